This is an optimization exercise on Yosys and OpenROAD, whose aim is a short achievable clock period and few clock cycles per item, not a production implementation.
RTL that was checked went through simulation tests only; none was proved equivalent to the original.
Order is by start time. A run may have started before the one above it ended, and the first run may already hold edits.
Some runs may be left out. An edit can pass the tests and still lose a function that they never use.
Only the layout flow was run in runs 1 to 3 and 5; the RTL was not checked for function there.
Power is estimated from default activity; no workload was simulated.

<file path="flow/design.v">
`timescale 1ns/10ps
`default_nettype none
package lc4_pkg;
   typedef logic [15:0] word_t;
   typedef logic [2:0]  reg_idx_t;
   typedef logic [2:0]  nzp_t;
   localparam word_t RESET_PC = 16'h8200;
   typedef enum logic [3:0] {
      OP_NOP     = 4'b0000,    
      OP_ARITH   = 4'b0001,
      OP_LOGIC   = 4'b0101,
      OP_LDR     = 4'b0110,
      OP_STR     = 4'b0111,
      OP_CONST   = 4'b1001,
      OP_HICONST = 4'b1101
   } opcode_e;
   typedef enum logic [3:0] {
      ALU_ADD       = 4'd0,
      ALU_MUL       = 4'd1,
      ALU_SUB       = 4'd2,
      ALU_AND       = 4'd3,
      ALU_NOT       = 4'd4,
      ALU_OR        = 4'd5,
      ALU_XOR       = 4'd6,
      ALU_PASS_IMM9 = 4'd7,
      ALU_HICONST   = 4'd8,
      ALU_ADDR6     = 4'd9    
   } alu_op_e;
   typedef enum logic [1:0] {
      STALL_NONE     = 2'd0,
      STALL_FLUSH    = 2'd2,    
      STALL_LOAD_USE = 2'd3
   } stall_e;
   localparam logic [1:0] BYP_REG = 2'd0;
   localparam logic [1:0] BYP_MX  = 2'd1;
   localparam logic [1:0] BYP_WX  = 2'd2;
   typedef struct packed {
      reg_idx_t r1sel;
      logic     r1re;
      reg_idx_t r2sel;
      logic     r2re;
      reg_idx_t wsel;
      logic     regfile_we;
      logic     nzp_we;
      logic     is_load;
      logic     is_store;
      alu_op_e  alu_op;
   } ctrl_t;
   typedef struct packed {
      word_t  pc;
      word_t  insn;
      stall_e stall;
      ctrl_t  ctrl;
   } stage_t;
   typedef struct packed {
      stall_e   stall;
      word_t    pc;
      word_t    insn;
      logic     regfile_we;
      reg_idx_t wsel;
      word_t    wdata;
      logic     nzp_we;
      nzp_t     nzp_bits;
      logic     dmem_we;
      word_t    dmem_addr;
      word_t    dmem_data;
   } trace_t;
endpackage
`default_nettype wire
`timescale 1ns/10ps
`default_nettype none
module lc4_decoder (
   input  wire  lc4_pkg::word_t i_insn,
   output lc4_pkg::ctrl_t       o_ctrl
);
   lc4_pkg::opcode_e op;
   lc4_pkg::ctrl_t   c;
   always_comb begin
      op = lc4_pkg::opcode_e'(i_insn[15:12]);
      c       = '0;
      c.r1sel = i_insn[8:6];
      c.r2sel = i_insn[2:0];
      c.wsel  = i_insn[11:9];
      case (op)
         lc4_pkg::OP_ARITH: begin
            if (i_insn[5:3] != 3'b011) begin
               c.r1re       = 1'b1;
               c.r2re       = !i_insn[5];
               c.regfile_we = 1'b1;
               c.nzp_we     = 1'b1;
               case (i_insn[5:3])
                  3'b001:  c.alu_op = lc4_pkg::ALU_MUL;
                  3'b010:  c.alu_op = lc4_pkg::ALU_SUB;
                  default: c.alu_op = lc4_pkg::ALU_ADD;    
               endcase
            end
         end
         lc4_pkg::OP_LOGIC: begin
            c.r1re       = 1'b1;
            c.r2re       = !i_insn[5] && (i_insn[4:3] != 2'b01);
            c.regfile_we = 1'b1;
            c.nzp_we     = 1'b1;
            case (i_insn[5:3])
               3'b001:  c.alu_op = lc4_pkg::ALU_NOT;
               3'b010:  c.alu_op = lc4_pkg::ALU_OR;
               3'b011:  c.alu_op = lc4_pkg::ALU_XOR;
               default: c.alu_op = lc4_pkg::ALU_AND;
            endcase
         end
         lc4_pkg::OP_LDR: begin
            c.r1re       = 1'b1;
            c.regfile_we = 1'b1;
            c.nzp_we     = 1'b1;
            c.is_load    = 1'b1;
            c.alu_op     = lc4_pkg::ALU_ADDR6;
         end
         lc4_pkg::OP_STR: begin
            c.r1re     = 1'b1;
            c.r2sel    = i_insn[11:9];
            c.r2re     = 1'b1;
            c.is_store = 1'b1;
            c.alu_op   = lc4_pkg::ALU_ADDR6;
         end
         lc4_pkg::OP_CONST: begin
            c.regfile_we = 1'b1;
            c.nzp_we     = 1'b1;
            c.alu_op     = lc4_pkg::ALU_PASS_IMM9;
         end
         lc4_pkg::OP_HICONST: begin
            if (i_insn[8]) begin
               c.r1sel      = i_insn[11:9];
               c.r1re       = 1'b1;
               c.regfile_we = 1'b1;
               c.nzp_we     = 1'b1;
               c.alu_op     = lc4_pkg::ALU_HICONST;
            end
         end
         default: c = c;
      endcase
      o_ctrl = c;
   end
endmodule
`default_nettype wire
`timescale 1ns/10ps
`default_nettype none
module lc4_regfile (
   input  wire                    gwe,
   input  wire                    i_rst_n,
   input  wire  lc4_pkg::reg_idx_t i_rs,
   input  wire  lc4_pkg::reg_idx_t i_rt,
   input  wire  lc4_pkg::reg_idx_t i_rd,
   input  wire  lc4_pkg::word_t   i_wdata,
   input  wire                    i_rd_we,
   output lc4_pkg::word_t         o_rs_data,
   output lc4_pkg::word_t         o_rt_data
);
   lc4_pkg::word_t regs [8];
   always_ff @(posedge gwe or negedge i_rst_n) begin
      if (!i_rst_n) begin
         for (int i = 0; i < 8; i++) begin
            regs[i] <= '0;
         end
      end else if (i_rd_we) begin
         regs[i_rd] <= i_wdata;
      end
   end
   always_comb begin
      o_rs_data = regs[i_rs];
      o_rt_data = regs[i_rt];
      if (i_rd_we && i_rd == i_rs) begin
         o_rs_data = i_wdata;
      end
      if (i_rd_we && i_rd == i_rt) begin
         o_rt_data = i_wdata;
      end
   end
endmodule
`default_nettype wire
`timescale 1ns/10ps
`default_nettype none
module lc4_alu (
   input  wire  lc4_pkg::alu_op_e i_op,
   input  wire  lc4_pkg::word_t   i_insn,
   input  wire  lc4_pkg::word_t   i_rs_data,
   input  wire  lc4_pkg::word_t   i_rt_data,
   output lc4_pkg::word_t         o_result
);
   lc4_pkg::word_t imm5;
   lc4_pkg::word_t imm6;
   lc4_pkg::word_t imm9;
   lc4_pkg::word_t opnd_b;
   lc4_pkg::word_t prod;
   assign imm5 = {{11{i_insn[4]}}, i_insn[4:0]};
   assign imm6 = {{10{i_insn[5]}}, i_insn[5:0]};
   assign imm9 = {{7{i_insn[8]}}, i_insn[8:0]};
   assign opnd_b = i_insn[5] ? imm5 : i_rt_data;
   assign prod = i_rs_data * i_rt_data;
   always_comb begin
      case (i_op)
         lc4_pkg::ALU_ADD:       o_result = i_rs_data + opnd_b;
         lc4_pkg::ALU_MUL:       o_result = prod;
         lc4_pkg::ALU_SUB:       o_result = i_rs_data - i_rt_data;
         lc4_pkg::ALU_AND:       o_result = i_rs_data & opnd_b;
         lc4_pkg::ALU_NOT:       o_result = ~i_rs_data;
         lc4_pkg::ALU_OR:        o_result = i_rs_data | i_rt_data;
         lc4_pkg::ALU_XOR:       o_result = i_rs_data ^ i_rt_data;
         lc4_pkg::ALU_PASS_IMM9: o_result = imm9;
         lc4_pkg::ALU_HICONST:   o_result = {i_insn[7:0], i_rs_data[7:0]};
         lc4_pkg::ALU_ADDR6:     o_result = i_rs_data + imm6;
         default:                o_result = '0;
      endcase
   end
endmodule
`default_nettype wire
`timescale 1ns/10ps
`default_nettype none
module lc4_hazard (
   input  wire  lc4_pkg::ctrl_t i_ctrl_d,
   input  wire  lc4_pkg::ctrl_t i_ctrl_x,
   input  wire  lc4_pkg::ctrl_t i_ctrl_m,
   input  wire  lc4_pkg::ctrl_t i_ctrl_w,
   output logic [1:0]           o_rs_sel,
   output logic [1:0]           o_rt_sel,
   output logic                 o_stall
);
   logic rs_hit;
   logic rt_hit;
   assign o_rs_sel =
      (i_ctrl_x.r1re && i_ctrl_m.regfile_we && !i_ctrl_m.is_load &&
       i_ctrl_m.wsel == i_ctrl_x.r1sel) ? lc4_pkg::BYP_MX :
      (i_ctrl_x.r1re && i_ctrl_w.regfile_we &&
       i_ctrl_w.wsel == i_ctrl_x.r1sel) ? lc4_pkg::BYP_WX : lc4_pkg::BYP_REG;
   assign o_rt_sel =
      (i_ctrl_x.r2re && i_ctrl_m.regfile_we && !i_ctrl_m.is_load &&
       i_ctrl_m.wsel == i_ctrl_x.r2sel) ? lc4_pkg::BYP_MX :
      (i_ctrl_x.r2re && i_ctrl_w.regfile_we &&
       i_ctrl_w.wsel == i_ctrl_x.r2sel) ? lc4_pkg::BYP_WX : lc4_pkg::BYP_REG;
   assign rs_hit = i_ctrl_d.r1re && i_ctrl_d.r1sel == i_ctrl_x.wsel;
   assign rt_hit = i_ctrl_d.r2re && !i_ctrl_d.is_store && i_ctrl_d.r2sel == i_ctrl_x.wsel;
   assign o_stall = i_ctrl_x.is_load && i_ctrl_x.regfile_we && (rs_hit || rt_hit);
endmodule
`default_nettype wire
`timescale 1ns/10ps
`default_nettype none
module lc4_pipeline #(
   parameter logic [15:0] RESET_PC = 16'h8200
) (
   input  wire         gwe,
   input  wire         i_rst_n,
   output logic [15:0] o_cur_pc,
   input  wire  [15:0] i_cur_insn,
   output logic [15:0] o_dmem_addr,
   output logic        o_dmem_we,
   output logic [15:0] o_dmem_towrite,
   input  wire  [15:0] i_cur_dmem_data,
   output logic [1:0]  o_trace_stall,
   output logic [15:0] o_trace_pc,
   output logic [15:0] o_trace_insn,
   output logic        o_trace_regfile_we,
   output logic [2:0]  o_trace_wsel,
   output logic [15:0] o_trace_wdata,
   output logic        o_trace_nzp_we,
   output logic [2:0]  o_trace_nzp_bits,
   output logic        o_trace_dmem_we,
   output logic [15:0] o_trace_dmem_addr,
   output logic [15:0] o_trace_dmem_data
);
   localparam int R_ADD = 0, R_SUB = 1, R_AND = 2, R_OR = 3, R_XOR = 4, R_NOT = 5,
                  R_PASSB = 6, R_HI = 7;
   logic [15:0] f_insn;
   logic [3:0]  f_op;
   logic [2:0]  f_sub;
   logic        f_arith, f_logic, f_ld, f_st, f_const, f_hic;
   logic        f_we, f_mul, f_rare, f_rbre, f_bimm;
   logic [2:0]  f_ra, f_rb, f_rd;
   logic [15:0] f_bval;
   logic [7:0]  f_rsel;
   assign f_insn = i_cur_insn;
   always_comb begin
      f_op    = f_insn[15:12];
      f_sub   = f_insn[5:3];
      f_arith = (f_op == 4'b0001);
      f_logic = (f_op == 4'b0101);
      f_ld    = (f_op == 4'b0110);
      f_st    = (f_op == 4'b0111);
      f_const = (f_op == 4'b1001);
      f_hic   = (f_op == 4'b1101) && f_insn[8];
      f_we    = (f_arith && f_sub != 3'b011) || f_logic || f_ld || f_const || f_hic;
      f_mul   = f_arith && f_sub == 3'b001;
      f_rare  = (f_arith && f_sub != 3'b011) || f_logic || f_ld || f_st || f_hic;
      f_rbre  = (f_arith && !f_sub[2] && f_sub != 3'b011) ||
                (f_logic && !f_sub[2] && f_sub != 3'b001);
      f_bimm  = !f_rbre;
      f_ra    = f_hic ? f_insn[11:9] : f_insn[8:6];
      f_rb    = f_insn[2:0];
      f_rd    = f_insn[11:9];
      if (f_ld || f_st)  f_bval = {{10{f_insn[5]}}, f_insn[5:0]};
      else if (f_const)  f_bval = {{7{f_insn[8]}}, f_insn[8:0]};
      else if (f_hic)    f_bval = {f_insn[7:0], 8'h00};
      else               f_bval = {{11{f_insn[4]}}, f_insn[4:0]};
      f_rsel = '0;
      f_rsel[R_ADD]   = (f_arith && (f_sub == 3'b000 || f_sub[2])) || f_ld || f_st;
      f_rsel[R_SUB]   = f_arith && f_sub == 3'b010;
      f_rsel[R_AND]   = f_logic && (f_sub == 3'b000 || f_sub[2]);
      f_rsel[R_OR]    = f_logic && f_sub == 3'b010;
      f_rsel[R_XOR]   = f_logic && f_sub == 3'b011;
      f_rsel[R_NOT]   = f_logic && f_sub == 3'b001;
      f_rsel[R_PASSB] = f_const;
      f_rsel[R_HI]    = f_hic;
   end
   logic [15:0] pc_q;
   logic [1:0]  d_code;
   logic        d_we, d_mul, d_ld, d_st, d_rare, d_rbre, d_bimm;
   logic [2:0]  d_ra, d_rb, d_rd;
   logic [15:0] d_bval, d_pc, d_insn;
   logic [7:0]  d_rsel;
   logic [1:0]  x_code;
   logic        x_we, x_mul, x_ld, x_st, x_long, x_sd_late;
   logic [2:0]  x_rd;
   logic [15:0] x_pc, x_insn, x_a, x_b, x_sd;
   logic [7:0]  x_rsel;
   logic [1:0]  m_code;
   logic        m_we, m_mul, m_ld, m_st;
   logic [2:0]  m_rd;
   logic [15:0] m_pc, m_insn, m_res, m_addr, m_sd;
   logic [15:0] m_pp0, m_pp1, m_pp2, m_pp3;
   logic [1:0]  w_code;
   logic        w_we, w_dwe;
   logic [2:0]  w_rd;
   logic [15:0] w_pc, w_insn, w_wdata, w_daddr, w_ddata;
   logic [1:0]  t_code;
   logic        t_we, t_dwe;
   logic [2:0]  t_rd, t_nzp;
   logic [15:0] t_pc, t_insn, t_wdata, t_daddr, t_ddata;
   logic [15:0] rf [8];
   logic [15:0] x_sum, x_diff, x_res;
   always_comb begin
      x_sum  = x_a + x_b;
      x_diff = x_a - x_b;
      x_res  = ({16{x_rsel[R_ADD]}}   & x_sum) |
               ({16{x_rsel[R_SUB]}}   & x_diff) |
               ({16{x_rsel[R_AND]}}   & (x_a & x_b)) |
               ({16{x_rsel[R_OR]}}    & (x_a | x_b)) |
               ({16{x_rsel[R_XOR]}}   & (x_a ^ x_b)) |
               ({16{x_rsel[R_NOT]}}   & ~x_a) |
               ({16{x_rsel[R_PASSB]}} & x_b) |
               ({16{x_rsel[R_HI]}}    & {x_b[15:8], x_a[7:0]});
   end
   function automatic logic [15:0] csa_s(input logic [15:0] p, input logic [15:0] q,
                                         input logic [15:0] r);
      csa_s = p ^ q ^ r;
   endfunction
   function automatic logic [15:0] csa_c(input logic [15:0] p, input logic [15:0] q,
                                         input logic [15:0] r);
      logic [15:0] c;
      c = (p & q) | (p & r) | (q & r);
      csa_c = {c[14:0], 1'b0};
   endfunction
   logic [15:0] pp [16];
   logic [15:0] l1 [11];
   logic [15:0] l2 [8];
   logic [15:0] l3 [6];
   logic [15:0] l4 [4];
   always_comb begin
      for (int i = 0; i < 16; i++) pp[i] = (x_a << i) & {16{x_b[i]}};
      for (int g = 0; g < 5; g++) begin
         l1[2*g] = csa_s(pp[3*g], pp[3*g+1], pp[3*g+2]); l1[2*g+1] = csa_c(pp[3*g], pp[3*g+1], pp[3*g+2]);
      end
      l1[10] = pp[15];
      l2[0] = csa_s(l1[0], l1[1], l1[2]); l2[1] = csa_c(l1[0], l1[1], l1[2]);
      l2[2] = csa_s(l1[3], l1[4], l1[5]); l2[3] = csa_c(l1[3], l1[4], l1[5]);
      l2[4] = csa_s(l1[6], l1[7], l1[8]); l2[5] = csa_c(l1[6], l1[7], l1[8]);
      l2[6] = l1[9];
      l2[7] = l1[10];
      l3[0] = csa_s(l2[0], l2[1], l2[2]); l3[1] = csa_c(l2[0], l2[1], l2[2]);
      l3[2] = csa_s(l2[3], l2[4], l2[5]); l3[3] = csa_c(l2[3], l2[4], l2[5]);
      l3[4] = l2[6];
      l3[5] = l2[7];
      l4[0] = csa_s(l3[0], l3[1], l3[2]); l4[1] = csa_c(l3[0], l3[1], l3[2]);
      l4[2] = csa_s(l3[3], l3[4], l3[5]); l4[3] = csa_c(l3[3], l3[4], l3[5]);
   end
   logic [15:0] m_prod, m_late;
   logic [15:0] k0, k1, k2, k3;
   always_comb begin
      k0 = csa_s(m_pp0, m_pp1, m_pp2); k1 = csa_c(m_pp0, m_pp1, m_pp2);
      k2 = csa_s(k0, k1, m_pp3); k3 = csa_c(k0, k1, m_pp3);
      m_prod = k2 + k3;
      m_late = m_ld ? i_cur_dmem_data : m_prod;
   end
   function automatic logic [15:0] fwd(input logic [2:0] r,
                                       input logic        hx, input logic hm, input logic hw,
                                       input logic [15:0] xres, input logic [15:0] mval,
                                       input logic [15:0] wval, input logic [15:0] rval);
      logic [15:0] early;
      early = hw ? wval : rval;
      if (hx)      fwd = xres;
      else if (hm) fwd = mval;
      else         fwd = early;
   endfunction
   logic        hx_a, hm_a, hw_a, hx_b, hm_b, hw_b, hx_d, hm_d, hw_d;
   logic [15:0] m_val, op_a, op_b, op_d;
   logic        stall;
   always_comb begin
      hx_a = x_we && x_rd == d_ra;
      hm_a = m_we && m_rd == d_ra;
      hw_a = w_we && w_rd == d_ra;
      hx_b = x_we && x_rd == d_rb;
      hm_b = m_we && m_rd == d_rb;
      hw_b = w_we && w_rd == d_rb;
      hx_d = x_we && x_rd == d_rd;
      hm_d = m_we && m_rd == d_rd;
      hw_d = w_we && w_rd == d_rd;
      m_val = (m_ld || m_mul) ? m_late : m_res;
      op_a = fwd(d_ra, hx_a, hm_a, hw_a, x_res, m_val, w_wdata, rf[d_ra]);
      op_b = d_bimm ? d_bval : fwd(d_rb, hx_b, hm_b, hw_b, x_res, m_val, w_wdata, rf[d_rb]);
      op_d = fwd(d_rd, hx_d, hm_d, hw_d, x_res, m_val, w_wdata, rf[d_rd]);
      stall = x_long && ((d_rare && hx_a) || (d_rbre && hx_b));
   end
   always_ff @(posedge gwe or negedge i_rst_n) begin
      if (!i_rst_n) begin
         pc_q   <= RESET_PC;
         d_code <= 2'd2;
         d_we   <= 1'b0;
         d_mul  <= 1'b0;
         d_ld   <= 1'b0;
         d_st   <= 1'b0;
         d_rare <= 1'b0;
         d_rbre <= 1'b0;
         x_code <= 2'd2;
         x_we   <= 1'b0;
         x_mul  <= 1'b0;
         x_ld   <= 1'b0;
         x_st   <= 1'b0;
         x_long <= 1'b0;
         m_code <= 2'd2;
         m_we   <= 1'b0;
         m_mul  <= 1'b0;
         m_ld   <= 1'b0;
         m_st   <= 1'b0;
         w_code <= 2'd2;
         w_we   <= 1'b0;
         w_dwe  <= 1'b0;
         t_code <= 2'd2;
         t_we   <= 1'b0;
         t_dwe  <= 1'b0;
         for (int i = 0; i < 8; i++) rf[i] <= '0;
      end else begin
         if (!stall) begin
            pc_q   <= pc_q + 16'd1;
            d_code <= 2'd0;
            d_we   <= f_we;
            d_mul  <= f_mul;
            d_ld   <= f_ld;
            d_st   <= f_st;
            d_rare <= f_rare;
            d_rbre <= f_rbre;
         end
         if (stall) begin
            x_code <= 2'd3;
            x_we   <= 1'b0;
            x_mul  <= 1'b0;
            x_ld   <= 1'b0;
            x_st   <= 1'b0;
            x_long <= 1'b0;
         end else begin
            x_code <= d_code;
            x_we   <= d_we;
            x_mul  <= d_mul;
            x_ld   <= d_ld;
            x_st   <= d_st;
            x_long <= d_we && (d_ld || d_mul);
         end
         m_code <= x_code;
         m_we   <= x_we;
         m_mul  <= x_mul;
         m_ld   <= x_ld;
         m_st   <= x_st;
         w_code <= m_code;
         w_we   <= m_we;
         w_dwe  <= m_st;
         t_code <= w_code;
         t_we   <= w_we;
         t_dwe  <= w_dwe;
         if (w_we) rf[w_rd] <= w_wdata;
      end
   end
   always_ff @(posedge gwe) begin
      if (!stall) begin
         d_ra   <= f_ra;
         d_rb   <= f_rb;
         d_rd   <= f_rd;
         d_bimm <= f_bimm;
         d_bval <= f_bval;
         d_rsel <= f_rsel;
         d_pc   <= pc_q;
         d_insn <= f_insn;
      end
      x_rd      <= d_rd;
      x_pc      <= d_pc;
      x_insn    <= d_insn;
      x_rsel    <= d_rsel;
      x_a       <= op_a;
      x_b       <= op_b;
      x_sd      <= op_d;
      x_sd_late <= hx_d && x_long;
      m_rd   <= x_rd;
      m_pc   <= x_pc;
      m_insn <= x_insn;
      m_res  <= x_res;
      m_addr <= x_sum;
      m_sd   <= x_sd_late ? m_late : x_sd;
      m_pp0  <= l4[0];
      m_pp1  <= l4[1];
      m_pp2  <= l4[2];
      m_pp3  <= l4[3];
      w_rd    <= m_rd;
      w_pc    <= m_pc;
      w_insn  <= m_insn;
      w_wdata <= m_val;
      w_daddr <= (m_ld || m_st) ? m_addr : 16'h0000;
      w_ddata <= m_ld ? i_cur_dmem_data : m_st ? m_sd : 16'h0000;
      t_rd    <= w_rd;
      t_pc    <= w_pc;
      t_insn  <= w_insn;
      t_wdata <= w_wdata;
      t_nzp   <= w_wdata[15] ? 3'b100 : (w_wdata == 16'h0000) ? 3'b010 : 3'b001;
      t_daddr <= w_daddr;
      t_ddata <= w_ddata;
   end
   assign o_cur_pc       = pc_q;
   assign o_dmem_addr    = m_addr;
   assign o_dmem_we      = m_st;
   assign o_dmem_towrite = m_sd;
   assign o_trace_stall      = t_code;
   assign o_trace_pc         = t_pc;
   assign o_trace_insn       = t_insn;
   assign o_trace_regfile_we = t_we;
   assign o_trace_wsel       = t_rd;
   assign o_trace_wdata      = t_wdata;
   assign o_trace_nzp_we     = t_we;
   assign o_trace_nzp_bits   = t_nzp;
   assign o_trace_dmem_we    = t_dwe;
   assign o_trace_dmem_addr  = t_daddr;
   assign o_trace_dmem_data  = t_ddata;
endmodule
`default_nettype wire
</file>
<file path="flow/run.sh">
#!/bin/bash
# synth_recipe.tcl (not shown) runs the flow's synth.tcl, then flattens the netlist and writes it again
# the make line also repeats each setting of config.mk as NAME=value (left out here)
make -C /OpenROAD-flow-scripts/flow DESIGN_CONFIG=/design/flow/config.mk WORK_HOME=/design/flow/orfs CLKGATE_MAP_FILE= SYNTH_SCRIPT=/design/flow/synth_recipe.tcl finish
</file>
<file path="flow/config.mk">
export PLATFORM = sky130hd
export DESIGN_NAME = lc4_pipeline
export DESIGN_NICKNAME = lc4_pipeline
export VERILOG_FILES = /design/flow/design.v
export SDC_FILE = /design/flow/constraint.sdc
export NUM_CORES = 4
export LEC_CHECK = 0
export CAP_MARGIN = 20
export CORE_MARGIN = 2
export CORE_UTILIZATION = 40
export SLEW_MARGIN = 20
</file>
<file path="flow/constraint.sdc">
create_clock -name core_clock -period 7.0 [get_ports {gwe}]
set_input_delay 1.4000 -clock core_clock [delete_from_list [all_inputs] [get_ports {gwe}]]
set_output_delay 1.4000 -clock core_clock [all_outputs]
set_load 0.01 [all_outputs]
</file>
==> results.py, run 1 <==
metrics = {
    "run_status": {
        "outcome": "no timing/DRC/antenna violations",
    },
    "finish": {
        "drive_above_1_share": 0.118,
        "final_cell_mix": "dfxtp_1, nand2_1, nor2_1",
        "num-nets-final": 2949,
        "postLayoutCoreUtil": 0.473,
        "top_register": "rf",
        "antenna_cells": 0,
        "syn2layout_area_growth_pct": 17.0,
        "design_area_mm2": 0.0325,
        "final_common_cell": "dfxtp_1",
        "largest_register_ffs": 128,
    },
    "detailed_routing": {
        "wl_met3_um": 6900,
        "dr.pass1.iters": 7,
        "drt_iter0_drc": 2051,
        "routedWlPerCell_um": 23.9,
        "drc": 0,
        "vias_per_cell": 5.58,
        "dr_wl_met2_um": 40600,
        "num_vias": 20802,
        "ant_nets": 0,
        "drt-met1-wl_um": 38300,
        "top_layer_used": "met4",
        "wirelength_um": 89200,
    },
    "critical_path": {
        "reg2reg_depth": 11,
        "slowest_delay_ps": 740,
        "cp.arrival_ps": 4520,
        "cp-startpoint": "d_ra[1]",
        "cp_data_required_time_ps": 7550,
        "worstReg2RegStart": "d_ra[1]",
        "critPathKind": "flip-flop to flip-flop",
        "cp-end-kind": "flip-flop",
        "start_kind": "flip-flop",
        "crit_slowest_cell": "buf_4",
        "worstPathCellList": "buf_4, xnor2_1, nand4_1, buf_4, inv_1, a21oi_1, nand2b_4, buf_4, nand4_1, nor4_1, xnor2_1",
        "cpMostUsedCell": "buf_4",
        "crit_fanout": 77,
    },
    "clock_network": {
        "cts_inserted_buffers": 67,
        "htreeDepth": 3,
        "cts_tree": "built",
        "clk-insertion-delay-late_ps": 640,
        "cts.sinks": 598,
        "ctsResizeCount": 0,
        "post_cts_buffers": 0,
        "cts_buffer_depth": 3,
        "cts.clk_slew.worst_paths_ps": 60,
        "cts-root-buf": "clkbuf_16",
        "cts_hold_buf": 0,
    },
    "placed_design": {
        "dp_hpwl_um": 63600,
        "dp_slack_ps": 3120,
        "gp_congestion": 0.946,
        "portBuffers": 173,
        "placed_cell_area_mm2": 0.0302,
    },
    "floorplan": {
        "dieWidth_um": 267,
        "rows": 96,
        "die_h_um": 267,
        "io-pin-count": 174,
        "initial_core_util": 0.405,
        "coreArea_mm2": 0.0686,
        "die-area_mm2": 0.0715,
    },
    "global_route": {
        "antenna_found_initial": 1,
        "grt_pass1_vias": 20489,
        "grt_max_degree": 78,
        "grt_util_all_layers": 0.250,
        "overflow": 0,
        "grt_pass1_wl_um": 134000,
    },
    "yosys": {
        "ys_warn_count": 7,
        "synth_top_area_cell": "dfxtp_1",
        "synth_compound_gate_area_share": 0.129,
        "synth_top_cell_area_share": 0.264,
        "synth_xor_area_frac": 0.0325,
        "synth_fp_nets": 2838,
        "synth_area_mm2": 0.0278,
        "synth_comb_area_leader": "compound AO/OA/AOI/OAI gates",
        "ys_seq_elements": 598,
        "yosys.area_share.simple": 0.106,
        "synth_edf_count": 60,
        "async_reset_ff_frac": 0.288,
        "synthAdderAreaFrac": 0.102,
        "synth_area_per_cell_um2": 10.6,
        "synthTopCellsByArea": "dfxtp_1, dfrtp_1, edfxtp_1",
        "muxShareOfSynthArea": 0.0955,
        "ys.flop_type": "dfxtp_1",
        "yosysUniqueCellTypes": 93,
        "syn_inst": 2630,
        "seq_area_frac_synth": 0.484,
    },
    "pwr": {
        "ir_drop_mv": 0.202,
        "leakage_nw": 13.7,
        "powerDensity_mw_per_mm2": 339,
    },
    "sta": {
        "worst_pin_slew_ps": 1060,
        "setup_ws_ps": 3030,
        "slew_viol_final": 0,
        "post-route-period-util": 0.567,
        "timing.hold.ws_ps": 319,
        "setup_viol": 0,
        "fin_setup_tns_ps": 0,
        "relSlewSlack": 0.290,
        "rsz0062_at_grt": "no",
        "clock_skew_ps": 40.3,
        "post-route-min-period_ps": 3970,
        "hold_viol": 0,
        "fmax_mhz": 252,
    },
    "min_path": {
        "hp-start": "x_insn[15]",
        "worstHoldPathCells": 0,
        "min_path_type": "flip-flop to flip-flop",
    },
    "job": {
        "maxCapViolations": 0,
    },
}
per-layer routing:
metal,track usage,vias up
met5,0,-
met4,0.100,0
met3,0.0442,207
met2,0.390,970
met1,0.343,10310
li1,-,9315
worst max-delay path: cells and delay by family, from the launching register on:
kind | cells | cell delay, ps
flip-flops | 1 | 330
AND/OR/NAND/NOR | 4 | 1160
buffers and inverters | 4 | 1850
AO/OA/AOI/OAI | 1 | 170
XOR/XNOR | 2 | 300
cell usage after synthesis, types with 11 or more instances:
| library cell | n |
|---|---|
| a211oi_1 | 13 |
| nor2b_1 | 35 |
| a31oi_1 | 23 |
| fa_1 | 86 |
| a22oi_1 | 20 |
| o221ai_1 | 19 |
| nand3_1 | 32 |
| a21o_1 | 11 |
| xnor2_1 | 74 |
| buf_1 | 11 |
| a221oi_1 | 30 |
| a21oi_1 | 81 |
| nand2_1 | 246 |
| nor2_1 | 205 |
| ha_1 | 88 |
| buf_2 | 43 |
| o21ai_0 | 143 |
| o21ai_1 | 16 |
| o211ai_1 | 50 |
| nor3_1 | 21 |
| dfrtp_1 | 165 |
| mux2i_1 | 79 |
| mux2_2 | 128 |
| edfxtp_1 | 60 |
| nand4_1 | 18 |
| o22ai_1 | 27 |
| clkbuf_1 | 98 |
| mux4_2 | 18 |
| a22o_1 | 11 |
| dfxtp_1 | 366 |
| nand2b_1 | 18 |
| xor2_1 | 29 |
| and2_1 | 14 |
| inv_1 | 182 |
through the flow:
stage | std cells | total power [mW]
after CTS | 3725 | 11.1
after global placement | 3602 | 7.49
final | 3725 | 11.0
after global routing | 3725 | 11.6
after detailed placement | 3603 | 7.54
after floorplan | 2630 | 6.31
cell type report:
| cell class | count | area [um^2] |
|---|---|---|
| fill | 6335 | 36100 |
| multi-input combinational | 1679 | 12900 |
| sequential | 598 | 13400 |
| inverter | 190 | 713 |
| clock inverter | 27 | 347 |
| tap | 931 | 1160 |
| timing repair buffer | 205 | 1980 |
| clock buffer | 95 | 1890 |
cells by family after synthesis:
| group | after synthesis |
|---|---|
| adders and majority gates | 174 |
| xor gates and xnor gates | 103 |
| DFF | 598 |
| muxes | 226 |
| buffers and inverters | 353 |
| and+or+nand+nor | 647 |
| AOI/OAI and AO/OA | 529 |
worst paths after layout:
kind                         endpoint  slack, ps
max                          pc_q[14]       3030
min                        m_insn[15]        320
max reg2reg                  pc_q[14]       3030
min reg2reg                m_insn[15]        320
max in group asynchronous    rf[0][2]       4900
min in group asynchronous    rf[4][9]        760
power breakdown:
group          switching (mW)  internal (mW)  leakage [nW]
Sequential              0.525           4.06          5.99
Clock                    1.53           1.98          1.07
Combinational            1.64           1.28          6.60
==> run 2: changes to the inputs <==
--- a/flow/config.mk
+++ b/flow/config.mk
@@ -5,7 +5,9 @@
 export SDC_FILE = /design/flow/constraint.sdc
 export NUM_CORES = 4
 export LEC_CHECK = 0
+export ABC_CLOCK_PERIOD_IN_PS = 2000
 export CAP_MARGIN = 20
 export CORE_MARGIN = 2
 export CORE_UTILIZATION = 40
+export SETUP_SLACK_MARGIN = 4.6
 export SLEW_MARGIN = 20
==> results.py, run 2 <==
metrics = {
    "pwr": {
        "p_int_mw": 8.05,
        "pwr-share-comb": 0.319,
        "ir_drop_mv": 0.164,
        "switching_share": 0.338,
        "power.switching_mw": 4.12,
        "leakage_nw": 15.4,
        "pwr-share-seq": 0.381,
        "powerDensity_mw_per_mm2": 335,
        "p_clk_frac": 0.300,
    },
    "clock_network": {
        "cts_tree": "built",
        "cts.clk_slew.worst_paths_ps": 60,
        "cts_hold_buf": 0,
        "cts_buffer_depth": 3,
        "cts-root-buf": "clkbuf_16",
        "htreeDepth": 3,
        "cts.sinks": 598,
        "cts_inserted_buffers": 66,
        "clk-insertion-delay-late_ps": 630,
    },
    "sta": {
        "fmax_mhz": 320,
        "relSlewSlack": 0.243,
        "setup_viol": 0,
        "rsz0062_at_grt": "yes",
        "post-route-min-period_ps": 3130,
        "setup_ws_ps": 3870,
        "post-route-period-util": 0.447,
        "clock_skew_ps": 35.0,
        "fin_setup_tns_ps": 0,
        "worst_pin_slew_ps": 1130,
        "hold_viol": 0,
        "slew_viol_final": 0,
    },
    "floorplan": {
        "rows": 96,
        "io-pin-count": 174,
        "die_h_um": 267,
        "dieWidth_um": 267,
        "die-area_mm2": 0.0715,
        "initial_core_util": 0.405,
        "coreArea_mm2": 0.0686,
    },
    "yosys": {
        "seq_area_frac_synth": 0.484,
        "ys.flop_type": "dfxtp_1",
        "async_reset_ff_frac": 0.288,
        "synth_top_cell_area_share": 0.264,
        "synth_top_area_cell": "dfxtp_1",
        "syn_inst": 2630,
        "synth_area_mm2": 0.0278,
        "synthTopCellsByCount": "dfxtp_1, nand2_1, nor2_1",
        "synth_fp_nets": 2838,
        "synthTopCellsByArea": "dfxtp_1, dfrtp_1, edfxtp_1",
        "yosysUniqueCellTypes": 93,
        "ys_seq_elements": 598,
        "synth_edf_count": 60,
        "synth_area_per_cell_um2": 10.6,
        "ys_warn_count": 7,
        "synth_most_common_cell": "dfxtp_1",
    },
    "detailed_routing": {
        "dr.pass1.iters": 6,
        "vias_per_cell": 5.57,
        "routedWlPerCell_um": 24.0,
        "ant_nets": 0,
        "wirelength_um": 94100,
        "drt_iter0_drc": 2200,
        "drc": 0,
        "num_vias": 21858,
    },
    "global_route": {
        "grt_pass1_vias": 22033,
        "grt_max_degree": 84,
        "overflow": 0,
        "antenna_found_initial": 2,
        "grt_util_all_layers": 0.260,
        "grt_pass1_wl_um": 139000,
    },
    "finish": {
        "num-nets-final": 3146,
        "syn2layout_area_growth_pct": 31.0,
        "final_cell_mix": "dfxtp_1, nand2_1, dfrtp_1",
        "multiInputGateArea_mm2": 0.0146,
        "final_common_cell": "dfxtp_1",
        "seq_area_mm2": 0.0137,
        "largest_register_ffs": 128,
        "fill_cells": 5871,
        "top_register": "rf",
        "drive_above_1_share": 0.361,
    },
    "critical_path": {
        "crit_family": "adder cells",
        "critPathKind": "flip-flop to flip-flop",
        "crit_fanout": 6,
        "start_kind": "flip-flop",
        "worstReg2RegStart": "m_pp2[11]",
        "slowest_delay_ps": 550,
        "worstPathCellList": "inv_2, fa_1, inv_2, ha_4, ha_4, nand3_1, o2111ai_4, buf_4, buf_6, xor2_4, mux2i_1, o21ai_2, o211ai_1, o21ai_1",
        "reg2reg_slack_ps": 3870,
        "reg2reg_depth": 14,
        "cp_data_required_time_ps": 7480,
        "worst-path-buf-inv": 4,
        "cp-end-kind": "flip-flop",
        "r2r_end": "x_sd[12]",
        "cp.arrival_ps": 3610,
        "crit_slowest_cell": "fa_1",
    },
    "min_path": {
        "whs_endpoint": "t_daddr[5]",
        "worstHoldPathCells": 0,
        "min_path_type": "flip-flop to flip-flop",
        "hp-start": "w_daddr[5]",
    },
    "placed_design": {
        "gp_congestion": 0.995,
        "dp_slack_ps": 3310,
        "dp_hpwl_um": 63000,
        "portBuffers": 173,
    },
    "run_status": {
        "outcome": "no timing/DRC/antenna violations",
    },
    "job": {
        "maxCapViolations": 0,
    },
}
==> run 2: cell counts after synthesis <==
Identical to the previous run, type by type.
==> run 2: final cells by class <==
| class | count | share of cell area |
|---|---|---|
| multi-input combinational | 1680 | 0.400 |
| sequential | 598 | 0.375 |
| timing repair buffer | 400 | 0.104 |
| clock buffer | 91 | 0.0517 |
| tap | 931 | 0.0320 |
| inverter | 190 | 0.0241 |
| clock inverter | 30 | 0.0121 |
| timing repair inverter | 2 | 0.000516 |
| antenna | 3 | 0.000206 |
==> run 2: how the worst max path moves through the flow <==
stage / endpoint / start / depth (start not counted)
after floorplan: m_pp0[15] / x_b[2] / 13
after global placement: x_long / d_ra[1] / 9
after detailed placement: d_ld / d_rb[0] / 8
after CTS: x_sd[14] / m_pp2[11] / 13
after global routing: x_sd[14] / m_pp2[11] / 13
final: x_sd[12] / m_pp2[11] / 14
==> run 2: logic make-up (layout without fill, tap and decap cells) <==
group / Yosys count / in the layout / synth area share
buffers and inverters: 353 / 713 / 0.0513
XOR/XNOR: 103 / 103 / 0.0325
adder cells (fa/ha/maj): 174 / 174 / 0.102
multiplexers: 226 / 226 / 0.0955
flip-flops: 598 / 598 / 0.484
AND/OR/NAND/NOR: 647 / 648 / 0.106
other: 0 / 3 / 0
AO/OA/AOI/OAI: 529 / 529 / 0.129
==> run 2: power groups by stage <==
stage / sequential (mW) / combinational [mW] / clock [mW]
detailed placement: 4.65 / 3.02 / 0
global route: 4.68 / 4.19 / 3.87
floorplan: 4.47 / 1.97 / 0
global placement: 4.63 / 3.00 / 0
finish: 4.63 / 3.88 / 3.65
CTS: 4.62 / 3.62 / 3.72
==> run 2: through the flow <==
step	std cells	hold slack (ps)	power [mW]	cell area (um^2)	utilization
floorplan	2630	310	6.44	28200	-
CTS	3872	316	12.0	35200	0.514
global placement	3604	310	7.63	30600	0.446
finish	3925	317	12.2	36400	0.530
global route	3923	322	12.7	36400	0.530
detailed placement	3605	312	7.67	30600	0.446
==> run 2: repair_timing <==
action,in CTS,in global routing
gates resized for setup,1058,182
setup buffers,143,47
endpoints found under the setup margin,354,250
gates cloned,3,3
hold endpoints to repair,0,0
pin swaps,97,73
==> run 2: per-layer routing <==
metal,global-route usage,vias up,part of all wire
li1,-,9736,-
met1,0.321,10741,0.39
met2,0.431,1071,0.48
met3,0.0493,308,0.077
met4,0.135,2,0.057
met5,0,-,0.00014
==> run 3: changes to the inputs <==
--- a/flow/design.v
+++ b/flow/design.v
@@ -309,21 +309,26 @@
       f_rsel[R_HI]    = f_hic;
    end
    logic [15:0] pc_q;
+   logic        stall;           
    logic [1:0]  d_code;
-   logic        d_we, d_mul, d_ld, d_st, d_rare, d_rbre, d_bimm;
-   logic [2:0]  d_ra, d_rb, d_rd;
+   logic        d_we, d_mul, d_ld, d_st, d_hic, d_bimm, d_rare, d_rbre;
+   logic [2:0]  d_ra, d_rd;
    logic [15:0] d_bval, d_pc, d_insn;
    logic [7:0]  d_rsel;
+   logic [15:0] d_rfs, d_rft, d_rfd;
+   logic [9:0]  d_sa, d_sb, d_sd;
+   logic        d_sd_late;              
+   logic        d_sd_mul;               
    logic [1:0]  x_code;
-   logic        x_we, x_mul, x_ld, x_st, x_long, x_sd_late;
+   logic        x_we, x_mul, x_ld, x_st, x_early, x_sd_late, x_sd_mul;
    logic [2:0]  x_rd;
-   logic [15:0] x_pc, x_insn, x_a, x_b, x_sd;
+   logic [15:0] x_pc, x_insn, x_a, x_b, x_ma, x_mb, x_sd;
    logic [7:0]  x_rsel;
    logic [1:0]  m_code;
-   logic        m_we, m_mul, m_ld, m_st;
+   logic        m_we, m_mul, m_ld, m_st, m_early;
    logic [2:0]  m_rd;
-   logic [15:0] m_pc, m_insn, m_res, m_addr, m_sd;
-   logic [15:0] m_pp0, m_pp1, m_pp2, m_pp3;
+   logic [15:0] m_pc, m_insn, m_res, m_addr, m_taddr, m_sd;
+   logic [15:0] m_pp [3];
    logic [1:0]  w_code;
    logic        w_we, w_dwe;
    logic [2:0]  w_rd;
@@ -333,18 +338,40 @@
    logic [2:0]  t_rd, t_nzp;
    logic [15:0] t_pc, t_insn, t_wdata, t_daddr, t_ddata;
    logic [15:0] rf [8];
-   logic [15:0] x_sum, x_diff, x_res;
+   function automatic logic [15:0] ks_add(input logic [15:0] a, input logic [15:0] b,
+                                          input logic cin);
+      logic [15:0] g0, p0, g1, p1, g2, p2, g3, p3, g4;
+      g0 = a & b;
+      p0 = a ^ b;
+      g0[0] = g0[0] | (p0[0] & cin);
+      for (int i = 0; i < 16; i++) begin
+         g1[i] = (i >= 1) ? g0[i] | (p0[i] & g0[i-1]) : g0[i];
+         p1[i] = (i >= 1) ? p0[i] & p0[i-1] : p0[i];
+      end
+      for (int i = 0; i < 16; i++) begin
+         g2[i] = (i >= 2) ? g1[i] | (p1[i] & g1[i-2]) : g1[i];
+         p2[i] = (i >= 2) ? p1[i] & p1[i-2] : p1[i];
+      end
+      for (int i = 0; i < 16; i++) begin
+         g3[i] = (i >= 4) ? g2[i] | (p2[i] & g2[i-4]) : g2[i];
+         p3[i] = (i >= 4) ? p2[i] & p2[i-4] : p2[i];
+      end
+      for (int i = 0; i < 16; i++) begin
+         g4[i] = (i >= 8) ? g3[i] | (p3[i] & g3[i-8]) : g3[i];
+      end
+      ks_add = p0 ^ {g4[14:0], cin};
+   endfunction
+   logic [15:0] x_sum, x_diff, x_oth, x_res;
    always_comb begin
-      x_sum  = x_a + x_b;
-      x_diff = x_a - x_b;
-      x_res  = ({16{x_rsel[R_ADD]}}   & x_sum) |
-               ({16{x_rsel[R_SUB]}}   & x_diff) |
-               ({16{x_rsel[R_AND]}}   & (x_a & x_b)) |
+      x_sum  = ks_add(x_a, x_b, 1'b0);
+      x_diff = ks_add(x_a, ~x_b, 1'b1);
+      x_oth  = ({16{x_rsel[R_AND]}}   & (x_a & x_b)) |
                ({16{x_rsel[R_OR]}}    & (x_a | x_b)) |
                ({16{x_rsel[R_XOR]}}   & (x_a ^ x_b)) |
                ({16{x_rsel[R_NOT]}}   & ~x_a) |
                ({16{x_rsel[R_PASSB]}} & x_b) |
                ({16{x_rsel[R_HI]}}    & {x_b[15:8], x_a[7:0]});
+      x_res  = ({16{x_rsel[R_ADD]}} & x_sum) | ({16{x_rsel[R_SUB]}} & x_diff) | x_oth;
    end
    function automatic logic [15:0] csa_s(input logic [15:0] p, input logic [15:0] q,
                                          input logic [15:0] r);
@@ -356,95 +383,166 @@
       c = (p & q) | (p & r) | (q & r);
       csa_c = {c[14:0], 1'b0};
    endfunction
-   logic [15:0] pp [16];
-   logic [15:0] l1 [11];
-   logic [15:0] l2 [8];
-   logic [15:0] l3 [6];
-   logic [15:0] l4 [4];
+   function automatic logic [15:0] booth_row(input logic [2:0] dig, input logic [15:0] a);
+      case (dig)
+         3'b001, 3'b010: booth_row = a;
+         3'b101, 3'b110: booth_row = ~a;
+         3'b011:         booth_row = {a[14:0], 1'b0};
+         3'b100:         booth_row = ~{a[14:0], 1'b0};
+         default:        booth_row = 16'h0000;    
+      endcase
+   endfunction
+   logic [15:0] pp [9];
+   logic [15:0] l1 [6];
+   logic [15:0] l2 [4];
+   logic [15:0] l3 [3];
    always_comb begin
-      for (int i = 0; i < 16; i++) pp[i] = (x_a << i) & {16{x_b[i]}};
-      for (int g = 0; g < 5; g++) begin
-         l1[2*g] = csa_s(pp[3*g], pp[3*g+1], pp[3*g+2]); l1[2*g+1] = csa_c(pp[3*g], pp[3*g+1], pp[3*g+2]);
-      end
-      l1[10] = pp[15];
-      l2[0] = csa_s(l1[0], l1[1], l1[2]); l2[1] = csa_c(l1[0], l1[1], l1[2]);
-      l2[2] = csa_s(l1[3], l1[4], l1[5]); l2[3] = csa_c(l1[3], l1[4], l1[5]);
-      l2[4] = csa_s(l1[6], l1[7], l1[8]); l2[5] = csa_c(l1[6], l1[7], l1[8]);
-      l2[6] = l1[9];
-      l2[7] = l1[10];
-      l3[0] = csa_s(l2[0], l2[1], l2[2]); l3[1] = csa_c(l2[0], l2[1], l2[2]);
-      l3[2] = csa_s(l2[3], l2[4], l2[5]); l3[3] = csa_c(l2[3], l2[4], l2[5]);
-      l3[4] = l2[6];
-      l3[5] = l2[7];
-      l4[0] = csa_s(l3[0], l3[1], l3[2]); l4[1] = csa_c(l3[0], l3[1], l3[2]);
-      l4[2] = csa_s(l3[3], l3[4], l3[5]); l4[3] = csa_c(l3[3], l3[4], l3[5]);
+      pp[0] = booth_row({x_mb[1:0], 1'b0}, x_ma);
+      for (int j = 1; j < 8; j++) pp[j] = booth_row(x_mb[2*j+1 -: 3], x_ma) << (2 * j);
+      pp[8] = '0;
+      pp[8][0] = x_mb[1];
+      for (int j = 1; j < 8; j++)
+         pp[8][2*j] = x_mb[2*j+1] && (x_mb[2*j+1 -: 3] != 3'b111);
+      for (int g = 0; g < 3; g++) begin
+         l1[2*g]   = csa_s(pp[3*g], pp[3*g+1], pp[3*g+2]);
+         l1[2*g+1] = csa_c(pp[3*g], pp[3*g+1], pp[3*g+2]);
+      end
+      for (int g = 0; g < 2; g++) begin
+         l2[2*g]   = csa_s(l1[3*g], l1[3*g+1], l1[3*g+2]);
+         l2[2*g+1] = csa_c(l1[3*g], l1[3*g+1], l1[3*g+2]);
+      end
+      l3[0] = csa_s(l2[0], l2[1], l2[2]);
+      l3[1] = csa_c(l2[0], l2[1], l2[2]);
+      l3[2] = l2[3];
+   end
+   logic [15:0] m_prod, k0, k1;
+   always_comb begin
+      k0     = csa_s(m_pp[0], m_pp[1], m_pp[2]);
+      k1     = csa_c(m_pp[0], m_pp[1], m_pp[2]);
+      m_prod = ks_add(k0, k1, 1'b0);
    end
-   logic [15:0] m_prod, m_late;
-   logic [15:0] k0, k1, k2, k3;
+   localparam int S_XADD = 0, S_XSUB = 1, S_XOTH = 2, S_IN = 3, S_M = 4, S_MP = 5,
+                  S_W = 6, S_RF = 7, S_IMM = 8, S_LATE = 9;
+   logic        n_rare, n_rbre, n_bimm;
+   logic [2:0]  n_ra, n_rb, n_rd, n_fs, n_ft, n_fd;
+   logic        early_go, x_late;
+   logic        nx_we, nx_add, nx_sub, nx_oth, nx_early, nx_late, nx_mul;
+   function automatic logic [10:0] sources(input logic [2:0] r, input logic imm,
+         input logic nx_we_i, input logic [2:0] nx_rd_i, input logic nx_add_i,
+         input logic nx_sub_i, input logic nx_oth_i,
+         input logic nx_early_i, input logic nx_late_i, input logic nx_mul_i,
+         input logic x_we_i, input logic [2:0] x_rd_i, input logic x_late_i, input logic x_mul_i,
+         input logic m_we_i, input logic [2:0] m_rd_i);
+      logic hx, hm, hw;
+      logic [10:0] s;
+      hx = !imm && nx_we_i && nx_rd_i == r;
+      hm = !imm && x_we_i && x_rd_i == r;
+      hw = !imm && m_we_i && m_rd_i == r;
+      s = '0;
+      s[S_XADD] = hx && nx_add_i;
+      s[S_XSUB] = hx && nx_sub_i;
+      s[S_XOTH] = hx && nx_oth_i;
+      s[S_IN]   = (hx && nx_early_i) || (!hx && hm && x_late_i);
+      s[S_M]    = !hx && hm && !x_late_i && !x_mul_i;
+      s[S_MP]   = !hx && hm && x_mul_i;
+      s[S_W]    = !hx && !hm && hw;
+      s[S_RF]   = !imm && !hx && !hm && !hw;
+      s[S_IMM]  = imm;
+      s[S_LATE] = hx && nx_late_i;
+      s[10]     = hx && nx_mul_i;
+      sources = s;
+   endfunction
+   logic [10:0] na, nb, nd;
+   logic        stall_n;
+   logic [15:0] rfw [8];
+   logic [15:0] rfs_n, rft_n, rfd_n;
+   logic [15:0] base_early, d_addr;
    always_comb begin
-      k0 = csa_s(m_pp0, m_pp1, m_pp2); k1 = csa_c(m_pp0, m_pp1, m_pp2);
-      k2 = csa_s(k0, k1, m_pp3); k3 = csa_c(k0, k1, m_pp3);
-      m_prod = k2 + k3;
-      m_late = m_ld ? i_cur_dmem_data : m_prod;
-   end
-   function automatic logic [15:0] fwd(input logic [2:0] r,
-                                       input logic        hx, input logic hm, input logic hw,
-                                       input logic [15:0] xres, input logic [15:0] mval,
-                                       input logic [15:0] wval, input logic [15:0] rval);
+      n_rare = stall ? d_rare : f_rare;
+      n_rbre = stall ? d_rbre : f_rbre;
+      n_bimm = stall ? d_bimm : f_bimm;
+      n_ra   = stall ? d_ra : f_ra;
+      n_rb   = stall ? d_insn[2:0] : f_rb;
+      n_rd   = stall ? d_rd : f_rd;
+      n_fs   = stall ? d_insn[8:6] : f_insn[8:6];
+      n_ft   = stall ? d_insn[2:0] : f_insn[2:0];
+      n_fd   = stall ? d_insn[11:9] : f_insn[11:9];
+      x_late   = x_ld && !x_early;
+      early_go = d_ld && !stall && !x_late && !x_st &&
+                 (d_sa[S_M] || d_sa[S_W] || d_sa[S_RF]);
+      nx_we    = !stall && d_we;
+      nx_add   = !d_ld && !d_mul && d_rsel[R_ADD];
+      nx_sub   = d_rsel[R_SUB];
+      nx_oth   = !d_ld && !d_mul && !d_rsel[R_ADD] && !d_rsel[R_SUB];
+      nx_early = d_ld && early_go;
+      nx_late  = d_ld && !early_go;
+      nx_mul   = d_mul;
+      na = sources(n_ra, 1'b0, nx_we, d_rd, nx_add, nx_sub, nx_oth, nx_early, nx_late,
+                   nx_mul, x_we, x_rd, x_late, x_mul, m_we, m_rd);
+      nb = sources(n_rb, n_bimm, nx_we, d_rd, nx_add, nx_sub, nx_oth, nx_early, nx_late,
+                   nx_mul, x_we, x_rd, x_late, x_mul, m_we, m_rd);
+      nd = sources(n_rd, 1'b0, nx_we, d_rd, nx_add, nx_sub, nx_oth, nx_early, nx_late,
+                   nx_mul, x_we, x_rd, x_late, x_mul, m_we, m_rd);
+      stall_n = (n_rare && (na[10] || na[S_LATE])) || (n_rbre && (nb[10] || nb[S_LATE]));
+      for (int i = 0; i < 8; i++) rfw[i] = (w_we && w_rd == 3'(i)) ? w_wdata : rf[i];
+      rfs_n = rfw[n_fs];
+      rft_n = rfw[n_ft];
+      rfd_n = rfw[n_fd];
+      base_early = ({16{d_sa[S_M]}} & m_res) | ({16{d_sa[S_W]}} & w_wdata) |
+                   ({16{d_sa[S_RF]}} & d_rfs);
+      d_addr = ks_add(base_early, d_bval, 1'b0);
+   end
+   function automatic logic [15:0] pick(input logic [9:0] s,
+         input logic [15:0] xsum, input logic [15:0] xdiff, input logic [15:0] mprod,
+         input logic [15:0] xoth, input logic [15:0] inv, input logic [15:0] mres,
+         input logic [15:0] wv, input logic [15:0] rv, input logic [15:0] iv);
       logic [15:0] early;
-      early = hw ? wval : rval;
-      if (hx)      fwd = xres;
-      else if (hm) fwd = mval;
-      else         fwd = early;
-   endfunction
-   logic        hx_a, hm_a, hw_a, hx_b, hm_b, hw_b, hx_d, hm_d, hw_d;
-   logic [15:0] m_val, op_a, op_b, op_d;
-   logic        stall;
+      early = ({16{s[S_XOTH]}} & xoth) | ({16{s[S_IN]}} & inv) | ({16{s[S_M]}} & mres) |
+              ({16{s[S_W]}} & wv) | ({16{s[S_RF]}} & rv) | ({16{s[S_IMM]}} & iv);
+      pick = ({16{s[S_XADD]}} & xsum) | ({16{s[S_XSUB]}} & xdiff) |
+             ({16{s[S_MP]}} & mprod) | early;
+   endfunction
+   logic [15:0] op_a, op_b, op_d;
    always_comb begin
-      hx_a = x_we && x_rd == d_ra;
-      hm_a = m_we && m_rd == d_ra;
-      hw_a = w_we && w_rd == d_ra;
-      hx_b = x_we && x_rd == d_rb;
-      hm_b = m_we && m_rd == d_rb;
-      hw_b = w_we && w_rd == d_rb;
-      hx_d = x_we && x_rd == d_rd;
-      hm_d = m_we && m_rd == d_rd;
-      hw_d = w_we && w_rd == d_rd;
-      m_val = (m_ld || m_mul) ? m_late : m_res;
-      op_a = fwd(d_ra, hx_a, hm_a, hw_a, x_res, m_val, w_wdata, rf[d_ra]);
-      op_b = d_bimm ? d_bval : fwd(d_rb, hx_b, hm_b, hw_b, x_res, m_val, w_wdata, rf[d_rb]);
-      op_d = fwd(d_rd, hx_d, hm_d, hw_d, x_res, m_val, w_wdata, rf[d_rd]);
-      stall = x_long && ((d_rare && hx_a) || (d_rbre && hx_b));
+      op_a = pick(d_sa, x_sum, x_diff, m_prod, x_oth, i_cur_dmem_data, m_res, w_wdata,
+                  d_hic ? d_rfd : d_rfs, d_bval);
+      op_b = pick(d_sb, x_sum, x_diff, m_prod, x_oth, i_cur_dmem_data, m_res, w_wdata,
+                  d_rft, d_bval);
+      op_d = pick(d_sd, x_sum, x_diff, m_prod, x_oth, i_cur_dmem_data, m_res, w_wdata,
+                  d_rfd, d_bval);
    end
    always_ff @(posedge gwe or negedge i_rst_n) begin
       if (!i_rst_n) begin
-         pc_q   <= RESET_PC;
-         d_code <= 2'd2;
-         d_we   <= 1'b0;
-         d_mul  <= 1'b0;
-         d_ld   <= 1'b0;
-         d_st   <= 1'b0;
-         d_rare <= 1'b0;
-         d_rbre <= 1'b0;
-         x_code <= 2'd2;
-         x_we   <= 1'b0;
-         x_mul  <= 1'b0;
-         x_ld   <= 1'b0;
-         x_st   <= 1'b0;
-         x_long <= 1'b0;
-         m_code <= 2'd2;
-         m_we   <= 1'b0;
-         m_mul  <= 1'b0;
-         m_ld   <= 1'b0;
-         m_st   <= 1'b0;
-         w_code <= 2'd2;
-         w_we   <= 1'b0;
-         w_dwe  <= 1'b0;
-         t_code <= 2'd2;
-         t_we   <= 1'b0;
-         t_dwe  <= 1'b0;
+         pc_q    <= RESET_PC;
+         stall   <= 1'b0;
+         d_code  <= 2'd2;
+         d_we    <= 1'b0;
+         d_mul   <= 1'b0;
+         d_ld    <= 1'b0;
+         d_st    <= 1'b0;
+         d_rare  <= 1'b0;
+         d_rbre  <= 1'b0;
+         x_code  <= 2'd2;
+         x_we    <= 1'b0;
+         x_mul   <= 1'b0;
+         x_ld    <= 1'b0;
+         x_st    <= 1'b0;
+         x_early <= 1'b0;
+         m_code  <= 2'd2;
+         m_we    <= 1'b0;
+         m_mul   <= 1'b0;
+         m_ld    <= 1'b0;
+         m_st    <= 1'b0;
+         m_early <= 1'b0;
+         w_code  <= 2'd2;
+         w_we    <= 1'b0;
+         w_dwe   <= 1'b0;
+         t_code  <= 2'd2;
+         t_we    <= 1'b0;
+         t_dwe   <= 1'b0;
          for (int i = 0; i < 8; i++) rf[i] <= '0;
       end else begin
+         stall <= stall_n;
          if (!stall) begin
             pc_q   <= pc_q + 16'd1;
             d_code <= 2'd0;
@@ -456,69 +554,81 @@
             d_rbre <= f_rbre;
          end
          if (stall) begin
-            x_code <= 2'd3;
-            x_we   <= 1'b0;
-            x_mul  <= 1'b0;
-            x_ld   <= 1'b0;
-            x_st   <= 1'b0;
-            x_long <= 1'b0;
+            x_code  <= 2'd3;
+            x_we    <= 1'b0;
+            x_mul   <= 1'b0;
+            x_ld    <= 1'b0;
+            x_st    <= 1'b0;
+            x_early <= 1'b0;
          end else begin
-            x_code <= d_code;
-            x_we   <= d_we;
-            x_mul  <= d_mul;
-            x_ld   <= d_ld;
-            x_st   <= d_st;
-            x_long <= d_we && (d_ld || d_mul);
+            x_code  <= d_code;
+            x_we    <= d_we;
+            x_mul   <= d_mul;
+            x_ld    <= d_ld;
+            x_st    <= d_st;
+            x_early <= early_go;
          end
-         m_code <= x_code;
-         m_we   <= x_we;
-         m_mul  <= x_mul;
-         m_ld   <= x_ld;
-         m_st   <= x_st;
-         w_code <= m_code;
-         w_we   <= m_we;
-         w_dwe  <= m_st;
-         t_code <= w_code;
-         t_we   <= w_we;
-         t_dwe  <= w_dwe;
+         m_code  <= x_code;
+         m_we    <= x_we;
+         m_mul   <= x_mul;
+         m_ld    <= x_ld;
+         m_st    <= x_st;
+         m_early <= x_early;
+         w_code  <= m_code;
+         w_we    <= m_we;
+         w_dwe   <= m_st;
+         t_code  <= w_code;
+         t_we    <= w_we;
+         t_dwe   <= w_dwe;
          if (w_we) rf[w_rd] <= w_wdata;
       end
    end
    always_ff @(posedge gwe) begin
       if (!stall) begin
          d_ra   <= f_ra;
-         d_rb   <= f_rb;
          d_rd   <= f_rd;
+         d_hic  <= f_hic;
          d_bimm <= f_bimm;
          d_bval <= f_bval;
          d_rsel <= f_rsel;
          d_pc   <= pc_q;
          d_insn <= f_insn;
       end
+      d_rfs     <= rfs_n;
+      d_rft     <= rft_n;
+      d_rfd     <= rfd_n;
+      d_sa      <= na[9:0];
+      d_sb      <= nb[9:0];
+      d_sd      <= nd[9:0];
+      d_sd_late <= nd[S_LATE];
+      d_sd_mul  <= nd[10];
       x_rd      <= d_rd;
       x_pc      <= d_pc;
       x_insn    <= d_insn;
       x_rsel    <= d_rsel;
       x_a       <= op_a;
       x_b       <= op_b;
+      x_ma      <= op_a & {16{d_mul}};
+      x_mb      <= op_b & {16{d_mul}};
       x_sd      <= op_d;
-      x_sd_late <= hx_d && x_long;
-      m_rd   <= x_rd;
-      m_pc   <= x_pc;
-      m_insn <= x_insn;
-      m_res  <= x_res;
-      m_addr <= x_sum;
-      m_sd   <= x_sd_late ? m_late : x_sd;
-      m_pp0  <= l4[0];
-      m_pp1  <= l4[1];
-      m_pp2  <= l4[2];
-      m_pp3  <= l4[3];
+      x_sd_late <= d_sd_late;
+      x_sd_mul  <= d_sd_mul;
+      m_rd    <= x_rd;
+      m_pc    <= x_pc;
+      m_insn  <= x_insn;
+      m_res   <= x_early ? i_cur_dmem_data : x_res;
+      m_addr  <= early_go ? d_addr : x_sum;
+      m_taddr <= x_sum;
+      m_sd    <= ({16{x_sd_late}} & i_cur_dmem_data) | ({16{x_sd_mul}} & m_prod) |
+                 ({16{!x_sd_late && !x_sd_mul}} & x_sd);
+      for (int i = 0; i < 3; i++) m_pp[i] <= l3[i];
       w_rd    <= m_rd;
       w_pc    <= m_pc;
       w_insn  <= m_insn;
-      w_wdata <= m_val;
-      w_daddr <= (m_ld || m_st) ? m_addr : 16'h0000;
-      w_ddata <= m_ld ? i_cur_dmem_data : m_st ? m_sd : 16'h0000;
+      w_wdata <= ({16{m_mul}} & m_prod) | ({16{m_ld && !m_early}} & i_cur_dmem_data) |
+                 ({16{!m_mul && !(m_ld && !m_early)}} & m_res);
+      w_daddr <= (m_ld || m_st) ? m_taddr : 16'h0000;
+      w_ddata <= m_ld ? ((m_early ? m_res : i_cur_dmem_data)) : m_st ? m_sd : 16'h0000;
       t_rd    <= w_rd;
       t_pc    <= w_pc;
       t_insn  <= w_insn;
==> results.py, run 3 <==
metrics = {
    "yosys": {
        "synthTopCellsByArea": "dfxtp_1, dfrtp_1, edfxtp_1",
        "ys.flop_type": "dfxtp_1",
        "synth_top_cell_area_share": 0.300,
        "yosysUniqueCellTypes": 89,
        "synth_area_mm2": 0.0338,
        "syn_inst": 3440,
        "synthTopCellsByCount": "dfxtp_1, nand2_1, inv_1",
        "synth_most_common_cell": "dfxtp_1",
        "ys_seq_elements": 736,
        "seq_area_frac_synth": 0.478,
        "synth_edf_count": 56,
        "synth_area_per_cell_um2": 9.83,
        "synth_top_area_cell": "dfxtp_1",
        "synth_fp_nets": 3615,
        "async_reset_ff_frac": 0.235,
        "ys_warn_count": 8,
    },
    "sta": {
        "relSlewSlack": 0.145,
        "rsz0062_at_grt": "yes",
        "fmax_mhz": 292,
        "hold_viol": 0,
        "worst_pin_slew_ps": 1280,
        "fin_setup_tns_ps": 0,
        "post-route-period-util": 0.490,
        "slew_viol_final": 0,
        "clock_skew_ps": 46.9,
        "setup_viol": 0,
        "post-route-min-period_ps": 3430,
    },
    "job": {
        "maxCapViolations": 0,
    },
    "critical_path": {
        "cpMostUsedCell": "nand3_1",
        "critPathKind": "flip-flop to flip-flop",
        "crit_fanout": 8,
        "reg2reg_depth": 11,
        "cp-end-kind": "flip-flop",
        "cp.arrival_ps": 3960,
        "cp_data_required_time_ps": 7530,
        "reg2reg_slack_ps": 3570,
        "start_kind": "flip-flop",
        "crit_slowest_cell": "a222oi_1",
        "worstPathCellList": "buf_12, a222oi_1, inv_1, ha_4, a21oi_4, nand3_1, o211ai_1, nand3_1, a31oi_1, xnor2_1, o21ai_2",
        "slowest_delay_ps": 1010,
    },
    "clock_network": {
        "cts.clk_slew.worst_paths_ps": 60,
        "htreeDepth": 3,
        "clk-insertion-delay-late_ps": 670,
        "cts_inserted_buffers": 80,
        "cts_hold_buf": 0,
        "cts-root-buf": "clkbuf_16",
        "cts_tree": "built",
        "cts.sinks": 736,
        "cts_buffer_depth": 3,
    },
    "detailed_routing": {
        "drc": 0,
        "ant_nets": 0,
        "top_layer_used": "met5",
        "dr_wl_met2_um": 61300,
        "vias_per_cell": 5.96,
        "num_vias": 29819,
        "drt_iter0_drc": 3657,
        "drt-met1-wl_um": 54100,
        "wirelength_um": 138000,
        "dr.pass1.iters": 11,
        "wl_met3_um": 12000,
        "routedWlPerCell_um": 27.5,
    },
    "pwr": {
        "switching_share": 0.336,
        "p_int_mw": 9.08,
        "p_total_mw": 13.7,
        "ir_drop_mv": 0.214,
        "p_clk_frac": 0.322,
        "pwr-share-comb": 0.286,
        "powerDensity_mw_per_mm2": 300,
        "leakage_nw": 20.0,
        "pwr-share-seq": 0.392,
        "power.switching_mw": 4.60,
    },
    "placed_design": {
        "dp_hpwl_um": 90200,
        "portBuffers": 173,
        "gp_congestion": 1.01,
    },
    "min_path": {
        "min_path_type": "flip-flop to flip-flop",
        "worstHoldPathCells": 0,
    },
    "finish": {
        "final_cell_mix": "dfxtp_1, nand2_1, buf_4",
        "postLayoutCoreUtil": 0.544,
        "reg_top3": "rf: 128 flops, m_pp: 33 flops",
        "syn2layout_area_growth_pct": 34.7,
        "final_common_cell": "dfxtp_1",
        "largest_register_ffs": 128,
        "fill_cells": 7272,
        "num-nets-final": 3972,
        "drive_above_1_share": 0.337,
        "top_register": "rf",
    },
    "global_route": {
        "overflow": 0,
        "grt_max_degree": 68,
        "grt_pass1_vias": 28734,
        "antenna_found_initial": 15,
        "grt_pass1_wl_um": 197000,
        "grt_util_all_layers": 0.308,
    },
    "floorplan": {
        "dieWidth_um": 295,
        "initial_core_util": 0.404,
        "die_h_um": 295,
        "io-pin-count": 174,
        "coreArea_mm2": 0.0837,
        "die-area_mm2": 0.0869,
        "rows": 106,
    },
    "run_status": {
        "outcome": "no timing/DRC/antenna violations",
    },
}
-- run 3: repair_timing --
item	4_1_cts	5_1_grt
gates resized for setup	1221	297
cloned	8	5
hold endpoints to repair	0	0
endpoints found under the setup margin	432	331
pin swaps	140	116
setup buffers	190	82
-- run 3: kinds of logic (layout without fill, tap and decap cells) --
family,count (synthesis),after routing,share of synthesized area
buffers and inverters,489,902,0.0557
muxes,183,185,0.0558
adders and majority gates,141,141,0.0615
DFF,736,736,0.478
and+or+nand+nor,822,827,0.115
xor gates and xnor gates,182,182,0.0474
other,0,5,0
AOI/OAI and AO/OA,887,890,0.187
-- run 3: final cells by class --
| class | count | area (um^2) | area share |
|---|---|---|---|
| multi-input cells | 2225 | 19300 | 0.425 |
| clock inverters | 41 | 484 | 0.0106 |
| inverters | 255 | 988 | 0.0217 |
| clock buffers | 107 | 2280 | 0.0500 |
| well taps | 1134 | 1420 | 0.0311 |
| flip-flops and latches | 736 | 16400 | 0.360 |
| repair buffers | 499 | 4640 | 0.102 |
| diodes | 5 | 12.5 | 0.000275 |
-- run 3: critical path, delay by kind of cell (launching register included) --
kind	cells	cell delay [ps]
fa+ha+maj	1	330
xor+xnor	1	150
compound gates	5	1870
buf+inv	2	350
simple gates	2	230
flops	1	350
-- run 3: routing by layer --
layer,GRT usage,vias up
li1,-,13030
met1,0.390,14593
met2,0.482,1651
met3,0.0700,525
met4,0.176,20
met5,0,-
-- run 3: path summary, 6_finish.rpt --
path,start,end
worst max-delay path,d_sa[4],m_addr[15]
worst min-delay path,w_insn[11],t_insn[11]
worst max register to register,d_sa[4],m_addr[15]
worst min register to register,w_insn[11],t_insn[11]
max in group asynchronous,i_rst_n,pc_q[10]
min in group asynchronous,i_rst_n,rf[3][11]
-- run 3: per-stage QoR --
step                cells  hold slack, ps  setup slack, ps  instance area (um^2)
finish               5002             321             3570                 45500
floorplan            3440             310             3970                 35300
CTS                  4910             324             3840                 43600
global route         5000             329             3550                 45500
detailed placement   4564             312             2970                 37400
global placement     4564             310             3040                 37400
-- run 3: power by group through the flow --
stage,sequential [mW],clock (mW),combinational [mW]
final,5.37,4.40,3.91
after global routing,5.41,4.64,4.09
after CTS,5.32,4.46,3.45
after detailed placement,5.38,0,2.82
after global placement,5.37,0,2.82
after floorplan,5.25,0,1.64
==> run 4: changes to the inputs <==
--- a/flow/design.v
+++ b/flow/design.v
@@ -338,33 +338,10 @@
    logic [2:0]  t_rd, t_nzp;
    logic [15:0] t_pc, t_insn, t_wdata, t_daddr, t_ddata;
    logic [15:0] rf [8];
-   function automatic logic [15:0] ks_add(input logic [15:0] a, input logic [15:0] b,
-                                          input logic cin);
-      logic [15:0] g0, p0, g1, p1, g2, p2, g3, p3, g4;
-      g0 = a & b;
-      p0 = a ^ b;
-      g0[0] = g0[0] | (p0[0] & cin);
-      for (int i = 0; i < 16; i++) begin
-         g1[i] = (i >= 1) ? g0[i] | (p0[i] & g0[i-1]) : g0[i];
-         p1[i] = (i >= 1) ? p0[i] & p0[i-1] : p0[i];
-      end
-      for (int i = 0; i < 16; i++) begin
-         g2[i] = (i >= 2) ? g1[i] | (p1[i] & g1[i-2]) : g1[i];
-         p2[i] = (i >= 2) ? p1[i] & p1[i-2] : p1[i];
-      end
-      for (int i = 0; i < 16; i++) begin
-         g3[i] = (i >= 4) ? g2[i] | (p2[i] & g2[i-4]) : g2[i];
-         p3[i] = (i >= 4) ? p2[i] & p2[i-4] : p2[i];
-      end
-      for (int i = 0; i < 16; i++) begin
-         g4[i] = (i >= 8) ? g3[i] | (p3[i] & g3[i-8]) : g3[i];
-      end
-      ks_add = p0 ^ {g4[14:0], cin};
-   endfunction
    logic [15:0] x_sum, x_diff, x_oth, x_res;
    always_comb begin
-      x_sum  = ks_add(x_a, x_b, 1'b0);
-      x_diff = ks_add(x_a, ~x_b, 1'b1);
+      x_sum  = x_a + x_b;
+      x_diff = x_a - x_b;
       x_oth  = ({16{x_rsel[R_AND]}}   & (x_a & x_b)) |
                ({16{x_rsel[R_OR]}}    & (x_a | x_b)) |
                ({16{x_rsel[R_XOR]}}   & (x_a ^ x_b)) |
@@ -419,7 +396,7 @@
    always_comb begin
       k0     = csa_s(m_pp[0], m_pp[1], m_pp[2]);
       k1     = csa_c(m_pp[0], m_pp[1], m_pp[2]);
-      m_prod = ks_add(k0, k1, 1'b0);
+      m_prod = k0 + k1;
    end
    localparam int S_XADD = 0, S_XSUB = 1, S_XOTH = 2, S_IN = 3, S_M = 4, S_MP = 5,
                   S_W = 6, S_RF = 7, S_IMM = 8, S_LATE = 9;
@@ -456,7 +433,7 @@
    logic        stall_n;
    logic [15:0] rfw [8];
    logic [15:0] rfs_n, rft_n, rfd_n;
-   logic [15:0] base_early, d_addr;
+   logic [15:0] addr_m, addr_w, addr_rf, m_addr_n;
    always_comb begin
       n_rare = stall ? d_rare : f_rare;
       n_rbre = stall ? d_rbre : f_rbre;
@@ -488,9 +465,11 @@
       rfs_n = rfw[n_fs];
       rft_n = rfw[n_ft];
       rfd_n = rfw[n_fd];
-      base_early = ({16{d_sa[S_M]}} & m_res) | ({16{d_sa[S_W]}} & w_wdata) |
-                   ({16{d_sa[S_RF]}} & d_rfs);
-      d_addr = ks_add(base_early, d_bval, 1'b0);
+      addr_m  = m_res + d_bval;
+      addr_w  = w_wdata + d_bval;
+      addr_rf = d_rfs + d_bval;
+      m_addr_n = ({16{early_go && d_sa[S_M]}} & addr_m) | ({16{early_go && d_sa[S_W]}} & addr_w) |
+                 ({16{early_go && d_sa[S_RF]}} & addr_rf) | ({16{!early_go}} & x_sum);
    end
    function automatic logic [15:0] pick(input logic [9:0] s,
          input logic [15:0] xsum, input logic [15:0] xdiff, input logic [15:0] mprod,
@@ -617,7 +596,7 @@
       m_pc    <= x_pc;
       m_insn  <= x_insn;
       m_res   <= x_early ? i_cur_dmem_data : x_res;
-      m_addr  <= early_go ? d_addr : x_sum;
+      m_addr  <= m_addr_n;
       m_taddr <= x_sum;
       m_sd    <= ({16{x_sd_late}} & i_cur_dmem_data) | ({16{x_sd_mul}} & m_prod) |
                  ({16{!x_sd_late && !x_sd_mul}} & x_sd);
==> results.py, run 4 <==
metrics = {
    "sta": {
        "clock_skew_ps": 31.5,
        "setup_viol": 0,
        "hold_viol": 0,
        "slew_viol_final": 0,
        "post-route-min-period_ps": 3050,
        "fin_setup_tns_ps": 0,
        "fmax_mhz": 327,
        "relSlewSlack": 0.208,
        "rsz0062_at_grt": "yes",
        "post-route-period-util": 0.436,
        "worst_pin_slew_ps": 1190,
    },
    "clock_network": {
        "cts_inserted_buffers": 81,
        "cts.sinks": 736,
        "clk-insertion-delay-late_ps": 660,
        "cts-root-buf": "clkbuf_16",
        "cts_buffer_depth": 3,
        "cts.clk_slew.worst_paths_ps": 60,
        "cts_tree": "built",
        "htreeDepth": 3,
        "cts_hold_buf": 0,
    },
    "yosys": {
        "seq_area_frac_synth": 0.468,
        "synth_fp_nets": 3705,
        "synth_edf_count": 56,
        "ys.flop_type": "dfxtp_1",
        "ys_seq_elements": 736,
        "ys_warn_count": 8,
        "synthTopCellsByArea": "dfxtp_1, dfrtp_1, edfxtp_1",
        "synthTopCellsByCount": "dfxtp_1, nand2_1, nor2_1",
        "synth_most_common_cell": "dfxtp_1",
        "yosysUniqueCellTypes": 94,
        "synth_top_cell_area_share": 0.294,
        "syn_inst": 3498,
        "synth_area_mm2": 0.0345,
        "async_reset_ff_frac": 0.235,
        "synth_top_area_cell": "dfxtp_1",
        "synth_area_per_cell_um2": 9.88,
    },
    "critical_path": {
        "critPathKind": "flip-flop to flip-flop",
        "cp-end-kind": "flip-flop",
        "crit_fanout": 7,
        "start_kind": "flip-flop",
        "cp.arrival_ps": 3600,
        "cp_data_required_time_ps": 7550,
        "reg2reg_depth": 12,
    },
    "global_route": {
        "grt_pass1_vias": 28268,
        "met1_usage": 0.371,
        "grt_util_all_layers": 0.283,
        "globalRouteMet2Util": 0.437,
        "met3_usage": 0.0593,
        "grt_pass1_wl_um": 190000,
        "overflow": 0,
        "grt.busiest_layer": "met2",
        "grt_max_degree": 64,
        "antenna_found_initial": 7,
    },
    "detailed_routing": {
        "drt_iter0_drc": 3262,
        "vias_per_cell": 5.87,
        "num_vias": 29810,
        "drc": 0,
        "ant_nets": 0,
        "wirelength_um": 131000,
        "dr.pass1.iters": 7,
        "routedWlPerCell_um": 25.8,
    },
    "finish": {
        "drive_above_1_share": 0.337,
        "fill_cells": 7461,
        "design_area_mm2": 0.0464,
        "top_register": "rf",
        "postLayoutCoreUtil": 0.544,
        "syn2layout_area_growth_pct": 34.4,
        "reg_top3": "rf: 128 flops, m_pp: 33 flops",
        "instances_no_fill": 5080,
        "multiInputGateArea_mm2": 0.0201,
        "final_common_cell": "dfxtp_1",
        "final_cell_mix": "dfxtp_1, nand2_1, buf_4",
        "largest_register_ffs": 128,
        "seq_area_mm2": 0.0164,
        "num-nets-final": 4072,
    },
    "floorplan": {
        "io-pin-count": 174,
        "dieWidth_um": 298,
        "initial_core_util": 0.404,
        "die_h_um": 298,
        "die-area_mm2": 0.0887,
        "coreArea_mm2": 0.0854,
        "rows": 107,
    },
    "pwr": {
        "p_total_mw": 14.7,
        "ir_drop_mv": 0.205,
        "powerDensity_mw_per_mm2": 317,
        "leakage_nw": 20.5,
    },
    "min_path": {
        "min_path_type": "flip-flop to flip-flop",
        "worstHoldPathCells": 0,
    },
    "placed_design": {
        "portBuffers": 173,
        "gp_congestion": 1.01,
        "placed_cell_area_mm2": 0.0381,
        "dp_hpwl_um": 88500,
        "dp.cells": 4643,
    },
    "run_status": {
        "outcome": "no timing/DRC/antenna violations",
    },
    "job": {
        "maxCapViolations": 0,
    },
}
## run 4: changes by cell type after synthesis, sizes merged, moves of 17 or more
cell	change
nor2	+35
o22ai	+17
nand2b	-17
inv	-27
ha	+30
a21oi	-28
a31oi	+35
## run 4: layout make-up
type,count,area share
Inverter,227,0.0188
Tap cell,1144,0.0308
Multi-Input combinational cell,2311,0.433
Sequential cell,736,0.352
Timing Repair Buffer,508,0.100
Clock inverter,27,0.0110
Clock buffer,124,0.0537
Antenna cell,3,0.000162
## run 4: kinds of logic (layout without fill, tap and decap cells)
group,Yosys count,after routing,share of synthesized area
fa+ha+maj,173,173,0.0722
xor+xnor,200,200,0.0507
flops,736,736,0.468
simple gates,841,842,0.113
buf+inv,455,886,0.0508
other cells,0,3,0
compound gates,911,911,0.191
mux,182,185,0.0545
## run 4: per-stage QoR
stage	worst slack (ps)	hold slack, ps
2_1_floorplan	3900	310
3_3_place_gp	2900	310
3_5_place_dp	2850	312
4_1_cts	4030	309
5_1_grt	3820	309
6_report	3950	319
## run 4: worst paths after layout
| path | endpoint | from | slack (ps) |
|---|---|---|---|
| worst max-delay path | m_pp[0][8] | x_mb[3] | 3950 |
| worst min register to register | m_pc[9] | x_pc[9] | 320 |
| max in group asynchronous | pc_q[2] | i_rst_n | 4940 |
| worst max register to register | m_pp[0][8] | x_mb[3] | 3950 |
| worst min-delay path | m_pc[9] | x_pc[9] | 320 |
| min in group asynchronous | rf[7][9] | i_rst_n | 760 |
## run 4: worst max-delay path: stages, from the launching register on
cell and delay, ps:
dfxtp_4 360, buf_12 120, or3b_4 450, buf_6 150, buf_6 110, nor2_4 70
a221oi_2 50, fa_1 510, inv_1 50, fa_1 490, inv_2 40, fa_2 510
inv_1 30
## run 4: repair_timing
action                     in CTS  in global routing
resized for setup            1145                355
gates cloned                    5                  2
setup endpoints to repair     382                327
pin swaps                     160                163
setup buffers                 155                121
## run 4: layer usage
metal | vias to the layer above | wire length (um)
met3 | 387 | 11300
met2 | 1616 | 59400
met5 | - | 90
met1 | 14496 | 52900
li1 | 13303 | -
met4 | 8 | 7400
## run 4: where the power goes
part / internal, mW / switching [mW] / total [mW]
combinational: 1.97 / 2.66 / 4.63
clock: 2.82 / 1.84 / 4.66
sequential: 4.97 / 0.475 / 5.44
Testbench counts for the RTL of run 4, summed over its fixed seeds: cycles 16,389, items 16,000.
==> run 5: changes to the inputs <==
--- a/flow/design.v
+++ b/flow/design.v
@@ -268,6 +268,8 @@
    localparam int R_ADD = 0, R_SUB = 1, R_AND = 2, R_OR = 3, R_XOR = 4, R_NOT = 5,
                   R_PASSB = 6, R_HI = 7;
    logic [15:0] f_insn;
+   logic        stall;           
+   logic [15:0] d_insn;
    logic [3:0]  f_op;
    logic [2:0]  f_sub;
    logic        f_arith, f_logic, f_ld, f_st, f_const, f_hic;
@@ -275,7 +277,7 @@
    logic [2:0]  f_ra, f_rb, f_rd;
    logic [15:0] f_bval;
    logic [7:0]  f_rsel;
-   assign f_insn = i_cur_insn;
+   assign f_insn = stall ? d_insn : i_cur_insn;
    always_comb begin
       f_op    = f_insn[15:12];
       f_sub   = f_insn[5:3];
@@ -309,14 +311,13 @@
       f_rsel[R_HI]    = f_hic;
    end
    logic [15:0] pc_q;
-   logic        stall;           
    logic [1:0]  d_code;
    logic        d_we, d_mul, d_ld, d_st, d_hic, d_bimm, d_rare, d_rbre;
    logic [2:0]  d_ra, d_rd;
-   logic [15:0] d_bval, d_pc, d_insn;
+   logic [15:0] d_bval, d_pc;
    logic [7:0]  d_rsel;
    logic [15:0] d_rfs, d_rft, d_rfd;
-   logic [9:0]  d_sa, d_sb, d_sd;
+   logic [9:0]  d_sa, d_sb, d_sd, d_sam, d_sbm;
    logic        d_sd_late;              
    logic        d_sd_mul;               
    logic [1:0]  x_code;
@@ -435,15 +436,15 @@
    logic [15:0] rfs_n, rft_n, rfd_n;
    logic [15:0] addr_m, addr_w, addr_rf, m_addr_n;
    always_comb begin
-      n_rare = stall ? d_rare : f_rare;
-      n_rbre = stall ? d_rbre : f_rbre;
-      n_bimm = stall ? d_bimm : f_bimm;
-      n_ra   = stall ? d_ra : f_ra;
-      n_rb   = stall ? d_insn[2:0] : f_rb;
-      n_rd   = stall ? d_rd : f_rd;
-      n_fs   = stall ? d_insn[8:6] : f_insn[8:6];
-      n_ft   = stall ? d_insn[2:0] : f_insn[2:0];
-      n_fd   = stall ? d_insn[11:9] : f_insn[11:9];
+      n_rare = f_rare;
+      n_rbre = f_rbre;
+      n_bimm = f_bimm;
+      n_ra   = f_ra;
+      n_rb   = f_rb;
+      n_rd   = f_rd;
+      n_fs   = f_insn[8:6];
+      n_ft   = f_insn[2:0];
+      n_fd   = f_insn[11:9];
       x_late   = x_ld && !x_early;
       early_go = d_ld && !stall && !x_late && !x_st &&
                  (d_sa[S_M] || d_sa[S_W] || d_sa[S_RF]);
@@ -481,7 +482,7 @@
       pick = ({16{s[S_XADD]}} & xsum) | ({16{s[S_XSUB]}} & xdiff) |
              ({16{s[S_MP]}} & mprod) | early;
    endfunction
-   logic [15:0] op_a, op_b, op_d;
+   logic [15:0] op_a, op_b, op_d, op_ma, op_mb;
    always_comb begin
       op_a = pick(d_sa, x_sum, x_diff, m_prod, x_oth, i_cur_dmem_data, m_res, w_wdata,
                   d_hic ? d_rfd : d_rfs, d_bval);
@@ -489,6 +490,10 @@
                   d_rft, d_bval);
       op_d = pick(d_sd, x_sum, x_diff, m_prod, x_oth, i_cur_dmem_data, m_res, w_wdata,
                   d_rfd, d_bval);
+      op_ma = pick(d_sam, x_sum, x_diff, m_prod, x_oth, i_cur_dmem_data, m_res, w_wdata,
+                   d_rfs, d_bval);
+      op_mb = pick(d_sbm, x_sum, x_diff, m_prod, x_oth, i_cur_dmem_data, m_res, w_wdata,
+                   d_rft, d_bval);
    end
    always_ff @(posedge gwe or negedge i_rst_n) begin
       if (!i_rst_n) begin
@@ -525,13 +530,13 @@
          if (!stall) begin
             pc_q   <= pc_q + 16'd1;
             d_code <= 2'd0;
-            d_we   <= f_we;
-            d_mul  <= f_mul;
-            d_ld   <= f_ld;
-            d_st   <= f_st;
-            d_rare <= f_rare;
-            d_rbre <= f_rbre;
          end
+         d_we   <= f_we;
+         d_mul  <= f_mul;
+         d_ld   <= f_ld;
+         d_st   <= f_st;
+         d_rare <= f_rare;
+         d_rbre <= f_rbre;
          if (stall) begin
             x_code  <= 2'd3;
             x_we    <= 1'b0;
@@ -564,19 +569,21 @@
    end
    always_ff @(posedge gwe) begin
       if (!stall) begin
-         d_ra   <= f_ra;
-         d_rd   <= f_rd;
-         d_hic  <= f_hic;
-         d_bimm <= f_bimm;
-         d_bval <= f_bval;
-         d_rsel <= f_rsel;
          d_pc   <= pc_q;
-         d_insn <= f_insn;
       end
+      d_insn <= f_insn;
+      d_ra   <= f_ra;
+      d_rd   <= f_rd;
+      d_hic  <= f_hic;
+      d_bimm <= f_bimm;
+      d_bval <= f_bval;
+      d_rsel <= f_rsel;
       d_rfs     <= rfs_n;
       d_rft     <= rft_n;
       d_rfd     <= rfd_n;
       d_sa      <= na[9:0];
+      d_sam     <= na[9:0] & {10{f_mul}};
+      d_sbm     <= nb[9:0] & {10{f_mul}};
       d_sb      <= nb[9:0];
       d_sd      <= nd[9:0];
       d_sd_late <= nd[S_LATE];
@@ -587,8 +594,8 @@
       x_rsel    <= d_rsel;
       x_a       <= op_a;
       x_b       <= op_b;
-      x_ma      <= op_a & {16{d_mul}};
-      x_mb      <= op_b & {16{d_mul}};
+      x_ma      <= op_ma;
+      x_mb      <= op_mb;
       x_sd      <= op_d;
       x_sd_late <= d_sd_late;
       x_sd_mul  <= d_sd_mul;
==> results.py, run 5 <==
metrics = {
    "detailed_routing": {
        "routedWlPerCell_um": 28.9,
        "dr.pass1.iters": 8,
        "num_vias": 32948,
        "wirelength_um": 154000,
        "ant_nets": 0,
        "drt_iter0_drc": 4078,
        "vias_per_cell": 6.18,
        "drc": 0,
    },
    "global_route": {
        "grt_max_degree": 85,
        "grt_pass1_wl_um": 219000,
        "antenna_found_initial": 6,
        "met1_usage": 0.398,
        "grt.busiest_layer": "met2",
        "globalRouteMet2Util": 0.494,
        "met3_usage": 0.0863,
        "grt_util_all_layers": 0.327,
        "grt_pass1_vias": 31871,
        "overflow": 0,
    },
    "clock_network": {
        "cts_tree": "built",
        "htreeDepth": 3,
        "cts-root-buf": "clkbuf_16",
        "clk-insertion-delay-late_ps": 660,
        "cts_buffer_depth": 3,
        "cts_hold_buf": 0,
        "cts.clk_slew.worst_paths_ps": 60,
        "cts.sinks": 734,
        "cts_inserted_buffers": 81,
    },
    "sta": {
        "post-route-period-util": 0.424,
        "rsz0062_at_grt": "yes",
        "relSlewSlack": 0.0598,
        "worst_pin_slew_ps": 1410,
        "hold_viol": 0,
        "slew_viol_final": 0,
        "fmax_mhz": 337,
        "clock_skew_ps": 31.7,
        "setup_viol": 0,
        "post-route-min-period_ps": 2970,
        "fin_setup_tns_ps": 0,
    },
    "min_path": {
        "min_path_type": "flip-flop to flip-flop",
    },
    "yosys": {
        "synth_edf_count": 16,
        "synth_top_area_cell": "dfxtp_1",
        "ys_seq_elements": 734,
        "synthAdderAreaFrac": 0.0709,
        "synth_top_cell_area_share": 0.310,
        "ys_warn_count": 8,
        "synth_most_common_cell": "dfxtp_1",
        "synthTopCellsByCount": "dfxtp_1, nand2_1, nor2_1",
        "async_reset_ff_frac": 0.234,
        "synth_xor_area_frac": 0.0507,
        "synth_comb_area_leader": "compound AO/OA/AOI/OAI gates",
        "yosys.area_share.simple": 0.110,
        "ys.flop_type": "dfxtp_1",
        "synth_area_per_cell_um2": 9.52,
        "synth_fp_nets": 3905,
        "synthTopCellsByArea": "dfxtp_1, dfrtp_1, ha_1",
        "yosysUniqueCellTypes": 88,
        "syn_inst": 3698,
        "synth_compound_gate_area_share": 0.210,
        "muxShareOfSynthArea": 0.0556,
        "seq_area_frac_synth": 0.447,
        "synth_area_mm2": 0.0352,
    },
    "floorplan": {
        "rows": 108,
        "die_h_um": 301,
        "die-area_mm2": 0.0904,
        "dieWidth_um": 301,
        "initial_core_util": 0.405,
        "io-pin-count": 174,
        "coreArea_mm2": 0.0870,
    },
    "placed_design": {
        "portBuffers": 173,
        "gp_congestion": 1.01,
        "dp_hpwl_um": 98100,
        "placed_cell_area_mm2": 0.0387,
    },
    "job": {
        "maxCapViolations": 0,
    },
    "critical_path": {
        "crit_fanout": 6,
        "start_kind": "flip-flop",
        "cp.arrival_ps": 3540,
        "cp_data_required_time_ps": 7580,
        "cp-end-kind": "flip-flop",
        "critPathKind": "flip-flop to flip-flop",
    },
    "pwr": {
        "p_total_mw": 16.1,
        "leakage_nw": 20.7,
        "ir_drop_mv": 0.319,
        "powerDensity_mw_per_mm2": 334,
    },
    "finish": {
        "syn2layout_area_growth_pct": 37.0,
        "design_area_mm2": 0.0483,
        "drive_above_1_share": 0.354,
        "reg_top3": "rf: 128 flops, m_pp: 33 flops",
        "num-nets-final": 4318,
        "largest_register_ffs": 128,
        "final_cell_mix": "dfxtp_1, nand2_1, buf_4",
        "top_register": "rf",
        "final_common_cell": "dfxtp_1",
    },
    "run_status": {
        "outcome": "no timing/DRC/antenna violations",
    },
}
## run 5: final cells by class
type | instances | area [um^2]
diodes | 2 | 5.00
inverters | 241 | 1020
fillers | 7487 | 38800
repair inverters | 2 | 12.5
flip-flops and latches | 734 | 16000
well taps | 1155 | 1450
multi-input cells | 2464 | 21400
clock buffers | 116 | 2380
repair buffers | 587 | 5590
clock inverters | 34 | 409
## run 5: critical path: stages (launching register included)
cell and delay (ps):
dfxtp_4 410, or3b_4 450, buf_6 160, buf_6 120, nor2_4 70, a211oi_2 40, fa_1 510, fa_1 530
inv_2 50, fa_2 550
## run 5: kinds of logic after synthesis
group	Yosys count
compound gates	1031
simple gates	862
flops	734
buf+inv	506
xor+xnor	204
mux	187
fa+ha+maj	173
other cells	1
## run 5: repair_timing
item,in CTS,in global routing
setup buffers,224,112
resized for setup,1264,378
pin swaps,231,202
gates cloned,12,3
endpoints found under the setup margin,387,347
## run 5: path summary, 6_finish.rpt
| path | startpoint | end | slack, ps | depth (start not counted) |
|---|---|---|---|---|
| worst max register to register | x_mb[3] | m_pp[0][6] | 4030 | 9 |
| worst max-delay path | x_mb[3] | m_pp[0][6] | 4030 | 9 |
| worst min register to register | w_pc[7] | t_pc[7] | 320 | 0 |
| worst min-delay path | w_pc[7] | t_pc[7] | 320 | 0 |
| min in group asynchronous | i_rst_n | rf[7][7] | 820 | 1 |
| max in group asynchronous | i_rst_n | pc_q[5] | 4900 | 2 |
## run 5: per-stage QoR
| step | instances | hold slack, ps | worst slack, ps | utilization |
|---|---|---|---|---|
| floorplan | 3698 | 310 | 3690 | - |
| global placement | 4832 | 310 | 2720 | 0.445 |
| detailed placement | 4832 | 312 | 2620 | 0.445 |
| CTS | 5218 | 320 | 4110 | 0.527 |
| global route | 5334 | 326 | 3930 | 0.554 |
| finish | 5335 | 317 | 4030 | 0.554 |
## run 5: routing by layer
metal,vias to the layer above,part of all wire
met3,730,0.099
li1,14220,-
met2,2076,0.43
met1,15912,0.37
met5,-,0.00093
met4,10,0.095
## run 5: report_power, final
| group | internal [mW] | total (mW) | switching [mW] | leakage [nW] |
|---|---|---|---|---|
| registers | 4.95 | 5.51 | 0.559 | 7.02 |
| clock network | 2.68 | 4.50 | 1.82 | 1.36 |
| logic | 2.58 | 6.10 | 3.52 | 12.3 |
| total | 10.2 | 16.1 | 5.90 | 20.7 |
==> run 6: changes to the inputs <==
--- a/flow/design.v
+++ b/flow/design.v
@@ -314,7 +314,7 @@
    logic [1:0]  d_code;
    logic        d_we, d_mul, d_ld, d_st, d_hic, d_bimm, d_rare, d_rbre;
    logic [2:0]  d_ra, d_rd;
-   logic [15:0] d_bval, d_pc;
+   logic [15:0] d_bval;
    logic [7:0]  d_rsel;
    logic [15:0] d_rfs, d_rft, d_rfd;
    logic [9:0]  d_sa, d_sb, d_sd, d_sam, d_sbm;
@@ -323,17 +323,17 @@
    logic [1:0]  x_code;
    logic        x_we, x_mul, x_ld, x_st, x_early, x_sd_late, x_sd_mul;
    logic [2:0]  x_rd;
-   logic [15:0] x_pc, x_insn, x_a, x_b, x_ma, x_mb, x_sd;
+   logic [15:0] x_insn, x_a, x_b, x_ma, x_mb, x_sd;
    logic [7:0]  x_rsel;
    logic [1:0]  m_code;
    logic        m_we, m_mul, m_ld, m_st, m_early;
    logic [2:0]  m_rd;
-   logic [15:0] m_pc, m_insn, m_res, m_addr, m_taddr, m_sd;
+   logic [15:0] m_insn, m_res, m_addr, m_taddr, m_sd;
    logic [15:0] m_pp [3];
    logic [1:0]  w_code;
    logic        w_we, w_dwe;
    logic [2:0]  w_rd;
-   logic [15:0] w_pc, w_insn, w_wdata, w_daddr, w_ddata;
+   logic [15:0] w_insn, w_wdata, w_daddr, w_ddata;
    logic [1:0]  t_code;
    logic        t_we, t_dwe;
    logic [2:0]  t_rd, t_nzp;
@@ -430,7 +430,7 @@
       s[10]     = hx && nx_mul_i;
       sources = s;
    endfunction
-   logic [10:0] na, nb, nd;
+   logic [10:0] na, nb, nd, ns;
    logic        stall_n;
    logic [15:0] rfw [8];
    logic [15:0] rfs_n, rft_n, rfd_n;
@@ -455,12 +455,13 @@
       nx_early = d_ld && early_go;
       nx_late  = d_ld && !early_go;
       nx_mul   = d_mul;
-      na = sources(n_ra, 1'b0, nx_we, d_rd, nx_add, nx_sub, nx_oth, nx_early, nx_late,
+      ns = sources(f_insn[8:6], 1'b0, nx_we, d_rd, nx_add, nx_sub, nx_oth, nx_early, nx_late,
                    nx_mul, x_we, x_rd, x_late, x_mul, m_we, m_rd);
       nb = sources(n_rb, n_bimm, nx_we, d_rd, nx_add, nx_sub, nx_oth, nx_early, nx_late,
                    nx_mul, x_we, x_rd, x_late, x_mul, m_we, m_rd);
       nd = sources(n_rd, 1'b0, nx_we, d_rd, nx_add, nx_sub, nx_oth, nx_early, nx_late,
                    nx_mul, x_we, x_rd, x_late, x_mul, m_we, m_rd);
+      na = f_hic ? nd : ns;
       stall_n = (n_rare && (na[10] || na[S_LATE])) || (n_rbre && (nb[10] || nb[S_LATE]));
       for (int i = 0; i < 8; i++) rfw[i] = (w_we && w_rd == 3'(i)) ? w_wdata : rf[i];
       rfs_n = rfw[n_fs];
@@ -522,6 +523,7 @@
          w_we    <= 1'b0;
          w_dwe   <= 1'b0;
          t_code  <= 2'd2;
+         t_pc    <= RESET_PC - 16'd1;
          t_we    <= 1'b0;
          t_dwe   <= 1'b0;
          for (int i = 0; i < 8; i++) rf[i] <= '0;
@@ -562,15 +564,13 @@
          w_we    <= m_we;
          w_dwe   <= m_st;
          t_code  <= w_code;
+         if (w_code == 2'd0) t_pc <= t_pc + 16'd1;
          t_we    <= w_we;
          t_dwe   <= w_dwe;
          if (w_we) rf[w_rd] <= w_wdata;
       end
    end
    always_ff @(posedge gwe) begin
-      if (!stall) begin
-         d_pc   <= pc_q;
-      end
       d_insn <= f_insn;
       d_ra   <= f_ra;
       d_rd   <= f_rd;
@@ -589,7 +589,6 @@
       d_sd_late <= nd[S_LATE];
       d_sd_mul  <= nd[10];
       x_rd      <= d_rd;
-      x_pc      <= d_pc;
       x_insn    <= d_insn;
       x_rsel    <= d_rsel;
       x_a       <= op_a;
@@ -600,7 +599,6 @@
       x_sd_late <= d_sd_late;
       x_sd_mul  <= d_sd_mul;
       m_rd    <= x_rd;
-      m_pc    <= x_pc;
       m_insn  <= x_insn;
       m_res   <= x_early ? i_cur_dmem_data : x_res;
       m_addr  <= m_addr_n;
@@ -609,14 +607,12 @@
                  ({16{!x_sd_late && !x_sd_mul}} & x_sd);
       for (int i = 0; i < 3; i++) m_pp[i] <= l3[i];
       w_rd    <= m_rd;
-      w_pc    <= m_pc;
       w_insn  <= m_insn;
       w_wdata <= ({16{m_mul}} & m_prod) | ({16{m_ld && !m_early}} & i_cur_dmem_data) |
                  ({16{!m_mul && !(m_ld && !m_early)}} & m_res);
       w_daddr <= (m_ld || m_st) ? m_taddr : 16'h0000;
       w_ddata <= m_ld ? ((m_early ? m_res : i_cur_dmem_data)) : m_st ? m_sd : 16'h0000;
       t_rd    <= w_rd;
-      t_pc    <= w_pc;
       t_insn  <= w_insn;
       t_wdata <= w_wdata;
       t_nzp   <= w_wdata[15] ? 3'b100 : (w_wdata == 16'h0000) ? 3'b010 : 3'b001;
==> results.py, run 6 <==
metrics = {
    "yosys": {
        "synthTopCellsByArea": "dfxtp_1, dfrtp_1, ha_1",
        "synthTopCellsByCount": "dfxtp_1, nand2_1, clkbuf_1",
        "ys.flop_type": "dfxtp_1",
        "ys_warn_count": 8,
        "synth_most_common_cell": "dfxtp_1",
        "async_reset_ff_frac": 0.281,
        "syn_inst": 3645,
        "synth_fp_nets": 3853,
        "synth_area_mm2": 0.0342,
        "synth_edf_count": 0,
        "yosysUniqueCellTypes": 92,
        "ys_seq_elements": 670,
        "synth_top_cell_area_share": 0.282,
        "synth_area_per_cell_um2": 9.37,
        "seq_area_frac_synth": 0.421,
        "synth_top_area_cell": "dfxtp_1",
    },
    "placed_design": {
        "placed_cell_area_mm2": 0.0376,
        "dp.cells": 4740,
        "portBuffers": 173,
        "dp_hpwl_um": 95700,
        "gp_congestion": 1.02,
        "dp_slack_ps": 2250,
    },
    "global_route": {
        "grt_pass1_wl_um": 216000,
        "antenna_found_initial": 5,
        "grt_max_degree": 71,
        "grt_util_all_layers": 0.338,
        "grt_pass1_vias": 31010,
        "overflow": 0,
    },
    "sta": {
        "slew_viol_final": 0,
        "post-route-period-util": 0.415,
        "worst_pin_slew_ps": 1360,
        "rsz0062_at_grt": "yes",
        "hold_viol": 0,
        "fmax_mhz": 344,
        "clock_skew_ps": 34.1,
        "relSlewSlack": 0.0892,
        "fin_setup_tns_ps": 0,
        "setup_ws_ps": 4090,
        "setup_viol": 0,
        "post-route-min-period_ps": 2910,
    },
    "pwr": {
        "switching_share": 0.376,
        "ir_drop_mv": 0.474,
        "leakage_nw": 20.4,
        "powerDensity_mw_per_mm2": 325,
        "p_clk_frac": 0.271,
        "pwr-share-comb": 0.405,
        "power.switching_mw": 5.77,
        "pwr-share-seq": 0.325,
        "p_int_mw": 9.56,
    },
    "clock_network": {
        "cts_inserted_buffers": 76,
        "htreeDepth": 3,
        "cts-root-buf": "clkbuf_16",
        "clk-insertion-delay-late_ps": 660,
        "cts.clk_slew.worst_paths_ps": 60,
        "cts_buffer_depth": 3,
        "cts_tree": "built",
        "cts.sinks": 670,
    },
    "critical_path": {
        "cp-end-kind": "flip-flop",
        "crit_fanout": 7,
        "critPathKind": "flip-flop to flip-flop",
        "slowest_delay_ps": 440,
        "crit_family": "compound AO/OA/AOI/OAI gates",
        "start_kind": "flip-flop",
        "crit_slowest_cell": "a221o_1",
        "worstPathCellList": "buf_6, ha_4, inv_2, fa_2, nand2b_4, a21oi_4, o31a_1, a31o_4, mux2i_4, nand2_4, a221o_1",
        "cp_data_required_time_ps": 7480,
        "cp.arrival_ps": 3390,
        "worst-path-buf-inv": 2,
    },
    "floorplan": {
        "die_h_um": 296,
        "initial_core_util": 0.403,
        "die-area_mm2": 0.0878,
        "rows": 107,
        "io-pin-count": 174,
        "dieWidth_um": 296,
        "coreArea_mm2": 0.0849,
    },
    "detailed_routing": {
        "wirelength_um": 153000,
        "vias_per_cell": 6.16,
        "drt_iter0_drc": 4148,
        "num_vias": 32426,
        "routedWlPerCell_um": 29.2,
        "drc": 0,
        "ant_nets": 0,
        "dr.pass1.iters": 8,
    },
    "finish": {
        "reg_top3": "rf: 128 flops, m_pp: 33 flops",
        "final_cell_mix": "dfxtp_1, nand2_1, buf_4",
        "final_common_cell": "dfxtp_1",
        "antenna_cells": 0,
        "top_register": "rf",
        "num-nets-final": 4265,
        "syn2layout_area_growth_pct": 37.9,
        "fill_cells": 7268,
        "largest_register_ffs": 128,
        "design_area_mm2": 0.0471,
        "instances_no_fill": 5260,
        "drive_above_1_share": 0.353,
    },
    "job": {
        "maxCapViolations": 0,
    },
    "min_path": {
        "min_path_type": "flip-flop to flip-flop",
    },
    "run_status": {
        "outcome": "no timing/DRC/antenna violations",
    },
}
==> run 6: cell types whose count changed in the layout (fill, tap and decap cells not counted), moves of 18 or more <==
cell	delta
a221o_1	+33
nor2_1	-32
o211ai_1	+25
buf_4	+22
ha_4	-18
dfxtp_1	-54
o21ai_0	+20
nand2_1	+34
o22ai_1	-36
==> run 6: routing by layer <==
metal / up-vias / wire length, um / global-route usage
met5: - / 38 / 0.00443
met3: 651 / 15400 / 0.0879
met1: 15652 / 58200 / 0.416
met4: 6 / 13600 / 0.237
met2: 2092 / 66200 / 0.514
li1: 14025 / - / -
==> run 6: power by group through the flow <==
stage               clock network (mW)  logic, mW  registers (mW)
global route                      4.37       6.47            5.01
detailed placement                   0       4.20            4.99
global placement                     0       4.18            4.98
finish                            4.15       6.20            4.98
floorplan                            0       2.44            4.84
CTS                               4.20       5.44            4.92
==> run 6: worst register-to-register path: cells and delay by family, from the launching register on <==
kind / cells / cell delay [ps]
fa+ha+maj: 2 / 480
buf+inv: 2 / 140
mux: 1 / 280
compound gates: 4 / 1170
flops: 1 / 360
simple gates: 2 / 310
==> run 6: path summary, 6_finish.rpt <==
check	from	end	slack (ps)	cells past startpoint
max	x_a[0]	x_sd[14]	4090	11
min	w_daddr[15]	t_daddr[15]	320	0
max reg2reg	x_a[0]	x_sd[14]	4090	11
min reg2reg	w_daddr[15]	t_daddr[15]	320	0
max in group asynchronous	i_rst_n	m_st	5060	2
min in group asynchronous	i_rst_n	rf[2][9]	770	1
==> run 6: area by class of cell <==
class                   instances  area, um^2  area share
well taps                    1144        1430      0.0304
inverters                     228         976      0.0207
multi-input cells            2470       21500       0.456
repair buffers                609        5970       0.127
repair inverters                2        25.0    0.000531
clock inverters                34         438     0.00930
clock buffers                 103        2160      0.0458
flip-flops and latches        670       14600       0.310
==> run 6: timing repair <==
action,in CTS,in global routing
cloned,18,3
setup endpoints to repair,404,410
resized for setup,1197,372
pin swaps,192,166
hold buffers,0,0
setup buffers,246,115
==> run 6: kinds of logic (layout without fill, tap and decap cells) <==
family / after synthesis / after routing / synth area share
and+or+nand+nor: 858 / 862 / 0.114
muxes: 193 / 197 / 0.0597
adders and majority gates: 174 / 174 / 0.0734
AOI/OAI and AO/OA: 1016 / 1016 / 0.216
buffers and inverters: 513 / 976 / 0.0591
DFF: 670 / 670 / 0.421
xor gates and xnor gates: 220 / 220 / 0.0571
other: 1 / 1 / 0.000110
==> run 6: metrics by stage <==
step / util / power (mW) / hold WS (ps)
final: 0.555 / 15.3 / 316
after global routing: 0.555 / 15.9 / 328
after CTS: 0.525 / 14.6 / 318
after detailed placement: 0.443 / 9.19 / 312
after global placement: 0.442 / 9.16 / 310
after floorplan: - / 7.28 / 310
Testbench counts for the RTL of run 6, summed over its fixed seeds: cycles 16,389, items 16,000.
==> run 7: changes to the inputs <==
--- a/flow/config.mk
+++ b/flow/config.mk
@@ -8,6 +8,6 @@
 export ABC_CLOCK_PERIOD_IN_PS = 2000
 export CAP_MARGIN = 20
 export CORE_MARGIN = 2
-export CORE_UTILIZATION = 40
+export CORE_UTILIZATION = 30
 export SETUP_SLACK_MARGIN = 4.6
 export SLEW_MARGIN = 20
==> results.py, run 7 <==
metrics = {
    "detailed_routing": {
        "dr.pass1.iters": 10,
        "num_vias": 32311,
        "vias_per_cell": 5.79,
        "drt_iter0_drc": 4062,
        "drc": 0,
        "ant_nets": 0,
        "wirelength_um": 156000,
        "routedWlPerCell_um": 27.9,
    },
    "pwr": {
        "powerDensity_mw_per_mm2": 323,
        "ir_drop_mv": 0.230,
        "pwr-share-comb": 0.383,
        "leakage_nw": 20.1,
        "pwr-share-seq": 0.330,
        "p_int_mw": 9.44,
        "p_total_mw": 15.1,
        "switching_share": 0.376,
        "power.switching_mw": 5.69,
        "p_clk_frac": 0.287,
    },
    "clock_network": {
        "cts.sinks": 670,
        "cts-root-buf": "clkbuf_16",
        "cts_buffer_depth": 3,
        "htreeDepth": 3,
        "clk-insertion-delay-late_ps": 690,
        "cts_inserted_buffers": 79,
        "cts_hold_buf": 0,
        "cts_tree": "built",
        "cts.clk_slew.worst_paths_ps": 60,
    },
    "yosys": {
        "synth_area_per_cell_um2": 9.37,
        "async_reset_ff_frac": 0.281,
        "synth_top_cell_area_share": 0.282,
        "yosysUniqueCellTypes": 92,
        "ys.flop_type": "dfxtp_1",
        "ys_warn_count": 8,
        "seq_area_frac_synth": 0.421,
        "synth_top_area_cell": "dfxtp_1",
        "synthTopCellsByArea": "dfxtp_1, dfrtp_1, ha_1",
        "synth_most_common_cell": "dfxtp_1",
        "synth_fp_nets": 3853,
        "ys_seq_elements": 670,
        "synth_area_mm2": 0.0342,
        "syn_inst": 3645,
        "synthTopCellsByCount": "dfxtp_1, nand2_1, clkbuf_1",
        "synth_edf_count": 0,
    },
    "sta": {
        "rsz0062_at_grt": "yes",
        "clock_skew_ps": 45.2,
        "post-route-period-util": 0.415,
        "worst_pin_slew_ps": 1240,
        "setup_ws_ps": 4100,
        "fmax_mhz": 344,
        "post-route-min-period_ps": 2900,
        "setup_viol": 0,
        "slew_viol_final": 0,
        "fin_setup_tns_ps": 0,
        "hold_viol": 0,
        "relSlewSlack": 0.172,
    },
    "floorplan": {
        "dieWidth_um": 341,
        "rows": 123,
        "die_h_um": 341,
        "initial_core_util": 0.303,
        "die-area_mm2": 0.117,
        "io-pin-count": 174,
        "coreArea_mm2": 0.113,
    },
    "finish": {
        "seq_area_mm2": 0.0146,
        "top_register": "rf",
        "num-nets-final": 4220,
        "design_area_mm2": 0.0468,
        "instances_no_fill": 5577,
        "final_common_cell": "dfxtp_1",
        "drive_above_1_share": 0.339,
        "syn2layout_area_growth_pct": 37.1,
        "fill_cells": 10658,
        "reg_top3": "rf: 128 flops, m_pp: 33 flops",
        "final_cell_mix": "dfxtp_1, nand2_1, buf_4",
        "largest_register_ffs": 128,
        "multiInputGateArea_mm2": 0.0210,
    },
    "critical_path": {
        "reg2reg_depth": 12,
        "cp-end-kind": "flip-flop",
        "cp_data_required_time_ps": 7430,
        "cp-startpoint": "x_a[0]",
        "start_kind": "flip-flop",
        "worstReg2RegStart": "x_a[0]",
        "crit_fanout": 4,
        "critPathKind": "flip-flop to flip-flop",
        "cp.arrival_ps": 3330,
    },
    "run_status": {
        "outcome": "no timing/DRC/antenna violations",
    },
    "placed_design": {
        "dp_hpwl_um": 100000,
        "portBuffers": 173,
        "gp_congestion": 1.05,
        "dp.cells": 5102,
        "dp_slack_ps": 2600,
        "placed_cell_area_mm2": 0.0380,
    },
    "min_path": {
        "min_path_type": "flip-flop to flip-flop",
        "worstHoldPathCells": 0,
        "hp-start": "w_ddata[10]",
    },
    "global_route": {
        "grt_pass1_vias": 30415,
        "overflow": 0,
        "grt_pass1_wl_um": 218000,
        "grt_max_degree": 82,
        "antenna_found_initial": 8,
        "grt_util_all_layers": 0.254,
    },
    "job": {
        "maxCapViolations": 0,
    },
}
run 7: cell counts after synthesis:
No cell type changed its count.
run 7: worst paths after layout:
kind | slack (ps) | to
worst max-delay path | 4100 | m_addr[12]
worst min-delay path | 320 | t_ddata[10]
worst max register to register | 4100 | m_addr[12]
worst min register to register | 320 | t_ddata[10]
max in group asynchronous | 5020 | stall
min in group asynchronous | 760 | rf[1][0]
run 7: cell families after synthesis:
kind of cell / Yosys count / share of synthesized area
simple gates: 858 / 0.114
buf+inv: 513 / 0.0591
mux: 193 / 0.0597
xor+xnor: 220 / 0.0571
compound gates: 1016 / 0.216
fa+ha+maj: 174 / 0.0734
other cells: 1 / 0.000110
flops: 670 / 0.421
run 7: cell type report:
class | instances | share of cell area
multi-input cells | 2466 | 0.448
flip-flops and latches | 670 | 0.312
repair buffers | 566 | 0.119
clock buffers | 109 | 0.0487
well taps | 1500 | 0.0401
inverters | 228 | 0.0209
clock inverters | 34 | 0.0104
repair inverters | 1 | 0.000240
diodes | 3 | 0.000160
run 7: power groups by stage:
stage | sequential [mW] | clock, mW | combinational (mW)
2_1_floorplan | 4.84 | 0 | 2.44
5_1_grt | 5.03 | 4.57 | 6.06
4_1_cts | 4.94 | 4.42 | 5.18
6_report | 5.00 | 4.34 | 5.80
3_5_place_dp | 5.00 | 0 | 4.25
3_3_place_gp | 4.99 | 0 | 4.23
run 7: critical path, cell delays in order (launching register included):
cell,delay [ps]
dfxtp_4,370
buf_6,100
ha_4,160
inv_2,40
fa_2,340
nand2b_4,160
a21oi_4,160
o31a_1,260
a21oi_2,120
o21ai_2,220
xnor2_4,180
a22oi_2,200
o211ai_1,330
run 7: repair_timing:
item | CTS | global route
setup buffers | 228 | 83
gates cloned | 13 | 5
hold endpoints to repair | 0 | 0
setup endpoints to repair | 391 | 384
resized for setup | 1192 | 299
pin swaps | 160 | 124
run 7: per-layer routing:
metal	track usage	up-vias	part of all wire
met4	0.160	10	0.082
li1	-	13908	-
met5	0	-	0.00040
met1	0.316	15708	0.38
met2	0.388	2094	0.43
met3	0.0711	591	0.11
run 7: metrics by stage:
| step | utilization | hold slack (ps) |
|---|---|---|
| 2_1_floorplan | - | 310 |
| 3_3_place_gp | 0.337 | 311 |
| 3_5_place_dp | 0.337 | 312 |
| 4_1_cts | 0.398 | 308 |
| 5_1_grt | 0.415 | 319 |
| 6_report | 0.415 | 319 |
==> run 8: changes to the inputs <==
--- a/flow/config.mk
+++ b/flow/config.mk
@@ -9,5 +9,6 @@
 export CAP_MARGIN = 20
 export CORE_MARGIN = 2
 export CORE_UTILIZATION = 30
+export PLACE_DENSITY = 0.5
 export SETUP_SLACK_MARGIN = 4.6
 export SLEW_MARGIN = 20
==> results.py, run 8 <==
metrics = {
    "run_status": {
        "outcome": "no timing/DRC/antenna violations",
    },
    "detailed_routing": {
        "routedWlPerCell_um": 28.4,
        "top_layer_used": "met5",
        "drc": 0,
        "ant_nets": 0,
        "drt_iter0_drc": 3493,
        "dr_wl_met2_um": 71100,
        "drt-met1-wl_um": 63500,
        "wl_met3_um": 13900,
        "dr.pass1.iters": 7,
        "vias_per_cell": 5.71,
        "wirelength_um": 160000,
        "num_vias": 32101,
    },
    "yosys": {
        "ys_seq_elements": 670,
        "synth_area_mm2": 0.0342,
        "ys_warn_count": 8,
        "seq_area_frac_synth": 0.421,
        "synth_most_common_cell": "dfxtp_1",
        "async_reset_ff_frac": 0.281,
        "synth_area_per_cell_um2": 9.37,
        "synth_fp_nets": 3853,
        "synth_top_area_cell": "dfxtp_1",
        "synthTopCellsByArea": "dfxtp_1, dfrtp_1, ha_1",
        "syn_inst": 3645,
        "ys.flop_type": "dfxtp_1",
        "synth_edf_count": 0,
        "synthTopCellsByCount": "dfxtp_1, nand2_1, clkbuf_1",
        "synth_top_cell_area_share": 0.282,
        "yosysUniqueCellTypes": 92,
    },
    "min_path": {
        "min_path_type": "flip-flop to flip-flop",
        "whs_endpoint": "t_ddata[5]",
        "hp-start": "w_ddata[5]",
        "worstHoldPathCells": 0,
    },
    "critical_path": {
        "r2r_end": "x_ma[14]",
        "reg2reg_depth": 11,
        "start_kind": "flip-flop",
        "reg2reg_slack_ps": 3990,
        "critPathKind": "flip-flop to flip-flop",
        "worstReg2RegStart": "x_a[0]",
        "cp_data_required_time_ps": 7510,
        "cp-end-kind": "flip-flop",
        "cp.arrival_ps": 3520,
        "crit_fanout": 7,
    },
    "finish": {
        "reg_top3": "rf: 128 flops, m_pp: 33 flops",
        "drive_above_1_share": 0.349,
        "syn2layout_area_growth_pct": 38.7,
        "final_cell_mix": "dfxtp_1, nand2_1, buf_4",
        "antenna_cells": 0,
        "largest_register_ffs": 128,
        "num-nets-final": 4263,
        "final_common_cell": "dfxtp_1",
        "top_register": "rf",
    },
    "sta": {
        "relSlewSlack": 0.139,
        "clock_skew_ps": 33.5,
        "slew_viol_final": 0,
        "rsz0062_at_grt": "yes",
        "fmax_mhz": 333,
        "hold_viol": 0,
        "post-route-min-period_ps": 3010,
        "fin_setup_tns_ps": 0,
        "post-route-period-util": 0.430,
        "setup_viol": 0,
        "worst_pin_slew_ps": 1290,
    },
    "clock_network": {
        "cts_hold_buf": 0,
        "cts_inserted_buffers": 79,
        "cts.clk_slew.worst_paths_ps": 70,
        "htreeDepth": 3,
        "clk-insertion-delay-late_ps": 670,
        "cts.sinks": 670,
        "cts_tree": "built",
        "cts_buffer_depth": 3,
        "cts-root-buf": "clkbuf_16",
    },
    "floorplan": {
        "die-area_mm2": 0.117,
        "dieWidth_um": 341,
        "initial_core_util": 0.303,
        "coreArea_mm2": 0.113,
        "io-pin-count": 174,
        "rows": 123,
        "die_h_um": 341,
    },
    "pwr": {
        "p_clk_frac": 0.287,
        "switching_share": 0.375,
        "power.switching_mw": 5.82,
        "powerDensity_mw_per_mm2": 328,
        "pwr-share-comb": 0.392,
        "leakage_nw": 20.4,
        "pwr-share-seq": 0.321,
        "p_int_mw": 9.72,
        "ir_drop_mv": 0.416,
        "p_total_mw": 15.5,
    },
    "global_route": {
        "overflow": 0,
        "grt_pass1_wl_um": 226000,
        "antenna_found_initial": 8,
        "grt_util_all_layers": 0.265,
        "grt_max_degree": 147,
        "grt_pass1_vias": 30993,
    },
    "placed_design": {
        "dp_hpwl_um": 105000,
        "gp_congestion": 1.01,
        "portBuffers": 173,
    },
    "job": {
        "maxCapViolations": 0,
    },
}
==> run 8: metal layers <==
metal | GRT usage | vias to the layer above
li1 | - | 14031
met1 | 0.337 | 15887
met2 | 0.415 | 1690
met3 | 0.0549 | 485
met4 | 0.155 | 8
met5 | 0 | -
==> run 8: logic make-up (layout without fill, tap and decap cells) <==
kind of cell / after synthesis / after routing / synth area share
compound gates: 1016 / 1016 / 0.216
xor+xnor: 220 / 220 / 0.0571
fa+ha+maj: 174 / 174 / 0.0734
buf+inv: 513 / 988 / 0.0591
flops: 670 / 670 / 0.421
mux: 193 / 194 / 0.0597
other cells: 1 / 1 / 0.000110
simple gates: 858 / 859 / 0.114
==> run 8: how the worst max path moves through the flow <==
stage,cells past startpoint,slack (ps),end,from
floorplan,14,4150,m_pp[0][15],x_mb[3]
global placement,8,2910,d_rfd[5],i_cur_insn[11]
detailed placement,9,2870,d_sam[2],i_cur_insn[7]
CTS,12,4070,x_ma[14],x_a[0]
global route,12,3980,x_ma[14],x_a[0]
finish,11,3990,x_ma[14],x_a[0]
==> run 8: power groups by stage <==
| stage | Sequential, mW | Clock, mW | Combinational [mW] |
|---|---|---|---|
| global route | 5.02 | 4.72 | 6.39 |
| CTS | 4.94 | 4.56 | 5.55 |
| global placement | 5.01 | 0 | 4.37 |
| finish | 4.98 | 4.46 | 6.10 |
| detailed placement | 5.01 | 0 | 4.37 |
| floorplan | 4.84 | 0 | 2.44 |
==> run 8: metrics by stage <==
stage / std cells / hold slack [ps] / area (um^2) / worst slack [ps] / util
final: 5622 / 308 / 47400 / 3990 / 0.420
after global routing: 5622 / 309 / 47400 / 3980 / 0.420
after CTS: 5531 / 303 / 45500 / 4070 / 0.403
after detailed placement: 5107 / 312 / 38100 / 2870 / 0.338
after global placement: 5105 / 312 / 38100 / 2910 / 0.338
after floorplan: 3645 / 310 / 35500 / 4150 / -
==> run 8: area by class of cell <==
| type | instances | area (um^2) |
|---|---|---|
| Inverter | 228 | 988 |
| Clock buffer | 108 | 2270 |
| Timing Repair Buffer | 611 | 5940 |
| Fill cell | 10846 | 65400 |
| Tap cell | 1500 | 1880 |
| Clock inverter | 40 | 564 |
| Timing Repair inverter | 1 | 16.3 |
| Multi-Input combinational cell | 2464 | 21100 |
| Sequential cell | 670 | 14600 |
==> run 8: what timing repair did <==
item,in CTS,in global routing
setup buffers,265,89
pin swaps,171,134
endpoints found under the setup margin,400,347
cloned,11,2
resized for setup,1207,271
==> run 8: worst max-delay path: stages, from the launching register on <==
cell and delay [ps]:
dfxtp_4 370, buf_4 120, ha_4 130, inv_1 50
fa_2 360, nand2b_4 160, a21oi_4 170, o31a_1 310
a31o_2 250, mux2i_4 290, nand2_4 140, a221o_1 480

==> port drivers added, routing unchanged <==
In the flow no input, the clock included, has a driving cell. The finished layouts below were timed again as built, in two steps.
Step 1, drivers: a clkbuf_16 drives gwe and a buf_2 each remaining input, both assumed.
Step 2 also shifts input and output timing later by t, the mid clock arrival at the registers, as if the neighbouring blocks saw the same clock.
Slacks: ideal ports / drivers / drivers and shift; pairs: ideal ports / drivers.
run	t, ns	setup slack, ns	worst setup path after step 2	worst register clock-pin slew, ns
run 1	0.678	3.033 / 3.033 / 3.033	register to register	0.06 / 0.06
run 2	0.678	3.873 / 3.873 / 3.870	input to register	0.07 / 0.07
run 3	0.716	3.571 / 3.571 / 3.376	input to register	0.07 / 0.07
run 4	0.720	3.946 / 3.946 / 3.497	input to register	0.07 / 0.07
run 5	0.713	4.032 / 4.032 / 3.475	input to register	0.07 / 0.07
run 6	0.708	4.093 / 4.093 / 3.463	input to register	0.08 / 0.08
run 7	0.744	4.097 / 4.097 / 3.462	input to register	0.07 / 0.07
run 8	0.727	3.993 / 3.993 / 3.515	input to register	0.07 / 0.07
After both steps setup and hold are still met in every run listed. For run 7, which loses most, drivers alone change the setup slack by 0.000 ns; drivers and shift together by -0.635 ns.
